Context: an optimization exercise on an open-source flow, tuned for small area, a short achievable clock period and few clock cycles. The choices shown serve that exercise and are no tape-out recipe. RTL that was checked went through simulation tests only; none was proved equivalent to the original. Order is by start time. A run may have started before the one above it ended, and the first run may already hold edits. The series may have gaps, and a smaller design here may also do less where the tests do not look. No functional check of the RTL was part of run 3. Power and IR drop assume default switching activity.

==> flow/design.v <==
`default_nettype none
package rv_core_pkg;
    localparam int XLEN          = 32;
    localparam int REG_ADDR_BITS = 5;
    localparam int MEM_ADDR_BITS = 10;
    typedef logic [XLEN-1:0]          word_t;
    typedef logic [REG_ADDR_BITS-1:0] reg_addr_t;
    typedef logic [MEM_ADDR_BITS-1:0] mem_addr_t;
    typedef logic [31:0]              pc_t;
    localparam logic [6:0] OPC_OP_IMM = 7'b0010011;
    localparam logic [6:0] OPC_OP     = 7'b0110011;
    localparam logic [6:0] OPC_LUI    = 7'b0110111;
    localparam logic [6:0] OPC_JAL    = 7'b1101111;
    localparam logic [6:0] OPC_BRANCH = 7'b1100011;
    localparam logic [6:0] OPC_LOAD   = 7'b0000011;
    localparam logic [6:0] OPC_STORE  = 7'b0100011;
    typedef enum logic [2:0] {
        CLS_ALU_IMM, CLS_ALU_REG, CLS_LUI, CLS_JAL,
        CLS_BRANCH, CLS_LOAD, CLS_STORE, CLS_HALT
    } instr_class_t;
    typedef enum logic [2:0] {
        ALU_ADD, ALU_SUB, ALU_XOR, ALU_OR, ALU_AND, ALU_PASS_B
    } alu_op_t;
endpackage
`default_nettype wire
`default_nettype none
`timescale 1ns/1ns
module rv_fetch (
    input  wire                 clk,
    input  wire                 rst_n_i,
    input  wire                 fetch_init_i,
    input  wire rv_core_pkg::pc_t   start_addr_i,
    input  wire                 fetch_next_i,
    input  wire                 redirect_i,
    input  wire rv_core_pkg::pc_t   target_i,
    input  wire                 ir_load_i,
    input  wire rv_core_pkg::word_t mem_rdata_i,
    output rv_core_pkg::pc_t    pc_o,
    output rv_core_pkg::word_t  ir_o
);
    rv_core_pkg::pc_t pc_q;
    rv_core_pkg::pc_t pc_next;
    assign pc_next = redirect_i ? target_i : pc_q + 32'd4;
    assign pc_o = fetch_next_i ? pc_next : pc_q;
    always_ff @(posedge clk) begin
        if (!rst_n_i) begin
            pc_q <= '0;
        end else if (fetch_init_i) begin
            pc_q <= start_addr_i;
        end else if (fetch_next_i) begin
            pc_q <= pc_next;
        end
    end
    always_ff @(posedge clk) begin
        if (ir_load_i) begin
            ir_o <= mem_rdata_i;
        end
    end
endmodule
`default_nettype wire
`default_nettype none
`timescale 1ns/1ns
module rv_decode (
    input  wire                         clk,
    input  wire                         rst_n_i,
    input  wire                         decode_en_i,
    input  wire rv_core_pkg::word_t     ir_i,
    input  wire rv_core_pkg::pc_t       pc_i,
    output rv_core_pkg::reg_addr_t      rs1_o,
    output rv_core_pkg::reg_addr_t      rs2_o,
    output rv_core_pkg::reg_addr_t      rd_o,
    output rv_core_pkg::word_t          imm_o,
    output rv_core_pkg::pc_t            pc_o,
    output rv_core_pkg::instr_class_t   cls_o,
    output rv_core_pkg::alu_op_t        alu_op_o,
    output logic                        branch_ne_o
);
    logic [6:0]   opcode;
    logic [2:0]   funct3;
    logic [6:0]   funct7;
    rv_core_pkg::word_t        imm_i_type;
    rv_core_pkg::word_t        imm;
    rv_core_pkg::instr_class_t cls;
    rv_core_pkg::alu_op_t      alu_op;
    logic         branch_ne;
    assign opcode = ir_i[6:0];
    assign funct3 = ir_i[14:12];
    assign funct7 = ir_i[31:25];
    assign rs1_o = ir_i[19:15];
    assign rs2_o = ir_i[24:20];
    assign imm_i_type = {{20{ir_i[31]}}, ir_i[31:20]};
    always_comb begin
        cls       = rv_core_pkg::CLS_HALT;
        alu_op    = rv_core_pkg::ALU_ADD;
        imm       = imm_i_type;
        branch_ne = 1'b0;
        case (opcode)
            rv_core_pkg::OPC_OP_IMM, rv_core_pkg::OPC_OP: begin
                cls = (opcode == rv_core_pkg::OPC_OP) ? rv_core_pkg::CLS_ALU_REG : rv_core_pkg::CLS_ALU_IMM;
                case (funct3)
                    3'b000:  alu_op = rv_core_pkg::ALU_ADD;
                    3'b100:  alu_op = rv_core_pkg::ALU_XOR;
                    3'b110:  alu_op = rv_core_pkg::ALU_OR;
                    3'b111:  alu_op = rv_core_pkg::ALU_AND;
                    default: cls = rv_core_pkg::CLS_HALT;
                endcase
                if (opcode == rv_core_pkg::OPC_OP) begin
                    if (funct7 == 7'b0100000 && funct3 == 3'b000) begin
                        alu_op = rv_core_pkg::ALU_SUB;
                    end else if (funct7 != 7'b0) begin
                        cls = rv_core_pkg::CLS_HALT;
                    end
                end
            end
            rv_core_pkg::OPC_LUI: begin
                cls    = rv_core_pkg::CLS_LUI;
                alu_op = rv_core_pkg::ALU_PASS_B;
                imm    = {ir_i[31:12], 12'b0};
            end
            rv_core_pkg::OPC_JAL: begin
                cls = rv_core_pkg::CLS_JAL;
                imm = {{11{ir_i[31]}}, ir_i[31], ir_i[19:12], ir_i[20], ir_i[30:21], 1'b0};
            end
            rv_core_pkg::OPC_BRANCH: begin
                cls       = (funct3[2:1] == 2'b00) ? rv_core_pkg::CLS_BRANCH : rv_core_pkg::CLS_HALT;
                branch_ne = funct3[0];
                imm = {{19{ir_i[31]}}, ir_i[31], ir_i[7], ir_i[30:25], ir_i[11:8], 1'b0};
            end
            rv_core_pkg::OPC_LOAD: begin
                cls = (funct3 == 3'b010) ? rv_core_pkg::CLS_LOAD : rv_core_pkg::CLS_HALT;
            end
            rv_core_pkg::OPC_STORE: begin
                cls = (funct3 == 3'b010) ? rv_core_pkg::CLS_STORE : rv_core_pkg::CLS_HALT;
                imm = {{20{ir_i[31]}}, ir_i[31:25], ir_i[11:7]};
            end
            default: cls = rv_core_pkg::CLS_HALT;
        endcase
    end
    always_ff @(posedge clk) begin
        if (!rst_n_i) begin
            cls_o       <= rv_core_pkg::CLS_HALT;
            alu_op_o    <= rv_core_pkg::ALU_ADD;
            branch_ne_o <= 1'b0;
        end else if (decode_en_i) begin
            cls_o       <= cls;
            alu_op_o    <= alu_op;
            branch_ne_o <= branch_ne;
        end
    end
    always_ff @(posedge clk) begin
        if (decode_en_i) begin
            rd_o  <= ir_i[11:7];
            imm_o <= imm;
            pc_o  <= pc_i;
        end
    end
endmodule
`default_nettype wire
`default_nettype none
`timescale 1ns/1ns
module rv_reg_file (
    input  wire                         clk,
    input  wire                         rst_n_i,
    input  wire                         read_en_i,
    input  wire rv_core_pkg::reg_addr_t rs1_addr_i,
    input  wire rv_core_pkg::reg_addr_t rs2_addr_i,
    output rv_core_pkg::word_t          rs1_data_o,
    output rv_core_pkg::word_t          rs2_data_o,
    input  wire                         write_en_i,
    input  wire rv_core_pkg::reg_addr_t write_addr_i,
    input  wire rv_core_pkg::word_t     write_data_i
);
    rv_core_pkg::word_t regs [2**rv_core_pkg::REG_ADDR_BITS];
    always_ff @(posedge clk) begin
        if (!rst_n_i) begin
            for (int i = 0; i < 2**rv_core_pkg::REG_ADDR_BITS; i++) begin
                regs[i] <= '0;
            end
        end else if (write_en_i && write_addr_i != '0) begin
            regs[write_addr_i] <= write_data_i;
        end
    end
    always_ff @(posedge clk) begin
        if (read_en_i) begin
            rs1_data_o <= regs[rs1_addr_i];
            rs2_data_o <= regs[rs2_addr_i];
        end
    end
endmodule
`default_nettype wire
`default_nettype none
`timescale 1ns/1ns
module rv_execute (
    input  wire                             clk,
    input  wire                             rst_n_i,
    input  wire                             exe_en_i,
    input  wire rv_core_pkg::instr_class_t  cls_i,
    input  wire rv_core_pkg::alu_op_t       alu_op_i,
    input  wire                             branch_ne_i,
    input  wire rv_core_pkg::word_t         rs1_i,
    input  wire rv_core_pkg::word_t         rs2_i,
    input  wire rv_core_pkg::word_t         imm_i,
    input  wire rv_core_pkg::pc_t           pc_i,
    input  wire rv_core_pkg::reg_addr_t     rd_i,
    output rv_core_pkg::word_t              result_o,
    output rv_core_pkg::reg_addr_t          rd_o,
    output logic                            write_rd_o,
    output logic                            redirect_o,
    output rv_core_pkg::pc_t                target_o,
    output rv_core_pkg::mem_addr_t          mem_addr_o,
    output rv_core_pkg::word_t              store_data_o
);
    rv_core_pkg::word_t op_b;
    rv_core_pkg::word_t alu_out;
    rv_core_pkg::word_t eff_addr;
    logic  taken;
    logic  writes_rd;
    assign op_b = (cls_i == rv_core_pkg::CLS_ALU_REG) ? rs2_i : imm_i;
    always_comb begin
        case (alu_op_i)
            rv_core_pkg::ALU_SUB:    alu_out = rs1_i - op_b;
            rv_core_pkg::ALU_XOR:    alu_out = rs1_i ^ op_b;
            rv_core_pkg::ALU_OR:     alu_out = rs1_i | op_b;
            rv_core_pkg::ALU_AND:    alu_out = rs1_i & op_b;
            rv_core_pkg::ALU_PASS_B: alu_out = op_b;
            default:    alu_out = rs1_i + op_b;
        endcase
    end
    assign taken    = (rs1_i == rs2_i) ^ branch_ne_i;
    assign eff_addr = rs1_i + imm_i;
    assign writes_rd = (cls_i == rv_core_pkg::CLS_ALU_IMM || cls_i == rv_core_pkg::CLS_ALU_REG ||
                        cls_i == rv_core_pkg::CLS_LUI || cls_i == rv_core_pkg::CLS_JAL)
                       && (rd_i != '0);
    always_ff @(posedge clk) begin
        if (!rst_n_i) begin
            write_rd_o <= 1'b0;
            redirect_o <= 1'b0;
        end else if (exe_en_i) begin
            write_rd_o <= writes_rd;
            redirect_o <= (cls_i == rv_core_pkg::CLS_JAL) || (cls_i == rv_core_pkg::CLS_BRANCH && taken);
        end
    end
    always_ff @(posedge clk) begin
        if (exe_en_i) begin
            result_o     <= (cls_i == rv_core_pkg::CLS_JAL) ? pc_i + 32'd4 : alu_out;
            rd_o         <= rd_i;
            target_o     <= pc_i + imm_i;
            mem_addr_o   <= eff_addr[rv_core_pkg::MEM_ADDR_BITS+1:2];
            store_data_o <= rs2_i;
        end
    end
endmodule
`default_nettype wire
`default_nettype none
`timescale 1ns/1ns
module rv_controller (
    input  wire                             clk,
    input  wire                             rst_n_i,
    input  wire                             start_i,
    input  wire rv_core_pkg::pc_t           start_addr_i,
    input  wire rv_core_pkg::instr_class_t  cls_i,
    input  wire rv_core_pkg::pc_t           pc_i,
    input  wire rv_core_pkg::mem_addr_t     exe_mem_addr_i,
    input  wire rv_core_pkg::word_t         store_data_i,
    input  wire rv_core_pkg::word_t         result_i,
    input  wire rv_core_pkg::reg_addr_t     rd_i,
    input  wire                             write_rd_i,
    input  wire rv_core_pkg::word_t         mem_rdata_i,
    output logic                            fetch_init_o,
    output logic                            fetch_next_o,
    output logic                            ir_load_o,
    output logic                            decode_en_o,
    output logic                            exe_en_o,
    output logic                            reg_we_o,
    output rv_core_pkg::reg_addr_t          reg_waddr_o,
    output rv_core_pkg::word_t              reg_wdata_o,
    output rv_core_pkg::mem_addr_t          mem_addr_o,
    output logic                            mem_we_o,
    output rv_core_pkg::word_t              mem_wdata_o,
    output logic                            paused_o
);
    typedef enum logic [2:0] {
        IDLE, FETCH_ADDR, FETCH_DATA, DECODE, EXECUTE, MEM, LOAD_WB, HALTED
    } state_t;
    state_t state;
    state_t state_next;
    logic   retire_q;
    always_comb begin
        state_next = state;
        case (state)
            IDLE, HALTED: if (start_i) state_next = FETCH_ADDR;
            FETCH_ADDR:   state_next = FETCH_DATA;
            FETCH_DATA:   state_next = DECODE;
            DECODE:       state_next = EXECUTE;
            EXECUTE: begin
                if (cls_i == rv_core_pkg::CLS_HALT) begin
                    state_next = HALTED;
                end else if (cls_i == rv_core_pkg::CLS_LOAD || cls_i == rv_core_pkg::CLS_STORE) begin
                    state_next = MEM;
                end else begin
                    state_next = FETCH_ADDR;
                end
            end
            MEM:     state_next = (cls_i == rv_core_pkg::CLS_LOAD) ? LOAD_WB : FETCH_ADDR;
            default: state_next = FETCH_ADDR;
        endcase
    end
    always_ff @(posedge clk) begin
        if (!rst_n_i) begin
            state    <= IDLE;
            retire_q <= 1'b0;
        end else begin
            state    <= state_next;
            retire_q <= (state_next == FETCH_ADDR) && !paused_o;
        end
    end
    assign paused_o     = (state == IDLE) || (state == HALTED);
    assign fetch_init_o = paused_o && start_i;
    assign fetch_next_o = (state == FETCH_ADDR) && retire_q;
    assign ir_load_o    = (state == FETCH_DATA);
    assign decode_en_o  = (state == DECODE);
    assign exe_en_o     = (state == EXECUTE);
    assign reg_we_o    = (fetch_next_o && write_rd_i) || ((state == LOAD_WB) && rd_i != '0);
    assign reg_waddr_o = rd_i;
    assign reg_wdata_o = (state == LOAD_WB) ? mem_rdata_i : result_i;
    always_comb begin
        if (state == MEM) begin
            mem_addr_o = exe_mem_addr_i;
        end else if (paused_o) begin
            mem_addr_o = start_addr_i[rv_core_pkg::MEM_ADDR_BITS+1:2];
        end else begin
            mem_addr_o = pc_i[rv_core_pkg::MEM_ADDR_BITS+1:2];
        end
    end
    assign mem_we_o    = (state == MEM) && (cls_i == rv_core_pkg::CLS_STORE);
    assign mem_wdata_o = store_data_i;
endmodule
`default_nettype wire
`default_nettype none
`timescale 1ns/1ns
module rv_core (
    input  wire                         clk,
    input  wire                         rst_n_i,
    input  wire                         start_i,
    input  wire rv_core_pkg::pc_t       start_addr_i,
    output rv_core_pkg::mem_addr_t      mem_addr_o,
    output logic                        mem_we_o,
    output rv_core_pkg::word_t          mem_wdata_o,
    input  wire rv_core_pkg::word_t     mem_rdata_i,
    output rv_core_pkg::pc_t            peek_pc_o,
    output rv_core_pkg::word_t          peek_ir_o,
    output logic                        paused_o
);
    logic         fetch_init, fetch_next, ir_load, decode_en, exe_en;
    rv_core_pkg::pc_t          fetch_pc;
    rv_core_pkg::word_t        fetch_ir;
    rv_core_pkg::reg_addr_t    dec_rs1, dec_rs2, dec_rd;
    rv_core_pkg::word_t        dec_imm;
    rv_core_pkg::pc_t          dec_pc;
    rv_core_pkg::instr_class_t dec_cls;
    rv_core_pkg::alu_op_t      dec_alu_op;
    logic         dec_branch_ne;
    rv_core_pkg::word_t        rs1_data, rs2_data;
    rv_core_pkg::word_t        exe_result, exe_store_data;
    rv_core_pkg::reg_addr_t    exe_rd;
    logic         exe_write_rd, exe_redirect;
    rv_core_pkg::pc_t          exe_target;
    rv_core_pkg::mem_addr_t    exe_mem_addr;
    logic         reg_we;
    rv_core_pkg::reg_addr_t    reg_waddr;
    rv_core_pkg::word_t        reg_wdata;
    assign peek_pc_o = fetch_pc;
    assign peek_ir_o = fetch_ir;
    rv_fetch u_fetch (
        .clk          (clk),
        .rst_n_i      (rst_n_i),
        .fetch_init_i (fetch_init),
        .start_addr_i (start_addr_i),
        .fetch_next_i (fetch_next),
        .redirect_i   (exe_redirect),
        .target_i     (exe_target),
        .ir_load_i    (ir_load),
        .mem_rdata_i  (mem_rdata_i),
        .pc_o         (fetch_pc),
        .ir_o         (fetch_ir)
    );
    rv_decode u_decode (
        .clk         (clk),
        .rst_n_i     (rst_n_i),
        .decode_en_i (decode_en),
        .ir_i        (fetch_ir),
        .pc_i        (fetch_pc),
        .rs1_o       (dec_rs1),
        .rs2_o       (dec_rs2),
        .rd_o        (dec_rd),
        .imm_o       (dec_imm),
        .pc_o        (dec_pc),
        .cls_o       (dec_cls),
        .alu_op_o    (dec_alu_op),
        .branch_ne_o (dec_branch_ne)
    );
    rv_reg_file u_reg_file (
        .clk          (clk),
        .rst_n_i      (rst_n_i),
        .read_en_i    (decode_en),
        .rs1_addr_i   (dec_rs1),
        .rs2_addr_i   (dec_rs2),
        .rs1_data_o   (rs1_data),
        .rs2_data_o   (rs2_data),
        .write_en_i   (reg_we),
        .write_addr_i (reg_waddr),
        .write_data_i (reg_wdata)
    );
    rv_execute u_execute (
        .clk          (clk),
        .rst_n_i      (rst_n_i),
        .exe_en_i     (exe_en),
        .cls_i        (dec_cls),
        .alu_op_i     (dec_alu_op),
        .branch_ne_i  (dec_branch_ne),
        .rs1_i        (rs1_data),
        .rs2_i        (rs2_data),
        .imm_i        (dec_imm),
        .pc_i         (dec_pc),
        .rd_i         (dec_rd),
        .result_o     (exe_result),
        .rd_o         (exe_rd),
        .write_rd_o   (exe_write_rd),
        .redirect_o   (exe_redirect),
        .target_o     (exe_target),
        .mem_addr_o   (exe_mem_addr),
        .store_data_o (exe_store_data)
    );
    rv_controller u_controller (
        .clk            (clk),
        .rst_n_i        (rst_n_i),
        .start_i        (start_i),
        .start_addr_i   (start_addr_i),
        .cls_i          (dec_cls),
        .pc_i           (fetch_pc),
        .exe_mem_addr_i (exe_mem_addr),
        .store_data_i   (exe_store_data),
        .result_i       (exe_result),
        .rd_i           (exe_rd),
        .write_rd_i     (exe_write_rd),
        .mem_rdata_i    (mem_rdata_i),
        .fetch_init_o   (fetch_init),
        .fetch_next_o   (fetch_next),
        .ir_load_o      (ir_load),
        .decode_en_o    (decode_en),
        .exe_en_o       (exe_en),
        .reg_we_o       (reg_we),
        .reg_waddr_o    (reg_waddr),
        .reg_wdata_o    (reg_wdata),
        .mem_addr_o     (mem_addr_o),
        .mem_we_o       (mem_we_o),
        .mem_wdata_o    (mem_wdata_o),
        .paused_o       (paused_o)
    );
endmodule
`default_nettype wire
==> flow/run.sh <==
#!/bin/bash
# synth_recipe.tcl (not shown) runs the flow's synth.tcl, then flattens the netlist and writes it again
# the make line also repeats each setting of config.mk as NAME=value (left out here)
make -C /OpenROAD-flow-scripts/flow DESIGN_CONFIG=/design/flow/config.mk WORK_HOME=/design/flow/orfs CLKGATE_MAP_FILE= SYNTH_SCRIPT=/design/flow/synth_recipe.tcl finish
==> flow/config.mk <==
export PLATFORM = sky130hd
export DESIGN_NAME = rv_core
export DESIGN_NICKNAME = rv_core
export VERILOG_FILES = /design/flow/design.v
export SDC_FILE = /design/flow/constraint.sdc
export NUM_CORES = 4
export LEC_CHECK = 0
export CAP_MARGIN = 20
export CORE_MARGIN = 2
export CORE_UTILIZATION = 40
export SLEW_MARGIN = 20
==> flow/constraint.sdc <==
create_clock -name core_clock -period 10.0 [get_ports {clk}]
set_input_delay 2.0000 -clock core_clock [delete_from_list [all_inputs] [get_ports {clk}]]
set_output_delay 2.0000 -clock core_clock [all_outputs]
set_load 0.01 [all_outputs]
==> impl_metrics.toml, run 1 <==
[synthesis]
post-synth-top-count-cell = "edfxtp_1"
synth.distinct_cells = 89
synth_top_cell_by_area = "edfxtp_1"
synthArstFlopShare = 0
synthTopCellsByArea = "edfxtp_1, mux4_2, nor2_1"
yosys-top-cells-count = "edfxtp_1, nor2_1, mux4_2"
ys_seq_area_frac = 0.560
synth_top_area_share = 0.548
synth_ff_type = "edfxtp_1"
synth_edf_count = 1300
synth_warnings = 5
netlist_area_sq_mm = 0.0713
syn_inst = 5127
synth_area_per_cell_sq_um = 13.9
ys_ff_latch = 1345

[worst_hold_path]
hp-start = "u_decode.rd_o[3]$_DFFE_PN_"
holdPathStages = 0
hold_end = "u_execute.rd_o[3]$_DFFE_PP_"
hp-class = "reg2reg"

[placement]
placed_area_sq_mm = 0.0759
routabilityCongestion = 0.892
portBuffers = 174
dp_hpwl_um = 152000

[worst_setup_path]
critPathMaxFanout = 36
arrival_ns = 4.66
worstRegToRegCells = 20
crit_type = "reg2out"
crit_family = "compound AO/OA/AOI/OAI gates"
crit_top_cell = "a21oi_1"
crit_required_ns = 8.00
rrSetupSlack_ns = 4.41
worstSetupEndpointType = "primary output"
critPathSlowestCell = "dfxtp_1"
worst_setup_path_start_kind = "flip-flop"
cp_slowest_stage_delay_ns = 0.92
cp_cell_sequence = "and2b_1 -> and3_1 -> buf_4 -> nand2_1 -> o22ai_1 -> a21oi_1 -> o221ai_1 -> o21a_1 -> a21oi_1 -> clkdlybuf4s50_1"
r2r_start = "u_decode.cls_o[2]$_SDFFE_PN1N_"
timing.rr.end = "u_execute.result_o[30]$_DFFE_PP_"
critPathBufInv = 2

[floorplan]
num_io_pins = 175
row_count = 154
die_h_um = 426
die_w_um = 426
start_util = 0.403
core_sq_mm = 0.177
die_area_sq_mm = 0.182

[sta]
max_freq_mhz = 150
skew_ns = 0.0463
fin_crit_sh = 0.666
worst_slew_pin_slew_ns = 1.09
fin_tns_setup_ns = 0
fin_crit_ns = 6.66
drv_slew = 0
slew-limit-headroom = 0.272
rsz0062_at_grt = "no"
setup_viol = 0
hold_slack_ns = 0.446
hold_viol = 0

[power]
power.density_mw_per_mm2 = 172
pwr-share-seq = 0.472
p_leak_nw = 28.2
p_sw_mw = 3.56
combPwrFrac = 0.131
vdd_ir_drop_max_uv = 162
clock_power_share = 0.397
intPower_mw = 10.4
swShare = 0.255

[global_route]
grt_util_all_layers = 0.258
grt_pass1_wl_um = 336000
grt_overflow = 0
grt_max_degree = 148
antenna_found_initial = 14
grt_pass1_vias = 46500

[cts]
postCtsHoldBufs = 0
worstSkewPairLatency_ns = 0.81
cts_setup_buffers = 0
cts_tree = "built"
cts-root-buf = "clkbuf_16"
htree_levels = 4
numCtsBuffers = 151
cts_resized = 0
cts_sinks = 1345
cts_buffer_depth = 3
path_clk_slew_ns = 0.06

[route]
drcViolationCount = 0
wirelength_um = 235000
vias = 47100
met2_length_um = 113000
dr_wl_met3_um = 23600
drt-vias-per-instance = 6.15
first_pass_iters = 6
drt-initial-drc-count = 6040
wl_met1_um = 90700
top_layer = "met5"
wire_per_inst_um = 30.8
ant_nets = 0

[run_status]
status = "no timing/DRC/antenna violations"

[cells_and_area]
drive_gt1_frac = 0.221
nets = 5396
area_growth_pct = 13.6
final_cell_area_sq_mm = 0.0810
regMostFlops = "u_reg_file.regs"
largest_reg_flops = 1024

[flow_run]
max_cap_violations = 0
-- final cells by class --
type / instances / area, sq um
Antenna cell: 2 / 5.00
Clock buffer: 190 / 4010
Clock inverter: 84 / 842
Fill cell: 15500 / 95700
Inverter: 105 / 403
Multi-Input combinational cell: 3271 / 29800
Sequential cell: 1345 / 39900
Tap cell: 2340 / 2930
Timing Repair Buffer: 317 / 3070
-- worst max-delay path by stage --
stage                                           from                               endpoint  slack, ns  depth (start not counted)
floorplan                            start_addr_i[5]                          mem_addr_o[3]       5.46                          3
global route        u_controller.state[1]$_SDFF_PN0_                          mem_addr_o[9]       3.07                         10
global placement                             rst_n_i   u_reg_file.regs[2][27]$_SDFFCE_PN0P_       3.81                         10
CTS                 u_controller.state[1]$_SDFF_PN0_                          mem_addr_o[9]       3.36                         10
detailed placement                           rst_n_i  u_reg_file.regs[14][24]$_SDFFCE_PN0P_       3.89                         10
finish              u_controller.state[1]$_SDFF_PN0_                          mem_addr_o[9]       3.34                         10
-- cell families after synthesis --
family          after synthesis  share of synthesized area
xor+xnor                    152                     0.0187
mux                         784                      0.224
simple gates               1635                     0.0950
compound gates              530                     0.0483
fa+ha+maj                   138                     0.0244
flops                      1345                      0.560
buf+inv                     542                     0.0289
other cells                   1                  0.0000526
-- metal layers --
layer  GRT usage  vias up
met5           0        -
met4      0.0888        4
met3      0.0580      397
met2       0.417     2499
met1       0.345    24500
li1            -    19700
-- stage by stage --
| stage | power, mW | util | instances | setup slack, ns |
|---|---|---|---|---|
| 2_1_floorplan | 7.77 | - | 5158 | 5.46 |
| 3_3_place_gp | 8.48 | 0.429 | 7366 | 3.81 |
| 3_5_place_dp | 8.50 | 0.429 | 7368 | 3.89 |
| 4_1_cts | 14.0 | 0.457 | 7642 | 3.36 |
| 5_1_grt | 14.4 | 0.458 | 7652 | 3.07 |
| 6_report | 13.9 | 0.458 | 7654 | 3.34 |
-- layout by cell type (no fill, tap or decap), types with 40 or more instances in the layout --
| cell | instances |
|---|---|
| xor2_1 | 68 |
| mux2_2 | 69 |
| buf_4 | 128 |
| o22ai_1 | 48 |
| nor2_1 | 1185 |
| xnor2_1 | 84 |
| inv_1 | 98 |
| o21ai_0 | 75 |
| a21oi_1 | 148 |
| dfxtp_1 | 45 |
| clkbuf_16 | 155 |
| ha_1 | 136 |
| nor3_1 | 44 |
| nand3_1 | 40 |
| nand2_1 | 161 |
| clkdlybuf4s50_1 | 173 |
| edfxtp_1 | 1300 |
| a21o_1 | 43 |
| mux4_2 | 640 |
-- power groups by stage --
stage               Sequential [mW]  Combinational [mW]  Clock (mW)
floorplan                      6.62                1.16           0
global placement               6.68                1.79           0
detailed placement             6.70                1.80           0
CTS                            6.58                1.81        5.59
global route                   6.60                1.93        5.82
finish                         6.58                1.83        5.53
Testbench counts, summed over its fixed seeds: cycles 63,843.
==> run 2, diff against run 1 <==
==> flow/design.v (replaced) <==
`default_nettype none
package rv_core_pkg;
    localparam int XLEN          = 32;
    localparam int REG_ADDR_BITS = 5;
    localparam int MEM_ADDR_BITS = 10;
    typedef logic [XLEN-1:0]          word_t;
    typedef logic [REG_ADDR_BITS-1:0] reg_addr_t;
    typedef logic [MEM_ADDR_BITS-1:0] mem_addr_t;
    typedef logic [31:0]              pc_t;
    localparam logic [6:0] OPC_OP_IMM = 7'b0010011;
    localparam logic [6:0] OPC_OP     = 7'b0110011;
    localparam logic [6:0] OPC_LUI    = 7'b0110111;
    localparam logic [6:0] OPC_JAL    = 7'b1101111;
    localparam logic [6:0] OPC_BRANCH = 7'b1100011;
    localparam logic [6:0] OPC_LOAD   = 7'b0000011;
    localparam logic [6:0] OPC_STORE  = 7'b0100011;
    typedef enum logic [2:0] {
        CLS_ALU_IMM, CLS_ALU_REG, CLS_LUI, CLS_JAL,
        CLS_BRANCH, CLS_LOAD, CLS_STORE, CLS_HALT
    } instr_class_t;
    typedef enum logic [2:0] {
        ALU_ADD, ALU_SUB, ALU_XOR, ALU_OR, ALU_AND, ALU_PASS_B
    } alu_op_t;
endpackage
`default_nettype wire
`default_nettype none
`timescale 1ns/1ns
module rv_core (
    input  wire                         clk,
    input  wire                         rst_n_i,
    input  wire                         start_i,
    input  wire [31:0]                  start_addr_i,
    output logic [9:0]                  mem_addr_o,
    output logic                        mem_we_o,
    output logic [31:0]                 mem_wdata_o,
    input  wire [31:0]                  mem_rdata_i,
    output logic [31:0]                 peek_pc_o,
    output logic [31:0]                 peek_ir_o,
    output logic                        paused_o
);
    logic        idle_q;
    logic [9:0]  fa_q;         
    logic [11:0] pcf_q;        
    logic        port_f_q;     
    logic        d_valid_q;    
    logic [11:0] d_pc_q;
    logic [31:0] ir_q;         
    logic        r_valid_q;
    logic        r_pred_q;
    logic        e_valid_q;
    logic [31:0] e_a_q, e_b_q, e_opb_q;
    logic [4:0]  e_rd_q, e_rs1_q, e_rs2_q;
    logic        e_wr_q, e_jal_q, e_br_q, e_bne_q, e_ld_q, e_st_q, e_reg_q, e_pred_q;
    logic        e_add_q, e_sub_q, e_xor_q, e_or_q, e_and_q, e_pass_q, e_link_q;
    logic [31:0] npc_q;        
    logic        we_q;
    logic [31:0] wd_q;
    logic        ldp_q, ldwb_q;
    logic [4:0]  ldp_rd_q, ldwb_rd_q;
    logic [31:0] rf [1:31];
    logic [31:0] rv_q;         
    logic [31:0] w;
    logic        d_is_jal, d_is_bb, d_pred;
    logic [11:0] d_imm, d_tgt;
    assign w        = mem_rdata_i;
    assign d_is_jal = (w[6:0] == 7'b1101111);
    assign d_is_bb  = (w[6:0] == 7'b1100011) && (w[14:13] == 2'b00) && w[31];
    assign d_imm    = d_is_jal ? {w[20], w[30:21], 1'b0} : {w[7], w[30:25], w[11:8], 1'b0};
    assign d_tgt    = d_pc_q + d_imm;
    assign d_pred   = d_valid_q && (d_is_jal || d_is_bb);
    logic [6:0]  opc;
    logic [2:0]  f3;
    logic [6:0]  f7;
    logic [4:0]  r_rd, r_rs1, r_rs2;
    logic        f3_alu;
    logic        c_imm, c_reg, c_lui, c_jal, c_br, c_ld, c_st, c_halt;
    logic [31:0] r_imm;
    assign opc   = ir_q[6:0];
    assign f3    = ir_q[14:12];
    assign f7    = ir_q[31:25];
    assign r_rd  = ir_q[11:7];
    assign r_rs1 = ir_q[19:15];
    assign r_rs2 = ir_q[24:20];
    assign f3_alu = (f3 == 3'b000) || (f3 == 3'b100) || (f3 == 3'b110) || (f3 == 3'b111);
    assign c_imm  = (opc == 7'b0010011) && f3_alu;
    assign c_reg  = (opc == 7'b0110011) &&
                    (((f7 == 7'b0000000) && f3_alu) || ((f7 == 7'b0100000) && (f3 == 3'b000)));
    assign c_lui  = (opc == 7'b0110111);
    assign c_jal  = (opc == 7'b1101111);
    assign c_br   = (opc == 7'b1100011) && (f3[2:1] == 2'b00);
    assign c_ld   = (opc == 7'b0000011) && (f3 == 3'b010);
    assign c_st   = (opc == 7'b0100011) && (f3 == 3'b010);
    assign c_halt = !(c_imm || c_reg || c_lui || c_jal || c_br || c_ld || c_st);
    always_comb begin
        if (c_st)       r_imm = {{20{ir_q[31]}}, ir_q[31:25], ir_q[11:7]};
        else if (c_br)  r_imm = {{19{ir_q[31]}}, ir_q[31], ir_q[7], ir_q[30:25], ir_q[11:8], 1'b0};
        else if (c_jal) r_imm = {{11{ir_q[31]}}, ir_q[31], ir_q[19:12], ir_q[20], ir_q[30:21], 1'b0};
        else if (c_lui) r_imm = {ir_q[31:12], 12'b0};
        else            r_imm = {{20{ir_q[31]}}, ir_q[31:20]};
    end
    logic        ex, taken, mispred, loaduse, e_kill, e_wen;
    logic [31:0] opb_x, sum, link, tgt, res;
    logic [11:0] e_tgt;
    assign ex    = e_valid_q && !ldwb_q;
    assign opb_x = e_sub_q ? ~e_opb_q : e_opb_q;
    assign sum   = e_a_q + opb_x + {31'b0, e_sub_q};
    assign link  = npc_q + 32'd4;
    assign tgt   = npc_q + e_opb_q;
    assign res   = ({32{e_add_q}}  & sum) |
                   ({32{e_xor_q}}  & (e_a_q ^ e_opb_q)) |
                   ({32{e_or_q}}   & (e_a_q | e_opb_q)) |
                   ({32{e_and_q}}  & (e_a_q & e_opb_q)) |
                   ({32{e_pass_q}} & e_opb_q) |
                   ({32{e_link_q}} & link);
    assign taken   = e_jal_q || (e_br_q && ((e_a_q == e_b_q) ^ e_bne_q));
    assign mispred = (e_jal_q || e_br_q) && (taken != e_pred_q);
    assign loaduse = e_ld_q && (e_rd_q != 5'd0) && r_valid_q && !c_halt &&
                     ((r_rs1 == e_rd_q) || (r_rs2 == e_rd_q));
    assign e_kill  = ex && (mispred || loaduse);
    assign e_tgt   = (mispred && taken) ? tgt[11:0] : link[11:0];
    assign e_wen   = ex && e_wr_q;
    logic [31:0] rf1, rf2, a_n, b_n;
    logic        byp1, byp2;
    assign rf1  = (r_rs1 != 5'd0 && rv_q[r_rs1]) ? rf[r_rs1] : 32'd0;
    assign rf2  = (r_rs2 != 5'd0 && rv_q[r_rs2]) ? rf[r_rs2] : 32'd0;
    assign byp1 = e_wen && (e_rd_q == r_rs1);
    assign byp2 = e_wen && (e_rd_q == r_rs2);
    assign a_n  = byp1 ? res : rf1;
    assign b_n  = byp2 ? res : rf2;
    logic        rf_we;
    logic [4:0]  rf_wa;
    logic [31:0] rf_wd;
    assign rf_we = ldwb_q || e_wen;
    assign rf_wa = ldwb_q ? ldwb_rd_q : e_rd_q;
    assign rf_wd = ldwb_q ? mem_rdata_i : res;
    always_ff @(posedge clk) begin
        if (rf_we) begin
            rf[rf_wa] <= rf_wd;
        end
    end
    always_ff @(posedge clk) begin
        if (!rst_n_i) begin
            rv_q <= 32'd0;
        end else if (rf_we) begin
            rv_q[rf_wa] <= 1'b1;
        end
    end
    logic        r_hold_halt, halt_go, r_move;
    logic [11:0] seq, nf;
    assign r_hold_halt = r_valid_q && c_halt;
    assign halt_go     = !idle_q && r_hold_halt && !e_valid_q;
    assign r_move      = !idle_q && !ldwb_q && !r_hold_halt;
    assign seq = port_f_q ? {pcf_q[11:2] + 10'd1, pcf_q[1:0]} : pcf_q;
    assign nf  = e_kill ? e_tgt : (d_pred ? d_tgt : seq);
    always_ff @(posedge clk) begin
        if (!rst_n_i) begin
            idle_q    <= 1'b1;
            port_f_q  <= 1'b0;
            d_valid_q <= 1'b0;
            r_valid_q <= 1'b0;
            e_valid_q <= 1'b0;
            we_q      <= 1'b0;
            ldp_q     <= 1'b0;
            ldwb_q    <= 1'b0;
        end else begin
            ldp_q  <= ex && e_ld_q && (e_rd_q != 5'd0);
            ldwb_q <= ldp_q && !(e_wen && (e_rd_q == ldp_rd_q));
            we_q   <= ex && e_st_q;
            if (idle_q) begin
                port_f_q  <= start_i;
                d_valid_q <= 1'b0;
                r_valid_q <= 1'b0;
                e_valid_q <= 1'b0;
                if (start_i) idle_q <= 1'b0;
            end else begin
                port_f_q  <= !(ex && (e_ld_q || e_st_q));
                d_valid_q <= port_f_q && !e_kill && !d_pred && !halt_go;
                if (halt_go) begin
                    idle_q    <= 1'b1;
                    r_valid_q <= 1'b0;
                    e_valid_q <= 1'b0;
                end else begin
                    if (e_kill)       r_valid_q <= 1'b0;
                    else if (r_move)  r_valid_q <= d_valid_q;
                    if (ldwb_q)       e_valid_q <= e_valid_q;
                    else if (e_kill)  e_valid_q <= 1'b0;
                    else              e_valid_q <= r_valid_q && !c_halt;
                end
            end
        end
    end
    always_ff @(posedge clk) begin
        if (idle_q) begin
            if (start_i) begin
                fa_q  <= start_addr_i[11:2];
                pcf_q <= start_addr_i[11:0];
                npc_q <= start_addr_i;
            end
        end else begin
            pcf_q <= nf;
            if (ex && (e_ld_q || e_st_q)) fa_q <= sum[11:2];
            else                          fa_q <= nf[11:2];
            if (ex) npc_q <= taken ? tgt : link;
        end
        d_pc_q <= pcf_q;
    end
    always_ff @(posedge clk) begin
        ldp_rd_q  <= e_rd_q;
        ldwb_rd_q <= ldp_rd_q;
        if (ex && e_st_q) wd_q <= e_b_q;
    end
    always_ff @(posedge clk) begin
        if (r_move) begin
            ir_q     <= mem_rdata_i;
            r_pred_q <= d_is_jal || d_is_bb;
        end
    end
    always_ff @(posedge clk) begin
        if (ldwb_q) begin
            if (e_rs1_q == ldwb_rd_q) e_a_q <= mem_rdata_i;
            if (e_rs2_q == ldwb_rd_q) e_b_q <= mem_rdata_i;
            if (e_reg_q && e_rs2_q == ldwb_rd_q) e_opb_q <= mem_rdata_i;
        end else if (r_move) begin
            e_a_q    <= a_n;
            e_b_q    <= b_n;
            e_opb_q  <= c_reg ? b_n : r_imm;
            e_rd_q   <= r_rd;
            e_rs1_q  <= r_rs1;
            e_rs2_q  <= r_rs2;
            e_wr_q   <= (c_imm || c_reg || c_lui || c_jal) && (r_rd != 5'd0);
            e_jal_q  <= c_jal;
            e_br_q   <= c_br;
            e_bne_q  <= f3[0];
            e_ld_q   <= c_ld;
            e_st_q   <= c_st;
            e_reg_q  <= c_reg;
            e_pred_q <= r_pred_q;
            e_sub_q  <= c_reg && f7[5];
            e_add_q  <= ((c_imm || c_reg) && f3 == 3'b000) || c_ld || c_st;
            e_xor_q  <= (c_imm || c_reg) && f3 == 3'b100;
            e_or_q   <= (c_imm || c_reg) && f3 == 3'b110;
            e_and_q  <= (c_imm || c_reg) && f3 == 3'b111;
            e_pass_q <= c_lui;
            e_link_q <= c_jal;
        end
    end
    assign mem_addr_o  = fa_q;
    assign mem_we_o    = we_q;
    assign mem_wdata_o = wd_q;
    assign paused_o    = idle_q;
    assign peek_pc_o   = npc_q;
    assign peek_ir_o   = ir_q;
endmodule
`default_nettype wire
==> impl_metrics.toml, run 2 <==
[global_route]
antenna_found_initial = 7
grt_max_degree = 96
grt_util_all_layers = 0.259
grt_overflow = 0
grt_pass1_wl_um = 319000
grt_pass1_vias = 42800

[synthesis]
ys_seq_area_frac = 0.571
netlist_area_sq_mm = 0.0674
synth_area_per_cell_sq_um = 15.4
syn_inst = 4381
post-synth-top-count-cell = "edfxtp_1"
synth_top_cell_by_area = "edfxtp_1"
ys_ff_latch = 1305
synthArstFlopShare = 0
synth_edf_count = 1235
synth_ff_type = "edfxtp_1"
synth_top_area_share = 0.550
yosys-top-cells-count = "edfxtp_1, mux4_2, nor2_1"
synthTopCellsByArea = "edfxtp_1, mux4_2, mux2i_1"
synth.distinct_cells = 93
synth_warnings = 1

[route]
wire_per_inst_um = 32.9
wirelength_um = 225000
drt-initial-drc-count = 5618
drcViolationCount = 0
first_pass_iters = 7
drt-vias-per-instance = 6.34
ant_nets = 0
vias = 43400

[worst_setup_path]
crit_family = "compound AO/OA/AOI/OAI gates"
critPathMaxFanout = 7
crit_top_cell = "a21oi_1"
cp_slowest_stage_delay_ns = 0.52
critPathSlowestCell = "clkdlybuf4s50_1"
crit_type = "in2reg"
arrival_ns = 6.12
cp_cell_sequence = "clkdlybuf4s50_1 -> and4b_1 -> nand4_1 -> nand2_1 -> o21ai_0 -> ha_1 -> fa_1 -> a21oi_1 -> o21ai_0 -> a2111oi_0 -> nor3_1 -> a221o_1 -> xnor2_1 -> a21oi_1 -> a21oi_1 -> o221ai_1"
critPathBufInv = 1
crit_required_ns = 10.52
worst_setup_path_start_kind = "primary input"
worstSetupEndpointType = "flip-flop"

[cts]
cts-root-buf = "clkbuf_16"
htree_levels = 4
worstSkewPairLatency_ns = 0.81
path_clk_slew_ns = 0.06
cts_sinks = 1305
cts_tree = "built"
postCtsHoldBufs = 0
cts_buffer_depth = 3
numCtsBuffers = 144
cts_setup_buffers = 0
cts_resized = 0

[placement]
dp_hpwl_um = 139000
portBuffers = 174
routabilityCongestion = 0.942

[floorplan]
die_area_sq_mm = 0.172
core_sq_mm = 0.167
die_h_um = 415
die_w_um = 415
num_io_pins = 175
row_count = 150
start_util = 0.403

[power]
swShare = 0.264
intPower_mw = 9.83
p_sw_mw = 3.52
clock_power_share = 0.382
pwr-share-seq = 0.472
vdd_ir_drop_max_uv = 176
power_mw = 13.4
combPwrFrac = 0.146
power.density_mw_per_mm2 = 175
p_leak_nw = 25.3

[sta]
hold_viol = 0
fin_tns_setup_ns = 0
drv_slew = 0
rsz0062_at_grt = "no"
skew_ns = 0.0402
slew-limit-headroom = 0.254
worst_slew_pin_slew_ns = 1.11
hold_slack_ns = 0.351
fin_crit_sh = 0.561
fin_crit_ns = 5.61
setup_viol = 0
max_freq_mhz = 178

[flow_run]
max_cap_violations = 0

[cells_and_area]
area_growth_pct = 13.4
largest_reg_flops = 992
nets = 4749
drive_gt1_frac = 0.214
mostFrequentLayoutCells = "edfxtp_1, mux4_2, nand2_1"
regMostFlops = "rf"
layout_commonest_cell = "edfxtp_1"

[run_status]
status = "no timing/DRC/antenna violations"

[worst_hold_path]
hp-class = "reg2reg"
run 2: cell types whose count changed after synthesis, moves of 81 or more:
cell	before	now
clkbuf_1	375	147
nor2_1	1186	278
mux2i_1	68	237
mux4_2	640	557
a21oi_1	148	229
run 2: power groups by stage:
stage,logic [mW],clock network (mW),registers [mW]
floorplan,1.31,0,6.33
global placement,1.92,0,6.42
detailed placement,1.93,0,6.42
CTS,1.93,5.16,6.31
global route,2.07,5.37,6.31
finish,1.95,5.10,6.31
run 2: per-layer routing:
metal,part of all wire,track usage
met2,0.48,0.424
met5,0.000049,0
met3,0.082,0.0429
met1,0.38,0.335
met4,0.053,0.125
run 2: cell type report:
class | instances | area, sq um
clock buffer | 185 | 3870
inverter | 108 | 405
clock inverter | 70 | 574
timing repair buffer | 288 | 2660
sequential | 1305 | 38500
antenna | 2 | 5.00
fill | 14500 | 90800
multi-input combinational | 2690 | 27700
tap | 2204 | 2760
run 2: final timing paths:
check,from,cells after the start,endpoint,slack [ns]
hold reg to reg,pcf_q[1]$_DFFE_PP_,0,d_pc_q[1]$_DFF_P_,0.35
setup reg to reg,e_sub_q$_DFFE_PP_,12,rf[15][12]$_DFFE_PP_,5.24
setup / recovery,mem_rdata_i[6],16,fa_q[9]$_DFFE_PP_,4.39
hold / removal,pcf_q[1]$_DFFE_PP_,0,d_pc_q[1]$_DFF_P_,0.35
run 2: logic make-up after synthesis:
| group | Yosys count | synth area share |
|---|---|---|
| muxes | 819 | 0.226 |
| buffers and inverters | 386 | 0.0252 |
| xor gates and xnor gates | 189 | 0.0245 |
| adders and majority gates | 145 | 0.0272 |
| DFF | 1305 | 0.571 |
| and+or+nand+nor | 793 | 0.0536 |
| AOI/OAI and AO/OA | 744 | 0.0731 |
run 2: stage by stage:
step                area (sq um)  std cells  setup WS [ns]  utilization
floorplan                  67400       4381           4.84            -
global placement           72000       6595           3.63        0.430
detailed placement         72000       6595           3.68        0.430
CTS                        76400       6850           4.51        0.457
global route               76500       6852           4.06        0.457
finish                     76500       6852           4.39        0.457
Testbench counts for the RTL of run 2, summed over its fixed seeds: cycles 23,067.
==> run 3, diff against run 2 <==
--- a/flow/design.v
+++ b/flow/design.v
@@ -45,2 +45,7 @@
     logic        d_valid_q;    
+    logic        d_btb_q;      
+    logic [1:0]  btb_v_q;
+    logic [11:0] btb_pc_q [2];
+    logic [11:0] btb_tgt_q [2];
+    logic        btb_lru_q;    
     logic [11:0] d_pc_q;
@@ -63,3 +68,3 @@
     logic        d_is_jal, d_is_bb, d_pred;
-    logic [11:0] d_imm, d_tgt;
+    logic [11:0] d_tgt;
     assign w        = mem_rdata_i;
@@ -67,5 +72,7 @@
     assign d_is_bb  = (w[6:0] == 7'b1100011) && (w[14:13] == 2'b00) && w[31];
-    assign d_imm    = d_is_jal ? {w[20], w[30:21], 1'b0} : {w[7], w[30:25], w[11:8], 1'b0};
-    assign d_tgt    = d_pc_q + d_imm;
-    assign d_pred   = d_valid_q && (d_is_jal || d_is_bb);
+    logic [11:0] d_tgt_j, d_tgt_b;
+    rv_add #(.W(12)) u_dtgt_j (.a(d_pc_q), .b({w[20], w[30:21], 1'b0}), .cin(1'b0), .s(d_tgt_j));
+    rv_add #(.W(12)) u_dtgt_b (.a(d_pc_q), .b({w[7], w[30:25], w[11:8], 1'b0}), .cin(1'b0), .s(d_tgt_b));
+    assign d_tgt    = w[2] ? d_tgt_j : d_tgt_b;
+    assign d_pred   = d_valid_q && (d_is_jal || d_is_bb) && !d_btb_q;
     logic [6:0]  opc;
@@ -101,9 +108,9 @@
     logic        ex, taken, mispred, loaduse, e_kill, e_wen;
-    logic [31:0] opb_x, sum, link, tgt, res;
+    logic [31:0] sum, link, tgt, res;
     logic [11:0] e_tgt;
     assign ex    = e_valid_q && !ldwb_q;
-    assign opb_x = e_sub_q ? ~e_opb_q : e_opb_q;
-    assign sum   = e_a_q + opb_x + {31'b0, e_sub_q};
-    assign link  = npc_q + 32'd4;
-    assign tgt   = npc_q + e_opb_q;
+    rv_add #(.W(32)) u_sum (.a(e_a_q), .b(e_opb_q), .cin(e_sub_q), .s(sum));
+    rv_inc #(.W(30)) u_link (.a(npc_q[31:2]), .s(link[31:2]));
+    assign link[1:0] = npc_q[1:0];
+    rv_add #(.W(32)) u_tgt (.a(npc_q), .b(e_opb_q), .cin(1'b0), .s(tgt));
     assign res   = ({32{e_add_q}}  & sum) |
@@ -116,4 +123,5 @@
     assign mispred = (e_jal_q || e_br_q) && (taken != e_pred_q);
-    assign loaduse = e_ld_q && (e_rd_q != 5'd0) && r_valid_q && !c_halt &&
-                     ((r_rs1 == e_rd_q) || (r_rs2 == e_rd_q));
+    assign loaduse = e_ld_q && (e_rd_q != 5'd0) && r_valid_q &&
+                     (((c_imm || c_reg || c_br || c_ld || c_st) && (r_rs1 == e_rd_q)) ||
+                      ((c_reg || c_br || c_st) && (r_rs2 == e_rd_q)));
     assign e_kill  = ex && (mispred || loaduse);
@@ -148,3 +156,3 @@
     logic        r_hold_halt, halt_go, r_move;
-    logic [11:0] seq, nf;
+    logic [11:0] seq;
     assign r_hold_halt = r_valid_q && c_halt;
@@ -152,4 +160,17 @@
     assign r_move      = !idle_q && !ldwb_q && !r_hold_halt;
-    assign seq = port_f_q ? {pcf_q[11:2] + 10'd1, pcf_q[1:0]} : pcf_q;
-    assign nf  = e_kill ? e_tgt : (d_pred ? d_tgt : seq);
+    logic [9:0] pcf_inc;
+    rv_inc #(.W(10)) u_seq (.a(pcf_q[11:2]), .s(pcf_inc));
+    logic btb_hit0, btb_hit1, btb_hit;
+    assign btb_hit0 = btb_v_q[0] && (pcf_q == btb_pc_q[0]);
+    assign btb_hit1 = btb_v_q[1] && (pcf_q == btb_pc_q[1]);
+    assign btb_hit  = btb_hit0 || btb_hit1;
+    assign seq = port_f_q ? (btb_hit0 ? btb_tgt_q[0] : btb_hit1 ? btb_tgt_q[1] : {pcf_inc, pcf_q[1:0]})
+                          : pcf_q;
+    logic       d_take, e_mem;
+    logic [11:0] nf_e;
+    logic [9:0]  fa_e;
+    assign d_take = d_pred && !e_kill;
+    assign e_mem  = ex && (e_ld_q || e_st_q);
+    assign nf_e   = e_kill ? e_tgt : seq;
+    assign fa_e   = e_mem ? sum[11:2] : nf_e[11:2];
     always_ff @(posedge clk) begin
@@ -162,2 +183,3 @@
             we_q      <= 1'b0;
+            btb_v_q   <= 2'b00;
             ldp_q     <= 1'b0;
@@ -168,4 +190,6 @@
             we_q   <= ex && e_st_q;
+            if (d_pred) btb_v_q[btb_lru_q] <= 1'b1;
             if (idle_q) begin
                 port_f_q  <= start_i;
+                if (start_i) btb_v_q <= 2'b00;
                 d_valid_q <= 1'b0;
@@ -199,8 +223,14 @@
         end else begin
-            pcf_q <= nf;
-            if (ex && (e_ld_q || e_st_q)) fa_q <= sum[11:2];
-            else                          fa_q <= nf[11:2];
+            pcf_q <= d_take ? d_tgt : nf_e;
+            fa_q  <= (d_take && !e_mem) ? d_tgt[11:2] : fa_e;
             if (ex) npc_q <= taken ? tgt : link;
         end
-        d_pc_q <= pcf_q;
+        d_pc_q  <= pcf_q;
+        d_btb_q <= port_f_q && btb_hit;
+        if (d_pred) begin
+            btb_pc_q[btb_lru_q]  <= d_pc_q;
+            btb_tgt_q[btb_lru_q] <= d_tgt;
+        end
+        if (d_pred)                   btb_lru_q <= !btb_lru_q;
+        else if (port_f_q && btb_hit) btb_lru_q <= btb_hit0;
     end
@@ -209,3 +239,3 @@
         ldwb_rd_q <= ldp_rd_q;
-        if (ex && e_st_q) wd_q <= e_b_q;
+        wd_q      <= e_b_q;
     end
@@ -221,3 +251,3 @@
             if (e_rs2_q == ldwb_rd_q) e_b_q <= mem_rdata_i;
-            if (e_reg_q && e_rs2_q == ldwb_rd_q) e_opb_q <= mem_rdata_i;
+            if (e_reg_q && e_rs2_q == ldwb_rd_q) e_opb_q <= e_sub_q ? ~mem_rdata_i : mem_rdata_i;
         end else if (r_move) begin
@@ -225,3 +255,3 @@
             e_b_q    <= b_n;
-            e_opb_q  <= c_reg ? b_n : r_imm;
+            e_opb_q  <= c_reg ? (f7[5] ? ~b_n : b_n) : r_imm;
             e_rd_q   <= r_rd;
@@ -253,2 +283,52 @@
 endmodule
+module rv_add #(
+    parameter int W = 32
+) (
+    input  wire [W-1:0] a,
+    input  wire [W-1:0] b,
+    input  wire         cin,
+    output logic [W-1:0] s
+);
+    logic [W-1:0] g, p, gn, pn, x;
+    always_comb begin
+        x = a ^ b;
+        g = a & b;
+        p = x;
+        g[0] = g[0] | (p[0] & cin);
+        for (int l = 0; (1 << l) < W; l++) begin
+            gn = g;
+            pn = p;
+            for (int i = 0; i < W; i++) begin
+                if (((i >> l) & 1) == 1) begin
+                    gn[i] = g[i] | (p[i] & g[((i >> l) << l) - 1]);
+                    pn[i] = p[i] & p[((i >> l) << l) - 1];
+                end
+            end
+            g = gn;
+            p = pn;
+        end
+        s = x ^ {g[W-2:0], cin};
+    end
+endmodule
+module rv_inc #(
+    parameter int W = 30
+) (
+    input  wire [W-1:0] a,
+    output logic [W-1:0] s
+);
+    logic [W-1:0] p, pn;
+    always_comb begin
+        p = a;
+        for (int l = 0; (1 << l) < W; l++) begin
+            pn = p;
+            for (int i = 0; i < W; i++) begin
+                if (((i >> l) & 1) == 1) begin
+                    pn[i] = p[i] & p[((i >> l) << l) - 1];
+                end
+            end
+            p = pn;
+        end
+        s = a ^ {p[W-2:0], 1'b1};
+    end
+endmodule
 `default_nettype wire
==> flow/flow/run.sh (new file) <==
#!/bin/bash
set -euo pipefail
bash standard.sh SETUP_SLACK_MARGIN=6.6 finish > standard_flow.log 2>&1
==> flow/standard.sh (new file) <==
#!/bin/bash
# synth_recipe.tcl (not shown) runs the flow's synth.tcl, then flattens the netlist and writes it again
# the make line also repeats each setting of config.mk as NAME=value (left out here)
make -C /OpenROAD-flow-scripts/flow DESIGN_CONFIG=/design/flow/config.mk WORK_HOME=/design/flow/orfs CLKGATE_MAP_FILE= SYNTH_SCRIPT=/design/flow/synth_recipe.tcl "${@:-finish}"
removed: flow/run.sh
==> impl_metrics.toml, run 3 <==
[cells_and_area]
layout_commonest_cell = "edfxtp_1"
area_growth_pct = 23.0
mostFrequentLayoutCells = "edfxtp_1, mux4_2, buf_4"
final-instance-count-excl-fill = 7165
regMostFlops = "rf"
drive_gt1_frac = 0.359
regArea_sq_mm = 0.0398
nets = 5021
largest_reg_flops = 992
multiInputGateArea_sq_mm = 0.0293
n_fill_cell = 14000

[sta]
fin_crit_sh = 0.389
fin_crit_ns = 3.89
drv_slew = 0
worst_slew_pin_slew_ns = 1.14
setup_viol = 0
fin_tns_setup_ns = 0
rsz0062_at_grt = "yes"
slew-limit-headroom = 0.233
max_freq_mhz = 257
hold_viol = 0
skew_ns = 0.0371

[placement]
dpl.cell_count = 6534
portBuffers = 174
dp_hpwl_um = 139000
routabilityCongestion = 0.954

[power]
p_sw_mw = 3.90
combPwrFrac = 0.173
intPower_mw = 10.9
clock_power_share = 0.384
power.density_mw_per_mm2 = 176
p_leak_nw = 28.6
swShare = 0.264
vdd_ir_drop_max_uv = 179
pwr-share-seq = 0.443

[worst_setup_path]
worstSetupEndpointType = "flip-flop"
worst_setup_path_start_kind = "flip-flop"
worstRegToRegCells = 15
cp_cell_sequence = "inv_1 -> ha_1 -> o211ai_1 -> a21oi_4 -> o211a_4 -> or2_4 -> a21o_1 -> fa_2 -> a2bb2oi_2 -> o211ai_1 -> clkbuf_16 -> nor2_4 -> buf_6 -> nor2_4 -> clkbuf_16"
cp.depth = 15
crit_family = "compound AO/OA/AOI/OAI gates"
cp_slowest_stage_delay_ns = 0.53
critPathMaxFanout = 8
arrival_ns = 4.54
critPathBufInv = 4
critPathSlowestCell = "fa_2"
crit_required_ns = 10.65
crit_type = "reg2reg"
rrSetupSlack_ns = 6.11

[synthesis]
netlist_area_sq_mm = 0.0684
synthTopCellsByArea = "edfxtp_1, mux4_2, mux2i_1"
synth_top_area_share = 0.549
yosys-top-cells-count = "edfxtp_1, mux4_2, nor2_1"
syn_inst = 4315
synth.distinct_cells = 98
synth_area_per_cell_sq_um = 15.9
synth_ff_type = "edfxtp_1"
synthArstFlopShare = 0
post-synth-top-count-cell = "edfxtp_1"
synth_top_cell_by_area = "edfxtp_1"
ys_ff_latch = 1357
ys_seq_area_frac = 0.580
synth_warnings = 5
synth_edf_count = 1251

[global_route]
grt_max_degree = 110
grt_util_all_layers = 0.278
grt_pass1_wl_um = 342000
grt_overflow = 0
antenna_found_initial = 7
grt_pass1_vias = 44500

[run_status]
status = "no timing/DRC/antenna violations"

[cts]
cts_sinks = 1357
worstSkewPairLatency_ns = 0.81
htree_levels = 4
cts_tree = "built"
path_clk_slew_ns = 0.07
numCtsBuffers = 147
postCtsHoldBufs = 0
cts-root-buf = "clkbuf_16"
cts_buffer_depth = 3

[route]
vias = 45900
first_pass_iters = 6
wirelength_um = 247000
ant_nets = 0
drcViolationCount = 0
wire_per_inst_um = 34.4
drt-initial-drc-count = 6285
drt-vias-per-instance = 6.40

[floorplan]
num_io_pins = 175
row_count = 151
die_h_um = 418
core_sq_mm = 0.170
start_util = 0.403
die_w_um = 418
die_area_sq_mm = 0.174

[worst_hold_path]
holdPathStages = 0
hp-class = "reg2reg"

[flow_run]
max_cap_violations = 0
==> run 3: cell types whose count changed after synthesis, sizes merged, moves of 15 or more <==
cell    delta
o21ai     -15
dfxtp     +36
nand2     -46
mux2i     -23
nor2      -33
edfxtp    +16
a211oi    -23
ha        -21
a31oi     -15
a21o      -16
a221oi    +21
xnor2     +21
==> run 3: worst paths after layout <==
kind                  startpoint                   end
max           e_a_q[3]$_DFFE_PP_   rf[4][16]$_DFFE_PP_
min          ldp_rd_q[3]$_DFF_P_  ldwb_rd_q[3]$_DFF_P_
max reg2reg   e_a_q[3]$_DFFE_PP_   rf[4][16]$_DFFE_PP_
min reg2reg  ldp_rd_q[3]$_DFF_P_  ldwb_rd_q[3]$_DFF_P_
==> run 3: power by group through the flow <==
stage,logic (mW),registers (mW),clock network [mW]
finish,2.56,6.55,5.68
global route,2.68,6.55,5.95
CTS,2.38,6.54,5.73
detailed placement,1.91,6.72,0
global placement,1.90,6.72,0
floorplan,1.30,6.60,0
==> run 3: cells by family after synthesis <==
logic type	count (synthesis)	synth area share
flip-flops	1357	0.580
AO/OA/AOI/OAI	702	0.0690
XOR/XNOR	220	0.0282
adder cells (fa/ha/maj)	138	0.0271
AND/OR/NAND/NOR	690	0.0465
buffers and inverters	394	0.0255
multiplexers	814	0.224
==> run 3: cell type report <==
type	count	area share
antenna	7	0.000208
clock buffer	183	0.0469
clock inverter	90	0.0123
inverter	113	0.00547
multi-input combinational	2578	0.349
sequential	1357	0.473
tap	2218	0.0330
timing repair buffer	616	0.0801
timing repair inverter	3	0.000312
==> run 3: stage by stage <==
stage / area (sq um) / setup WS [ns] / hold slack, ns / util / power [mW]
after global placement: 73100 / 4.70 / 0.356 / 0.431 / 8.62
after floorplan: 68800 / 5.88 / 0.346 / - / 7.90
after detailed placement: 73100 / 4.75 / 0.360 / 0.431 / 8.64
after global routing: 84100 / 6.07 / 0.377 / 0.496 / 15.2
after CTS: 82600 / 6.21 / 0.364 / 0.487 / 14.7
final: 84100 / 6.11 / 0.356 / 0.496 / 14.8
==> run 3: routing by layer <==
metal  part of all wire  vias up  track usage
met4              0.059        6        0.145
met5            0.00014        -            0
li1                   -    18500            -
met1               0.38    24000        0.365
met2               0.46     2815        0.437
met3               0.10      581       0.0595
==> run 3: repair_timing <==
item                        CTS  global route
resized for setup           892           191
pin swaps                   107           105
setup buffers               245            56
gates cloned                 41             9
setup endpoints to repair  1843          1644
==> run 4, diff against run 3 <==
--- a/flow/design.v
+++ b/flow/design.v
@@ -56,3 +56,3 @@
     logic [31:0] e_a_q, e_b_q, e_opb_q;
-    logic [4:0]  e_rd_q, e_rs1_q, e_rs2_q;
+    logic [4:0]  e_rd_q;
     logic        e_wr_q, e_jal_q, e_br_q, e_bne_q, e_ld_q, e_st_q, e_reg_q, e_pred_q;
@@ -123,7 +123,12 @@
     assign mispred = (e_jal_q || e_br_q) && (taken != e_pred_q);
+    logic r_use1, r_use2, r_kill;
+    assign r_use1  = c_imm || c_reg || c_br || c_ld || c_st;
+    assign r_use2  = c_reg || c_br || c_st;
     assign loaduse = e_ld_q && (e_rd_q != 5'd0) && r_valid_q &&
-                     (((c_imm || c_reg || c_br || c_ld || c_st) && (r_rs1 == e_rd_q)) ||
-                      ((c_reg || c_br || c_st) && (r_rs2 == e_rd_q)));
+                     ((r_use1 && (r_rs1 == e_rd_q)) || (r_use2 && (r_rs2 == e_rd_q)));
     assign e_kill  = ex && (mispred || loaduse);
-    assign e_tgt   = (mispred && taken) ? tgt[11:0] : link[11:0];
+    assign r_kill  = !e_kill && r_move && ldp_q && r_valid_q &&
+                     ((r_use1 && (r_rs1 == ldp_rd_q)) || (r_use2 && (r_rs2 == ldp_rd_q)));
+    assign e_tgt   = e_kill ? ((mispred && taken) ? tgt[11:0] : link[11:0])
+                            : (!ex ? npc_q[11:0] : taken ? tgt[11:0] : link[11:0]);
     assign e_wen   = ex && e_wr_q;
@@ -171,5 +176,5 @@
     logic [9:0]  fa_e;
-    assign d_take = d_pred && !e_kill;
+    assign d_take = d_pred && !e_kill && !r_kill;
     assign e_mem  = ex && (e_ld_q || e_st_q);
-    assign nf_e   = e_kill ? e_tgt : seq;
+    assign nf_e   = (e_kill || r_kill) ? e_tgt : seq;
     assign fa_e   = e_mem ? sum[11:2] : nf_e[11:2];
@@ -200,3 +205,3 @@
                 port_f_q  <= !(ex && (e_ld_q || e_st_q));
-                d_valid_q <= port_f_q && !e_kill && !d_pred && !halt_go;
+                d_valid_q <= port_f_q && !e_kill && !r_kill && !d_pred && !halt_go;
                 if (halt_go) begin
@@ -206,6 +211,6 @@
                 end else begin
-                    if (e_kill)       r_valid_q <= 1'b0;
+                    if (e_kill || r_kill) r_valid_q <= 1'b0;
                     else if (r_move)  r_valid_q <= d_valid_q;
                     if (ldwb_q)       e_valid_q <= e_valid_q;
-                    else if (e_kill)  e_valid_q <= 1'b0;
+                    else if (e_kill || r_kill) e_valid_q <= 1'b0;
                     else              e_valid_q <= r_valid_q && !c_halt;
@@ -248,7 +253,3 @@
     always_ff @(posedge clk) begin
-        if (ldwb_q) begin
-            if (e_rs1_q == ldwb_rd_q) e_a_q <= mem_rdata_i;
-            if (e_rs2_q == ldwb_rd_q) e_b_q <= mem_rdata_i;
-            if (e_reg_q && e_rs2_q == ldwb_rd_q) e_opb_q <= e_sub_q ? ~mem_rdata_i : mem_rdata_i;
-        end else if (r_move) begin
+        if (r_move) begin
             e_a_q    <= a_n;
@@ -257,4 +258,2 @@
             e_rd_q   <= r_rd;
-            e_rs1_q  <= r_rs1;
-            e_rs2_q  <= r_rs2;
             e_wr_q   <= (c_imm || c_reg || c_lui || c_jal) && (r_rd != 5'd0);
==> impl_metrics.toml, run 4 <==
[run_status]
status = "no timing/DRC/antenna violations"

[cts]
htree_levels = 4
postCtsHoldBufs = 0
cts_buffer_depth = 3
cts_sinks = 1346
path_clk_slew_ns = 0.06
worstSkewPairLatency_ns = 0.80
numCtsBuffers = 144
cts-root-buf = "clkbuf_16"
cts_tree = "built"

[route]
drt-vias-per-instance = 6.34
top_layer = "met5"
drt-initial-drc-count = 6438
dr_wl_met3_um = 22100
met2_length_um = 112000
vias = 44500
wl_met1_um = 88400
wirelength_um = 238000
first_pass_iters = 8
wire_per_inst_um = 33.9
ant_nets = 0
drcViolationCount = 0

[synthesis]
synthTopCellsByArea = "edfxtp_1, mux4_2, dfxtp_1"
synth_top_cell_by_area = "edfxtp_1"
yosys-top-cells-count = "edfxtp_1, mux4_2, nor2_1"
synth_ff_type = "edfxtp_1"
synth_edf_count = 1240
synth.distinct_cells = 88
post-synth-top-count-cell = "edfxtp_1"
synth_warnings = 5
synth_area_per_cell_sq_um = 16.1
netlist_area_sq_mm = 0.0673
ys_ff_latch = 1346
synth_top_area_share = 0.553
ys_seq_area_frac = 0.585
syn_inst = 4187
synthArstFlopShare = 0

[floorplan]
row_count = 150
num_io_pins = 175
die_area_sq_mm = 0.172
core_sq_mm = 0.167
die_w_um = 414
die_h_um = 414
start_util = 0.403

[global_route]
antenna_found_initial = 10
grt_util_all_layers = 0.265
grt_overflow = 0
grt_pass1_wl_um = 324000
grt_pass1_vias = 43600
grt_max_degree = 125

[sta]
rsz0062_at_grt = "yes"
hold_viol = 0
worst_slew_pin_slew_ns = 1.10
fin_crit_ns = 3.85
drv_slew = 0
setup_viol = 0
fin_tns_setup_ns = 0
worst_slack_ns = 6.15
max_freq_mhz = 260
fin_crit_sh = 0.385
slew-limit-headroom = 0.264
skew_ns = 0.0324

[power]
p_leak_nw = 27.8
clock_power_share = 0.365
power_mw = 14.4
vdd_ir_drop_max_uv = 159
pwr-share-seq = 0.452
power.density_mw_per_mm2 = 173
combPwrFrac = 0.183
intPower_mw = 10.5
swShare = 0.271
p_sw_mw = 3.90

[worst_hold_path]
holdPathStages = 0
hp-class = "reg2reg"

[worst_setup_path]
worstRegToRegCells = 15
crit_type = "reg2reg"
critPathMaxFanout = 16
cp_cell_sequence = "fa_2 -> inv_2 -> fa_2 -> nor2b_4 -> o2111ai_4 -> nand2_2 -> a21oi_4 -> o21bai_4 -> fa_2 -> a222oi_1 -> o211ai_1 -> a21oi_4 -> buf_6 -> mux2i_4 -> buf_12"
critPathSlowestCell = "fa_2"
worst_setup_path_start_kind = "flip-flop"
arrival_ns = 4.37
rrSetupSlack_ns = 6.15
worstSetupEndpointType = "flip-flop"
crit_top_cell = "fa_2"
cp_slowest_stage_delay_ns = 0.45
crit_required_ns = 10.52

[placement]
routabilityCongestion = 0.953
dp_hpwl_um = 133000
preCtsSetupSlack_ns = 4.62
dpl.cell_count = 6405
portBuffers = 174

[cells_and_area]
utilization = 0.498
mostFrequentLayoutCells = "edfxtp_1, mux4_2, buf_4"
nets = 4901
regMostFlops = "rf"
largest_reg_flops = 992
drive_gt1_frac = 0.369
final-instance-count-excl-fill = 7017
layout_commonest_cell = "edfxtp_1"
area_growth_pct = 23.5

[flow_run]
max_cap_violations = 0
[run 4: changes by cell type in the layout (fill, tap and decap cells not counted), moves of 22 or more]
cell	delta
mux4_2	+29
a21oi_1	-37
inv_1	+29
a221oi_1	-22
mux2i_1	-53
a211oi_1	-30
o22ai_1	+30
xor2_1	-49
mux2i_4	+26
[run 4: worst paths after layout]
path,to,start
max reg2reg,rf[25][8]$_DFFE_PP_,e_opb_q[0]$_DFFE_PN_
min reg2reg,wd_q[18]$_DFF_P_,e_b_q[18]$_DFFE_PN_
min,wd_q[18]$_DFF_P_,e_b_q[18]$_DFFE_PN_
max,rf[25][8]$_DFFE_PP_,e_opb_q[0]$_DFFE_PN_
[run 4: area by class of cell]
type                            count  area (sq um)
Antenna cell                        5          12.5
Timing Repair Buffer              600          6280
Tap cell                         2204          2760
Sequential cell                  1346         39400
Clock buffer                      196          3970
Clock inverter                     62           577
Fill cell                       13600         83900
Multi-Input combinational cell   2463         29500
Inverter                          141           551
[run 4: per-layer routing]
metal | up-vias | global-route usage
met5 | - | 0
met4 | 2 | 0.145
met3 | 567 | 0.0531
met2 | 2566 | 0.425
met1 | 23300 | 0.341
li1 | 18100 | -
[run 4: worst max-delay path, delay by kind of cell (launching register included)]
kind / cells / cell delay (ns)
AOI/OAI and AO/OA: 6 / 1.33
adders and majority gates: 3 / 1.08
buffers and inverters: 3 / 0.44
DFF: 1 / 0.44
muxes: 1 / 0.06
and+or+nand+nor: 2 / 0.18
[run 4: power by group through the flow]
stage	logic (mW)	clock network, mW	registers, mW
after floorplan	1.35	0	6.55
after global placement	1.99	0	6.68
after detailed placement	2.01	0	6.68
after CTS	2.42	5.29	6.51
after global routing	2.76	5.51	6.52
final	2.63	5.25	6.51
[run 4: metrics by stage]
step	hold WS [ns]	cell area (sq um)
after global placement	0.376	72300
after global routing	0.409	83100
final	0.393	83100
after detailed placement	0.380	72300
after floorplan	0.343	67700
after CTS	0.395	80900
[run 4: logic make-up after synthesis]
family / after synthesis / share of synthesized area
multiplexers: 807 / 0.231
adder cells (fa/ha/maj): 138 / 0.0276
buffers and inverters: 404 / 0.0237
AND/OR/NAND/NOR: 685 / 0.0490
XOR/XNOR: 177 / 0.0230
AO/OA/AOI/OAI: 630 / 0.0609
flip-flops: 1346 / 0.585
[run 4: what timing repair did]
item                                    CTS  global route
gates resized for setup                 861           262
setup buffers                           220            79
cloned                                   31            19
endpoints found under the hold margin     0             0
setup endpoints to repair              2311          1386
pin swaps                               100           141
Testbench counts for the RTL of run 4, summed over its fixed seeds: cycles 21,509.
==> run 5, diff against run 4 <==
--- a/flow/config.mk
+++ b/flow/config.mk
@@ -9,3 +9,3 @@
 export CORE_MARGIN = 2
-export CORE_UTILIZATION = 40
+export CORE_UTILIZATION = 55
 export SLEW_MARGIN = 20
==> impl_metrics.toml, run 5 <==
[synthesis]
synth_warnings = 5
yosys-top-cells-count = "edfxtp_1, mux4_2, nor2_1"
synth.distinct_cells = 88
synth_edf_count = 1240
syn_inst = 4187
synth_ff_type = "edfxtp_1"
synthTopCellsByArea = "edfxtp_1, mux4_2, dfxtp_1"
synth_top_area_share = 0.553
ys_ff_latch = 1346
synth_top_cell_by_area = "edfxtp_1"
synthArstFlopShare = 0
netlist_area_sq_mm = 0.0673
synth_area_per_cell_sq_um = 16.1
ys_seq_area_frac = 0.585
post-synth-top-count-cell = "edfxtp_1"

[cells_and_area]
mostFrequentLayoutCells = "edfxtp_1, mux4_2, buf_4"
final-instance-count-excl-fill = 6505
layout_commonest_cell = "edfxtp_1"
regMostFlops = "rf"
drive_gt1_frac = 0.377
largest_reg_flops = 992
area_growth_pct = 24.2
nets = 4959

[cts]
cts_tree = "built"
postCtsHoldBufs = 0
path_clk_slew_ns = 0.06
numCtsBuffers = 146
cts-root-buf = "clkbuf_16"
htree_levels = 4
worstSkewPairLatency_ns = 0.79
cts_sinks = 1346
cts_buffer_depth = 3

[sta]
hold_viol = 0
fin_crit_sh = 0.394
hold_slack_ns = 0.420
setup_viol = 0
worst_slack_ns = 6.06
fin_crit_ns = 3.94
skew_ns = 0.0241
drv_slew = 0
worst_slew_pin_slew_ns = 1.15
max_freq_mhz = 254
fin_tns_setup_ns = 0
rsz0062_at_grt = "yes"
slew-limit-headroom = 0.208

[floorplan]
core_sq_mm = 0.122
start_util = 0.554
row_count = 128
die_w_um = 354
die_h_um = 354
die_area_sq_mm = 0.125
num_io_pins = 175

[placement]
portBuffers = 174
dp_hpwl_um = 136000
routabilityCongestion = 0.969
preCtsSetupSlack_ns = 4.55
dpl.cell_count = 5825

[route]
drcViolationCount = 0
drt-vias-per-instance = 6.99
vias = 45500
first_pass_iters = 6
wire_per_inst_um = 37.4
drt-initial-drc-count = 6342
wirelength_um = 243000
ant_nets = 0

[worst_setup_path]
cp.depth = 19
crit_required_ns = 10.53
worstRegToRegCells = 19
arrival_ns = 4.47
cp_slowest_stage_delay_ns = 0.42
crit_family = "compound AO/OA/AOI/OAI gates"
crit_top_cell = "buf_6"
cp_cell_sequence = "fa_2 -> inv_2 -> fa_2 -> nor2b_4 -> o2111ai_4 -> buf_6 -> a21oi_4 -> buf_6 -> buf_6 -> buf_6 -> o211ai_1 -> a21boi_2 -> o21a_1 -> or3_4 -> a31oi_4 -> buf_12 -> buf_12 -> mux2i_4 -> buf_6"
critPathSlowestCell = "edfxtp_1"
crit_type = "reg2reg"
worst_setup_path_start_kind = "flip-flop"
critPathBufInv = 8
critPathMaxFanout = 12
worstSetupEndpointType = "flip-flop"

[global_route]
grt_max_degree = 90
grt_util_all_layers = 0.381
grt_overflow = 0
antenna_found_initial = 10
grt_pass1_wl_um = 332000
grt_pass1_vias = 43700

[power]
power.density_mw_per_mm2 = 175
vdd_ir_drop_max_uv = 213
p_leak_nw = 28.3

[worst_hold_path]
hp-class = "reg2reg"
holdPathStages = 0

[run_status]
status = "no timing/DRC/antenna violations"

[flow_run]
max_cap_violations = 0
run 5: cell counts after synthesis:
No cell type changed its count.
run 5: per-layer routing:
layer,vias up,share of wire,track usage
li1,18200,-,-
met1,23600,0.36,0.505
met2,3050,0.46,0.587
met3,628,0.12,0.0982
met4,4,0.062,0.198
met5,-,0.000095,0
run 5: final timing paths:
kind | from | to | slack (ns)
max | e_sub_q$_DFFE_PN_ | rf[25][22]$_DFFE_PP_ | 6.06
min reg2reg | e_b_q[17]$_DFFE_PN_ | wd_q[17]$_DFF_P_ | 0.42
max reg2reg | e_sub_q$_DFFE_PN_ | rf[25][22]$_DFFE_PP_ | 6.06
min | e_b_q[17]$_DFFE_PN_ | wd_q[17]$_DFF_P_ | 0.42
run 5: logic make-up (layout without fill, tap and decap cells):
logic type | Yosys count | after routing | share of synthesized area
buf+inv | 404 | 1059 | 0.0237
mux | 807 | 835 | 0.231
other cells | 0 | 7 | 0
xor+xnor | 177 | 177 | 0.0230
simple gates | 685 | 688 | 0.0490
flops | 1346 | 1346 | 0.585
compound gates | 630 | 630 | 0.0609
fa+ha+maj | 138 | 138 | 0.0276
run 5: timing repair:
action	in CTS	in global routing
resized for setup	911	267
endpoints found under the setup margin	1658	1451
pin swaps	133	125
setup buffers	259	78
cloned	51	17
run 5: final cells by class:
| type | count | area (sq um) |
|---|---|---|
| multi-input cells | 2468 | 29800 |
| flip-flops and latches | 1346 | 39400 |
| fillers | 8058 | 38000 |
| repair buffers | 651 | 7140 |
| clock buffers | 193 | 3930 |
| diodes | 7 | 17.5 |
| clock inverters | 74 | 638 |
| inverters | 141 | 547 |
| well taps | 1625 | 2030 |
run 5: per-stage QoR:
step	utilization	power (mW)	instance area, sq um
2_1_floorplan	-	7.90	67700
3_3_place_gp	0.589	8.69	71600
3_5_place_dp	0.590	8.69	71700
4_1_cts	0.669	14.4	81400
5_1_grt	0.687	15.0	83500
6_report	0.687	14.6	83500
run 5: where the power goes:
group | switching [mW] | total [mW] | internal (mW)
sequential | 0.133 | 6.49 | 6.36
clock | 2.28 | 5.26 | 2.98
combinational | 1.57 | 2.85 | 1.28
==> run 6, diff against run 5 <==
==> flow/flow/run.sh (replaced) <==
#!/bin/bash
set -euo pipefail
bash standard.sh SETUP_SLACK_MARGIN=6.3 finish > standard_flow.log 2>&1
--- a/flow/config.mk
+++ b/flow/config.mk
@@ -9,3 +9,3 @@
 export CORE_MARGIN = 2
-export CORE_UTILIZATION = 55
+export CORE_UTILIZATION = 40
 export SLEW_MARGIN = 20
==> impl_metrics.toml, run 6 <==
[route]
wirelength_um = 229000
drcViolationCount = 0
met2_length_um = 108000
top_layer = "met5"
dr_wl_met3_um = 20900
drt-initial-drc-count = 5370
wire_per_inst_um = 33.4
wl_met1_um = 87600
vias = 43200
first_pass_iters = 6
drt-vias-per-instance = 6.29
ant_nets = 0

[floorplan]
die_w_um = 414
num_io_pins = 175
die_h_um = 414
die_area_sq_mm = 0.172
start_util = 0.403
row_count = 150
core_sq_mm = 0.167

[cells_and_area]
mostFrequentLayoutCells = "edfxtp_1, mux4_2, buf_4"
final_cell_area_sq_mm = 0.0799
regMostFlops = "rf"
area_growth_pct = 18.7
nets = 4744
layout_commonest_cell = "edfxtp_1"
largest_reg_flops = 992
drive_gt1_frac = 0.301
n_fill_cell = 14100
multiInputGateArea_sq_mm = 0.0280
regArea_sq_mm = 0.0394

[synthesis]
synth_top_area_share = 0.553
synthArstFlopShare = 0
ys_seq_area_frac = 0.585
netlist_area_sq_mm = 0.0673
post-synth-top-count-cell = "edfxtp_1"
ys_ff_latch = 1346
synth_area_per_cell_sq_um = 16.1
synth_top_cell_by_area = "edfxtp_1"
synth_warnings = 5
synthTopCellsByArea = "edfxtp_1, mux4_2, dfxtp_1"
synth_ff_type = "edfxtp_1"
syn_inst = 4187
synth.distinct_cells = 88
synth_edf_count = 1240
yosys-top-cells-count = "edfxtp_1, mux4_2, nor2_1"

[sta]
fin_crit_sh = 0.384
rsz0062_at_grt = "yes"
setup_viol = 0
worst_slack_ns = 6.16
drv_slew = 0
worst_slew_pin_slew_ns = 1.13
fin_crit_ns = 3.84
fin_tns_setup_ns = 0
slew-limit-headroom = 0.242
max_freq_mhz = 260
hold_viol = 0
skew_ns = 0.0296

[placement]
preCtsSetupSlack_ns = 4.65
dp_hpwl_um = 136000
portBuffers = 174
routabilityCongestion = 0.939
placed_area_sq_mm = 0.0723

[worst_setup_path]
crit_required_ns = 10.54
worst_setup_path_start_kind = "flip-flop"
crit_type = "reg2reg"
critPathSlowestCell = "fa_1"
worstSetupEndpointType = "flip-flop"
critPathMaxFanout = 8
r2r_start = "e_a_q[0]$_DFFE_PN_"
arrival_ns = 4.38
worstRegToRegCells = 17
rrSetupSlack_ns = 6.16
cp_slowest_stage_delay_ns = 0.52
cp_cell_sequence = "fa_2 -> inv_2 -> fa_2 -> nor2b_4 -> o2111ai_4 -> a21oi_4 -> nor2_1 -> nor2_1 -> o21ai_1 -> fa_1 -> o21ai_2 -> a2111oi_4 -> buf_4 -> mux2i_4 -> buf_12 -> buf_12 -> buf_16"
timing.rr.end = "rf[12][16]$_DFFE_PP_"

[cts]
cts_tree = "built"
numCtsBuffers = 146
cts_sinks = 1346
cts_buffer_depth = 3
cts-root-buf = "clkbuf_16"
worstSkewPairLatency_ns = 0.80
postCtsHoldBufs = 0
path_clk_slew_ns = 0.06
htree_levels = 4

[power]
p_leak_nw = 26.6
vdd_ir_drop_max_uv = 176
power.density_mw_per_mm2 = 176

[worst_hold_path]
hp-start = "e_b_q[15]$_DFFE_PN_"
holdPathStages = 0
hp-class = "reg2reg"
hold_end = "wd_q[15]$_DFF_P_"

[global_route]
grt_max_degree = 94
grt_overflow = 0
grt_pass1_vias = 42700
antenna_found_initial = 2
grt_pass1_wl_um = 320000
grt_util_all_layers = 0.261

[run_status]
status = "no timing/DRC/antenna violations"

[flow_run]
max_cap_violations = 0
[run 6: cell types whose count changed in the layout (fill, tap and decap cells not counted), moves of 23 or more]
cell,previous run,this run
buf_12,71,32
buf_2,62,7
buf_4,274,210
buf_6,110,33
dlygate4sd2_1,4,96
mux2i_1,128,151
mux2i_4,46,10
[run 6: final cells by class]
type                       count  area share
sequential                  1346       0.493
multi-input combinational   2443       0.351
timing repair buffer         460      0.0567
clock buffer                 195      0.0500
tap                         2204      0.0345
clock inverter                71     0.00794
inverter                     141     0.00673
timing repair inverter         1   0.0000940
antenna                        3   0.0000940
[run 6: critical path: cells and delay by family, from the launching register on]
| kind | cells | cell delay (ns) |
|---|---|---|
| AO/OA/AOI/OAI | 5 | 0.95 |
| multiplexers | 1 | 0.08 |
| AND/OR/NAND/NOR | 3 | 0.35 |
| buffers and inverters | 5 | 0.68 |
| adder cells (fa/ha/maj) | 3 | 1.11 |
| flip-flops | 1 | 0.39 |
[run 6: worst max-delay path by stage]
stage	from	endpoint	slack [ns]	cells past startpoint
floorplan	ir_q[5]$_DFFE_PN_	e_a_q[0]$_DFFE_PN_	5.70	11
global placement	mem_rdata_i[2]	fa_q[1]$_DFFE_PP_	4.67	9
detailed placement	mem_rdata_i[2]	fa_q[1]$_DFFE_PP_	4.65	9
CTS	e_a_q[0]$_DFFE_PN_	rf[15][16]$_DFFE_PP_	6.14	16
global route	e_a_q[0]$_DFFE_PN_	e_opb_q[16]$_DFFE_PN_	6.07	17
finish	e_a_q[0]$_DFFE_PN_	rf[12][16]$_DFFE_PP_	6.16	17
[run 6: per-layer routing]
metal,vias to the layer above,GRT usage
met1,22700,0.344
met5,-,0
li1,17700,-
met2,2371,0.417
met4,2,0.121
met3,464,0.0532
[run 6: timing repair]
action / in CTS / in global routing
hold endpoints to repair: 0 / 0
cloned: 9 / 6
endpoints found under the setup margin: 2114 / 954
gates resized for setup: 361 / 124
setup buffers: 130 / 39
pin swaps: 48 / 49
[run 6: report_power, final]
group,switching [mW],internal [mW],leakage (nW)
Combinational,1.29,0.988,12.3
Clock,2.32,2.96,2.26
Sequential,0.159,6.36,12.1
[run 6: cells by family (layout without fill, tap and decap cells)]
| logic type | count (synthesis) | count (layout) | share of synthesized area |
|---|---|---|---|
| compound gates | 630 | 630 | 0.0609 |
| xor+xnor | 177 | 177 | 0.0230 |
| fa+ha+maj | 138 | 138 | 0.0276 |
| buf+inv | 404 | 868 | 0.0237 |
| flops | 1346 | 1346 | 0.585 |
| mux | 807 | 812 | 0.231 |
| other cells | 0 | 3 | 0 |
| simple gates | 685 | 686 | 0.0490 |
[run 6: stage by stage]
stage,hold slack [ns],util,total power [mW],instances
floorplan,0.343,-,7.89,4187
global placement,0.385,0.432,8.66,6410
detailed placement,0.389,0.433,8.67,6411
CTS,0.396,0.473,14.0,6816
global route,0.415,0.478,14.5,6861
finish,0.407,0.478,14.1,6864
==> run 7, diff against run 6 <==
==> flow/flow/run.sh (replaced) <==
#!/bin/bash
set -euo pipefail
bash standard.sh SETUP_SLACK_MARGIN=6.0 finish > standard_flow.log 2>&1
==> impl_metrics.toml, run 7 <==
[sta]
hold_slack_ns = 0.399
fin_crit_ns = 4.05
fin_tns_setup_ns = 0
skew_ns = 0.0279
worst_slew_pin_slew_ns = 1.05
slew-limit-headroom = 0.283
setup_viol = 0
worst_slack_ns = 5.95
rsz0062_at_grt = "yes"
fin_crit_sh = 0.405
drv_slew = 0
hold_viol = 0
max_freq_mhz = 247

[route]
ant_nets = 0
drt-initial-drc-count = 5535
first_pass_iters = 9
vias = 42500
wire_per_inst_um = 32.9
drt-vias-per-instance = 6.30
drcViolationCount = 0
wirelength_um = 222000

[cells_and_area]
regMostFlops = "rf"
final_cell_area_sq_mm = 0.0783
drive_gt1_frac = 0.260
largest_reg_flops = 992
nets = 4634
mostFrequentLayoutCells = "edfxtp_1, mux4_2, nor2_1"
area_growth_pct = 16.3
layout_commonest_cell = "edfxtp_1"

[cts]
numCtsBuffers = 144
cts_sinks = 1346
htree_levels = 4
path_clk_slew_ns = 0.07
cts-root-buf = "clkbuf_16"
cts_buffer_depth = 3
cts_tree = "built"
postCtsHoldBufs = 0
worstSkewPairLatency_ns = 0.79

[run_status]
status = "no timing/DRC/antenna violations"

[synthesis]
ys_ff_latch = 1346
yosys-top-cells-count = "edfxtp_1, mux4_2, nor2_1"
synth_warnings = 5
synth_edf_count = 1240
synth_top_cell_by_area = "edfxtp_1"
synthArstFlopShare = 0
ys_seq_area_frac = 0.585
syn_inst = 4187
post-synth-top-count-cell = "edfxtp_1"
synthTopCellsByArea = "edfxtp_1, mux4_2, dfxtp_1"
netlist_area_sq_mm = 0.0673
synth_area_per_cell_sq_um = 16.1
synth_top_area_share = 0.553
synth.distinct_cells = 88
synth_ff_type = "edfxtp_1"

[floorplan]
row_count = 150
core_sq_mm = 0.167
start_util = 0.403
num_io_pins = 175
die_area_sq_mm = 0.172
die_h_um = 414
die_w_um = 414

[flow_run]
max_cap_violations = 0

[worst_setup_path]
crit_family = "compound AO/OA/AOI/OAI gates"
worstSetupEndpointType = "flip-flop"
worst_setup_path_start_kind = "flip-flop"
crit_required_ns = 10.52
critPathSlowestCell = "a221oi_2"
critPathBufInv = 3
critPathMaxFanout = 6
worstRegToRegCells = 15
r2r_start = "e_opb_q[0]$_DFFE_PN_"
cp_slowest_stage_delay_ns = 0.62
timing.rr.end = "e_opb_q[11]$_DFFE_PN_"
cp_cell_sequence = "fa_2 -> inv_2 -> fa_2 -> nor2b_4 -> o2111ai_2 -> buf_4 -> a21oi_4 -> buf_4 -> nor3b_2 -> o21bai_1 -> xor2_1 -> a221oi_2 -> o22ai_1 -> xnor2_1 -> o21ai_0"
arrival_ns = 4.57
rrSetupSlack_ns = 5.95
crit_type = "reg2reg"

[power]
p_sw_mw = 3.65
intPower_mw = 10.4
pwr-share-seq = 0.464
combPwrFrac = 0.154
vdd_ir_drop_max_uv = 183
swShare = 0.260
power.density_mw_per_mm2 = 180
p_leak_nw = 25.8
clock_power_share = 0.383

[global_route]
grt_pass1_wl_um = 311000
grt_util_all_layers = 0.254
grt_max_degree = 106
grt_overflow = 0
antenna_found_initial = 3
grt_pass1_vias = 41500

[worst_hold_path]
hp-class = "reg2reg"
holdPathStages = 0
hp-start = "e_b_q[11]$_DFFE_PN_"
hold_end = "wd_q[11]$_DFF_P_"

[placement]
portBuffers = 174
routabilityCongestion = 0.959
dp_hpwl_um = 133000
placed_area_sq_mm = 0.0722
preCtsSetupSlack_ns = 4.56
run 7: kinds of logic after synthesis:
group                      count (synthesis)  share of synthesized area
DFF                                     1346                      0.585
muxes                                    807                      0.231
and+or+nand+nor                          685                     0.0490
AOI/OAI and AO/OA                        630                     0.0609
buffers and inverters                    404                     0.0237
xor gates and xnor gates                 177                     0.0230
adders and majority gates                138                     0.0276
run 7: power groups by stage:
stage / clock (mW) / sequential [mW] / combinational, mW
2_1_floorplan: 0 / 6.55 / 1.33
3_3_place_gp: 0 / 6.68 / 1.97
3_5_place_dp: 0 / 6.68 / 1.99
4_1_cts: 5.46 / 6.53 / 2.09
5_1_grt: 5.66 / 6.53 / 2.28
6_report: 5.38 / 6.52 / 2.16
run 7: metrics by stage:
step / instances / utilization / total power, mW
2_1_floorplan: 4187 / - / 7.88
3_3_place_gp: 6412 / 0.432 / 8.65
3_5_place_dp: 6413 / 0.432 / 8.67
4_1_cts: 6731 / 0.466 / 14.1
5_1_grt: 6745 / 0.469 / 14.5
6_report: 6749 / 0.469 / 14.1
run 7: area by class of cell:
| type | count | area (sq um) |
|---|---|---|
| flip-flops and latches | 1346 | 39400 |
| inverters | 141 | 536 |
| repair inverters | 1 | 7.51 |
| fillers | 14200 | 88700 |
| repair buffers | 357 | 3540 |
| multi-input cells | 2438 | 27300 |
| clock inverters | 62 | 729 |
| well taps | 2204 | 2760 |
| clock buffers | 196 | 3980 |
| diodes | 4 | 10.0 |
run 7: worst register-to-register path, cell delays in order, from the launching register on:
cell       delay (ns)
edfxtp_1         0.43
fa_2             0.38
inv_2            0.07
fa_2             0.24
nor2b_4          0.05
o2111ai_2        0.27
buf_4            0.19
a21oi_4          0.09
buf_4            0.16
nor3b_2          0.37
o21bai_1         0.12
xor2_1           0.25
a221oi_2         0.63
o22ai_1          0.21
xnor2_1          0.21
o21ai_0          0.10
run 7: how the worst max path moves through the flow:
stage	from	endpoint	slack, ns	depth (start not counted)
floorplan	ir_q[5]$_DFFE_PN_	e_a_q[0]$_DFFE_PN_	5.70	11
global placement	mem_rdata_i[2]	fa_q[1]$_DFFE_PP_	4.63	9
detailed placement	mem_rdata_i[2]	fa_q[1]$_DFFE_PP_	4.56	9
CTS	mem_rdata_i[2]	fa_q[1]$_DFFE_PP_	5.97	10
global route	e_a_q[0]$_DFFE_PN_	e_opb_q[16]$_DFFE_PN_	5.88	17
finish	e_opb_q[0]$_DFFE_PN_	e_opb_q[11]$_DFFE_PN_	5.95	15
run 7: what timing repair did:
| item | in CTS | in global routing |
|---|---|---|
| pin swaps | 11 | 24 |
| cloned | 6 | 1 |
| endpoints found under the setup margin | 909 | 600 |
| resized for setup | 74 | 70 |
| setup buffers | 54 | 13 |
run 7: metal layers:
layer	global-route usage	wire length [um]
met5	0	43
met4	0.132	13000
met3	0.0500	18800
met2	0.404	104000
met1	0.331	85800

-- what the ideal ports hide --
How much do the figures lean on ideal ports? The routed layouts below were timed once more, with nothing changed but the port constraints.
Step 1 assumes that a clkbuf_16 drives the clock port and a buf_2 every other input.
Step 2 times the ports against the registers' clock, not the clock port: input delays grow and output delays shrink by t, the midpoint of the rising clock arrivals with the driver on.
Slacks: ideal ports / drivers / drivers and shift; pairs: ideal ports / drivers.
run	t, ns	setup WS [ns]	latest minus earliest clock arrival (ns)	worst register clock-pin slew, ns
run 1	0.879	3.336 / 3.248 / 3.859	0.052 / 0.052	0.07 / 0.07
run 2	0.881	4.394 / 4.459 / 3.578	0.041 / 0.042	0.07 / 0.07
run 3	0.875	6.106 / 6.106 / 5.491	0.037 / 0.037	0.07 / 0.07
run 4	0.867	6.147 / 6.147 / 5.434	0.041 / 0.040	0.07 / 0.07
run 5	0.867	6.062 / 6.062 / 5.531	0.024 / 0.024	0.07 / 0.07
run 6	0.878	6.161 / 6.161 / 5.399	0.033 / 0.034	0.07 / 0.07
run 7	0.867	5.949 / 5.949 / 5.261	0.040 / 0.040	0.07 / 0.07
After both steps setup and hold are still met in every run listed. The setup slack of run 2, which loses most, moves by +0.065 ns with the drivers and by -0.816 ns with both steps.
